Context: an optimization exercise on an open-source flow, tuned for small area, a short achievable clock period and few clock cycles. The choices shown serve that exercise and are no tape-out recipe. At most, simulation tests tie the RTL to the original design; equivalence was not proved. The runs stand in the order in which they began. Some may have run side by side, so a run need not build on the results above it, and the first need not be the original design. Not every run is shown, and edits may drop behaviour that the tests do not exercise. No functional check of the RTL was part of run 2.

$ cat flow/config.mk
export PLATFORM = sky130hd
export DESIGN_NAME = spmv_top
export DESIGN_NICKNAME = spmv_top
export VERILOG_FILES = /design/flow/design.v
export SDC_FILE = /design/flow/constraint.sdc
export NUM_CORES = 4
export LEC_CHECK = 0
export CAP_MARGIN = 20
export CORE_MARGIN = 2
export CORE_UTILIZATION = 40
export SLEW_MARGIN = 20
$ cat flow/constraint.sdc
create_clock -name core_clock -period 9.0 [get_ports {clk}]
set_input_delay 1.8000 -clock core_clock [delete_from_list [all_inputs] [get_ports {clk}]]
set_output_delay 1.8000 -clock core_clock [all_outputs]
set_load 0.01 [all_outputs]
$ cat flow/design.v
module spmv_stream #(
  parameter int N = 32,
  parameter int IDX_W = $clog2(N),
  parameter int DW = 8,
  parameter int ACC_W = 2*DW+IDX_W,
  parameter bit SKIP_ZERO = 0
) (
  input  logic             clk,
  input  logic             rst_n,
  input  logic             in_valid,
  input  logic             weight_valid,
  input  logic [IDX_W-1:0] in_row,
  input  logic [IDX_W-1:0] in_col,
  input  logic [DW-1:0]    in_data,
  input  logic             out_ready,
  output logic             out_valid,
  output logic [IDX_W-1:0] out_row,
  output logic [ACC_W-1:0] out_data,
  output logic             out_last,
  output logic             busy
);
  typedef enum logic [1:0] {IDLE, VEC, MAT, DRAIN} state_t;
  state_t state, state_nxt;
  logic [N-1:0][DW-1:0] vec;
  logic [N-1:0][ACC_W-1:0] acc;
  logic [IDX_W-1:0] base, nxt;
  logic [2*DW-1:0] prod;
  logic vec_we, acc_we, load, xfer, done;
  always_ff @(posedge clk or negedge rst_n)
    if (!rst_n) state <= IDLE;
    else state <= state_nxt;
  always_comb begin
    state_nxt = (state == IDLE || state == VEC) ? (in_valid ? VEC : weight_valid ? MAT : state) :
                state == MAT ? (weight_valid ? MAT : DRAIN) :
                done ? IDLE : DRAIN;
  end
  always_comb begin
    busy = state != IDLE;
    xfer = out_valid && out_ready;
    done = xfer && out_last;
    vec_we = in_valid && (state == IDLE || state == VEC);
    acc_we = weight_valid && (state == MAT || ((state == IDLE || state == VEC) && !in_valid));
    load = (state == MAT && !weight_valid) || (xfer && !out_last);
    base = state == MAT ? '0 : out_row + 1'b1;
    prod = {{DW{1'b0}}, in_data} * {{DW{1'b0}}, vec[in_col]};
    nxt = IDX_W'(N-1);
    for (int i = N-1; i >= 0; i--)
      if (i >= int'(base) && (!SKIP_ZERO || acc[i] != '0)) nxt = IDX_W'(i);
  end
  always_ff @(posedge clk or negedge rst_n)
    if (!rst_n) begin
      vec <= '0;
      acc <= '0;
      out_valid <= 1'b0;
      out_row <= '0;
      out_data <= '0;
      out_last <= 1'b0;
    end else if (done) begin
      vec <= '0;
      acc <= '0;
      out_valid <= 1'b0;
      out_row <= '0;
      out_data <= '0;
      out_last <= 1'b0;
    end else begin
      if (vec_we) vec[in_row] <= in_data;
      if (acc_we) acc[in_row] <= acc[in_row] + ACC_W'(prod);
      if (load) begin
        out_valid <= 1'b1;
        out_row <= nxt;
        out_data <= acc[nxt];
        out_last <= nxt == IDX_W'(N-1);
      end
    end
endmodule
module spmv_top (
  input  logic        clk,
  input  logic        rst_n,
  input  logic        in_valid,
  input  logic        weight_valid,
  input  logic [4:0]  in_row,
  input  logic [4:0]  in_col,
  input  logic [7:0]  in_data,
  input  logic        out_ready,
  output logic        out_valid,
  output logic [4:0]  out_row,
  output logic [20:0] out_data,
  output logic        out_last,
  output logic        busy
);
  spmv_stream #(.N(32), .DW(8), .SKIP_ZERO(1)) u_spmv (
    .clk(clk), .rst_n(rst_n), .in_valid(in_valid), .weight_valid(weight_valid),
    .in_row(in_row), .in_col(in_col), .in_data(in_data), .out_ready(out_ready),
    .out_valid(out_valid), .out_row(out_row), .out_data(out_data), .out_last(out_last),
    .busy(busy));
endmodule
$ cat flow/run.sh
#!/bin/bash
# synth_recipe.tcl (not shown) runs the flow's synth.tcl, then flattens the netlist and writes it again
# the make line also repeats each setting of config.mk as NAME=value (left out here)
make -C /OpenROAD-flow-scripts/flow DESIGN_CONFIG=/design/flow/config.mk WORK_HOME=/design/flow/orfs CLKGATE_MAP_FILE= SYNTH_SCRIPT=/design/flow/synth_recipe.tcl finish
==> results by group, run 1 <==
Yosys
  – Cell taking the most area after synthesis: dfrtp_1
  – Synthesized area per cell: about 12 um2
  – Post-synthesis sequential area ratio: 44.7%
  – Mux contribution to synthesized area: 17.2%
  – Post-synthesis compound-gate area fraction: around a fifth
  – Synth warn: 1
  – Number of enable flip-flop cells after synthesis: 0
  – Ys async rst share: 100%
  – Synthesized Nets: around 4800
  – Post-synthesis simple-gate area fraction: under 10%
  – Post-Syn Area: between 0.05 and 0.06 mm2
  – Top post-synthesis cells by area: dfrtp_1, a22o_1, mux4_2
  – Post-synthesis register bit count: about 960
  – Synthesized instance count: ~4600
  – Main combinational cell family by area after synthesis: compound AO/OA/AOI/OAI gates
  – Post-synthesis cell type count: 80
  – XOR/XNOR Fraction of Synth Area: less than 1%
  – Adder-cell share of the synthesized area: about 3%
  – Ys flop type: dfrtp_1
  – Share of the synthesized area in the top cell type: approximately 45%

Clock tree
  – CTS clk-pin slew, worst paths: approximately 0.060 ns
  – # Post-CTS Setup Buffers: 0
  – H-tree levels: 3
  – CTS root buf: clkbuf_16
  – Total CTS buffers: 105
  – CTS sink cnt: roughly 960
  – TritonCTS clock tree: done
  – Worst-skew pair later-pin latency: about 0.76 ns
  – CTS resizes: 0
  – Hold-fix buffers, CTS: 0
  – Max clock buf depth: 3

Timing
  – TNS Setup: 0 ns
  – Final hold violations: 0
  – FMAX: around 0.12 GHz
  – Final Critical Period: between 8 and 9 ns
  – Final period util: 91.8%
  – Final critical-path setup slack: roughly 0.74 ns
  – Worst Skew: ~0.071 ns
  – Pins Over Slew Limit: 0
  – Slew headroom: between 6 and 7%
  – Slew of the pin with the lowest slew margin: about 1.4 ns
  – Final setup violation count: 0
  – RSZ-0062 raised after global routing: no

Finish
  – Nets: roughly 4700
  – Synth-to-layout area growth: 12.6%
  – Share of layout cells above drive strength 1: between 15 and 20%
  – Util after Layout: between 40 and 50%

Routing
  – Vias after detailed routing: roughly 45000
  – Via/cell ratio: 7.08
  – Routed WL per cell: between 30 and 40 um
  – Drt total wl: around 220000 um
  – First-pass DRT Iterations: 6
  – DRC Markers: 0
  – Initial DRC Count: around 6400
  – Routed Antenna Nets: 0

Worst setup path
  – Critical path's largest stage delay: ~0.9 ns
  – Critical Path RT: 9.61 ns
  – Worst Setup Start Kind: input pin
  – Worst path slowest cell: o21ai_0
  – WS Path Type: in -> reg
  – Critical path endpoint category: flip-flop
  – CP most frequent cell: nor2_1
  – Worst-path fanout max: 24
  – CP Data Arrival Time: just under 9 ns

Placed design
  – Pre-CTS WS: approximately 0.095 ns
  – # port buffers: 51
  – Hpwl dp: 155000 um
  – Placer Congestion: just under 1

Global routing
  – Antenna violations before repair: 3
  – GRT Total Usage: a little under a third
  – Global route overflow: 0
  – First-pass GRT wire length: around 320000 um
  – Largest net degree at the start of global routing: 173
  – Vias in the first global route: around 43000

Floorplan
  – Die Span Y: around 370 um
  – Die area: about 0.14 mm2
  – IO Count: between 50 and 60
  – Area of the core: about 0.13 mm2
  – Die X: ~370 um
  – Std-Cell Rows: 134
  – Initial Util: between 40% and 50%

Job
  – Max_cap viols: 0

Status
  – Status: complete, no violations

Hold path
  – Hold WC Path Type: reg -> reg
-- cells by family (layout without fill, tap and decap cells) --
kind of cell    after synthesis  count (layout)
compound gates             1433            1433
simple gates                994             994
flops                       958             958
mux                         611             611
buf+inv                     530             519
fa+ha+maj                    98              98
xor+xnor                     22              22
other cells                   0               1
-- synthesized netlist by cell type, types with 57 or more instances --
library cell  number
a32o_1            82
nand3_1           96
o21ai_0          141
and3_1            81
mux4_2           242
nor2_1           128
nor3_1            60
nand2_1          309
buf_2             82
dfrtp_1          958
clkbuf_1         316
and2_1            57
mux2i_1          323
nor4_1           112
a22o_1           792
a21oi_1          142
inv_1             77
-- worst max-delay path: cells and delay by family --
kind                       cells  cell delay [ns]
buffers and inverters          5             0.80
adders and majority gates      6             2.31
muxes                          1             0.09
AOI/OAI and AO/OA             10             2.54
and+or+nand+nor                7             1.26
-- sequential cells by signal, summed over array words and instances, names as in the netlist --
| register | flops |
|---|---|
| u_spmv.out_row | 5 |
| u_spmv.vec | 256 |
| u_spmv.acc | 672 |
| u_spmv.out_data | 21 |
| u_spmv.out_valid | 1 |
| u_spmv.out_last | 1 |
| u_spmv.state | 2 |
-- cells in the final DEF, fill, tap and decap left out, types with 107 or more instances in the layout --
master / n
a22o_1: 792
mux2i_1: 323
mux4_2: 242
nor4_1: 110
dfrtp_1: 958
o21ai_0: 141
nor2_1: 110
clkbuf_16: 107
nand2_1: 309
a21oi_1: 110
buf_4: 176
-- through the flow --
stage	cells	cell area (um2)	hold WS [ns]
after CTS	6403	60400	0.492
final	6404	60400	0.492
after global routing	6403	60400	0.497
after detailed placement	6210	56700	0.476
after global placement	6210	56700	0.473
after floorplan	4646	53600	0.461
-- cell type report --
type                    count  area (um2)
well taps                1768        2210
clock buffers             148        3040
repair buffers            249        2280
inverters                  77         289
diodes                      1        2.50
flip-flops and latches    958       24000
clock inverters            45         574
fillers                 12199       72900
multi-input cells        3158       28000
-- worst paths after layout --
check,from,endpoint,slack (ns),depth (start not counted)
worst min-delay path,u_spmv.vec[62],u_spmv.vec[62],0.49,1
worst min register to register,u_spmv.vec[62],u_spmv.vec[62],0.49,1
worst max-delay path,in_row[0],u_spmv.acc[38],0.74,29
worst max register to register,u_spmv.acc[234],u_spmv.acc[38],1.82,25
max in group asynchronous,rst_n,u_spmv.vec[218],6.32,2
min in group asynchronous,rst_n,u_spmv.acc[657],1.14,1
-- metal layers --
| metal | up-vias | track usage (%) | share of wire, % |
|---|---|---|---|
| li1 | 17980 | - | - |
| met1 | 23503 | 44.9 | 40 |
| met2 | 3321 | 45.2 | 42 |
| met3 | 546 | 8.99 | 12 |
| met4 | 6 | 14.9 | 5.4 |
| met5 | - | 0.210 | 0.032 |
Testbench counts, summed over its fixed seeds: cycles 17,786.
Power of run 1 is left out: the tool's default activity adds up to more than one toggle a clock period on the data nets, which glitch-free logic cannot reach.
==> inputs of run 2 (changes only) <==
==> flow/design.v (replaced) <==
module spmv_stream #(
  parameter int N = 32,
  parameter int IDX_W = $clog2(N),
  parameter int DW = 8,
  parameter int ACC_W = 2*DW+IDX_W,
  parameter bit SKIP_ZERO = 0
) (
  input  logic             clk,
  input  logic             rst_n,
  input  logic             in_valid,
  input  logic             weight_valid,
  input  logic [IDX_W-1:0] in_row,
  input  logic [IDX_W-1:0] in_col,
  input  logic [DW-1:0]    in_data,
  input  logic             out_ready,
  output logic             out_valid,
  output logic [IDX_W-1:0] out_row,
  output logic [ACC_W-1:0] out_data,
  output logic             out_last,
  output logic             busy
);
  localparam logic [2:0] IDLE = 3'd0, VEC = 3'd1, MAT = 3'd2, FLUSH = 3'd3, DRAIN = 3'd4;
  logic [2:0] state, state_nxt;
  logic [N-1:0][DW-1:0] vec;
  logic [N-1:0][ACC_W-1:0] acc;
  logic [N-1:0] vv;    
  logic [N-1:0] tf;    
  logic p1_vw, p1_mw;
  logic [IDX_W-1:0] p1_row, p1_col;
  logic [DW-1:0] p1_data;
  logic p2_we;
  logic [2*DW-1:0] p2_prod;
  logic [IDX_W-1:0] ra, ra_nxt, first;
  logic [DW-1:0] vsel;
  logic [2*DW-1:0] prod;
  logic [ACC_W-1:0] rd, sum;
  logic [N-1:0] tf_nxt, ra_dec;
  logic idle_vec, xfer, done, load, drain_nxt;
  always_comb begin
    idle_vec = state == IDLE || state == VEC;
    case (state)
      IDLE, VEC: state_nxt = in_valid ? VEC : weight_valid ? MAT : state;
      MAT:       state_nxt = weight_valid ? MAT : FLUSH;
      FLUSH:     state_nxt = DRAIN;
      default:   state_nxt = done ? IDLE : DRAIN;
    endcase
  end
  always_ff @(posedge clk or negedge rst_n)
    if (!rst_n) state <= IDLE;
    else state <= state_nxt;
  assign busy = state != IDLE;
  always_ff @(posedge clk or negedge rst_n)
    if (!rst_n) begin
      p1_vw <= 1'b0;
      p1_mw <= 1'b0;
    end else begin
      p1_vw <= in_valid && idle_vec;
      p1_mw <= weight_valid && (state == MAT || (idle_vec && !in_valid));
    end
  always_ff @(posedge clk) begin
    p1_row <= in_row;
    p1_col <= in_col;
    p1_data <= in_data;
  end
  always_ff @(posedge clk)
    if (p1_vw) vec[p1_row] <= p1_data;
  always_ff @(posedge clk or negedge rst_n)
    if (!rst_n) vv <= '0;
    else if (done) vv <= '0;
    else if (p1_vw) vv[p1_row] <= 1'b1;
  always_comb begin
    vsel = vv[p1_col] ? vec[p1_col] : '0;
    prod = {{DW{1'b0}}, p1_data} * {{DW{1'b0}}, vsel};
  end
  always_ff @(posedge clk or negedge rst_n)
    if (!rst_n) p2_we <= 1'b0;
    else p2_we <= p1_mw && p1_data != '0 && vsel != '0;
  always_ff @(posedge clk)
    p2_prod <= prod;
  always_comb begin
    rd = tf[ra] ? acc[ra] : '0;
    sum = rd + ACC_W'(p2_prod);
    ra_dec = '0;
    ra_dec[ra] = 1'b1;
    xfer = out_valid && out_ready;
    done = xfer && out_last;
    load = state == DRAIN && !out_last && (!out_valid || out_ready);
    tf_nxt = tf;
    if (p2_we) tf_nxt = tf_nxt | ra_dec;
    if (load) tf_nxt = tf_nxt & ~ra_dec;
    first = IDX_W'(N-1);
    for (int i = N-2; i >= 0; i--)
      if (tf_nxt[i]) first = IDX_W'(i);
    drain_nxt = state == FLUSH || (state == DRAIN && !done);
    ra_nxt = drain_nxt ? first : p1_row;
  end
  always_ff @(posedge clk)
    if (p2_we) acc[ra] <= sum;
  always_ff @(posedge clk or negedge rst_n)
    if (!rst_n) tf <= '0;
    else tf <= tf_nxt;
  always_ff @(posedge clk)
    ra <= ra_nxt;
  always_ff @(posedge clk or negedge rst_n)
    if (!rst_n) begin
      out_valid <= 1'b0;
      out_last <= 1'b0;
    end else if (done) begin
      out_valid <= 1'b0;
      out_last <= 1'b0;
    end else if (load) begin
      out_valid <= rd != '0 || ra == IDX_W'(N-1);
      out_last <= ra == IDX_W'(N-1);
    end
  always_ff @(posedge clk)
    if (load) begin
      out_row <= ra;
      out_data <= rd;
    end
endmodule
module spmv_top (
  input  logic        clk,
  input  logic        rst_n,
  input  logic        in_valid,
  input  logic        weight_valid,
  input  logic [4:0]  in_row,
  input  logic [4:0]  in_col,
  input  logic [7:0]  in_data,
  input  logic        out_ready,
  output logic        out_valid,
  output logic [4:0]  out_row,
  output logic [20:0] out_data,
  output logic        out_last,
  output logic        busy
);
  spmv_stream #(.N(32), .DW(8), .SKIP_ZERO(1)) u_spmv (
    .clk(clk), .rst_n(rst_n), .in_valid(in_valid), .weight_valid(weight_valid),
    .in_row(in_row), .in_col(in_col), .in_data(in_data), .out_ready(out_ready),
    .out_valid(out_valid), .out_row(out_row), .out_data(out_data), .out_last(out_last),
    .busy(busy));
endmodule
==> run 2 against run 1 <==
Synthesized cell count down 2.3%. Critical path depth down 9. Clock skew up 0.015 ns. Hold slack better by 0.0063 ns. Sequential share of layout area up 12 points. Cell count down 0.89%. Fmax up 19%. Global-route usage down 8.4 points. Still clean. Setup slack better by 1.3 ns.
==> results by group, run 2 <==
Status
  – Status: complete, no violations

Timing
  – Slew of the pin with the lowest slew margin: 1.17 ns (-0.224 ns)
  – Final Critical Period: 6.95 ns (-1.31 ns)
  – Worst Skew: 0.0863 ns (+0.0153 ns)
  – RSZ-0062 raised after global routing: no
  – Pins Over Slew Limit: 0 (unchanged)
  – FMAX: 0.144 GHz (+19%)
  – Final period util: 77.2% (-15 points)
  – Slew headroom: 21.6% (+15 points)
  – Final setup violation count: 0 (unchanged)
  – TNS Setup: 0 ns (unchanged)
  – Final critical-path setup slack: 2.05 ns (+1.31 ns)
  – Final hold violations: 0 (unchanged)

Clock tree
  – Hold-fix buffers, CTS: 0 (unchanged)
  – CTS sink cnt: 1065 (+11%)
  – # Post-CTS Setup Buffers: 0 (unchanged)
  – CTS root buf: clkbuf_16
  – Max clock buf depth: 3 (unchanged)
  – CTS clk-pin slew, worst paths: 0.06 ns (about the same)
  – TritonCTS clock tree: done
  – Worst-skew pair later-pin latency: 0.75 ns (about the same)
  – H-tree levels: 3 (unchanged)
  – CTS resizes: 0 (unchanged)
  – Total CTS buffers: 114 (+8.6%)

Placed design
  – Hpwl dp: 105000 um (-32%)
  – # port buffers: 51 (unchanged)
  – Pre-CTS WS: 2.04 ns (+1.94 ns)
  – Placer Congestion: 0.886 (-9.3%)

Yosys
  – Most instantiated cells after synthesis: nand2_1, edfxtp_1, o21ai_0
  – Synth warn: 1 (unchanged)
  – Post-Syn Area: 0.0548 mm2 (+2.1%)
  – Number of enable flip-flop cells after synthesis: 954 (+954)
  – Synthesized Nets: 4659 (-2.3%)
  – Cell taking the most area after synthesis: edfxtp_1
  – Post-synthesis cell type count: 90 (+13%)
  – Ys async rst share: 6.76% (-93 points)
  – Synthesized instance count: 4539 (-2.3%)
  – Ys flop type: edfxtp_1
  – Share of the synthesized area in the top cell type: 52.3% (+7.6 points)
  – Most common cell in the synthesized netlist: nand2_1
  – Post-synthesis register bit count: 1065 (+11%)
  – Top post-synthesis cells by area: edfxtp_1, mux4_2, o21ai_0
  – Synthesized area per cell: 12.1 um2 (+4.5%)
  – Post-synthesis sequential area ratio: 57.0% (+12 points)

Worst setup path
  – Critical Path RT: 9.61 ns (about the same)
  – Worst-path fanout max: 43 (+79%)
  – WS Path Type: reg -> reg
  – CP Data Arrival Time: 7.55 ns (-1.32 ns)
  – Critical path endpoint category: flip-flop
  – Worst Setup Start Kind: flip-flop

Routing
  – DRC Markers: 0 (unchanged)
  – Drt total wl: 166000 um (-25%)
  – First-pass DRT Iterations: 6 (unchanged)
  – Routed WL per cell: 26.2 um (-24%)
  – Vias after detailed routing: 38526 (-15%)
  – Routed Antenna Nets: 0 (unchanged)
  – Initial DRC Count: 5393 (-16%)
  – Via/cell ratio: 6.07 (-14%)

Global routing
  – Gr busiest metal: met2
  – Met3 usage: 5.07% (-3.9 points)
  – Antenna violations before repair: 13 (+10)
  – Largest net degree at the start of global routing: 187 (+8.1%)
  – GR Util met1: 33.6% (-11 points)
  – First-pass GRT wire length: 247000 um (-23%)
  – GRT Total Usage: 23.4% (-8.4 points)
  – Vias in the first global route: 36700 (-15%)
  – GRT met2 Usage: 34.7% (-11 points)
  – Global route overflow: 0 (unchanged)

Finish
  – Biggest regs: u_spmv.acc x672, u_spmv.vec x256
  – Nets: 4584 (-1.8%)
  – Most common cell after layout, fill and taps aside: nand2_1
  – Commonest cells after routing, fill and taps aside: nand2_1, edfxtp_1, o21ai_0
  – Most flops, register: u_spmv.acc
  – Synth-to-layout area growth: 10.9%
  – Max reg flops: 672 (unchanged)
  – Util after Layout: 44.7% (-0.56 points)
  – Share of layout cells above drive strength 1: 14.7% (-2.2 points)

Floorplan
  – Std-Cell Rows: 135 (+0.75%)
  – IO Count: 52 (unchanged)
  – Area of the core: 0.136 mm2 (+1.8%)
  – Die Span Y: 374 um (+1.0%)
  – Die X: 374 um (+1.0%)
  – Initial Util: 40.4% (+0.15 points)
  – Die area: 0.140 mm2 (+2.1%)

Hold path
  – Hold WC Path Type: reg -> reg

Job
  – Max_cap viols: 0 (unchanged)
-- run 2: changes by cell type in the layout (fill, tap and decap cells not counted), moves of 48 or more --
cell      change
nand3_1      -48
dfrtp_1     -888
nand2_1     +690
nor4_1       -95
a22o_1      -792
mux2i_1     -260
o21ai_0     +717
edfxtp_1    +954
buf_4        -85
and3_1       -65
a32o_1       -80
-- run 2: worst paths after layout --
path / start / endpoint / slack, ns / depth (start not counted)
min in group asynchronous: rst_n / u_spmv.vv[5] / 0.93 / 1
max: u_spmv.p1_col[0] / u_spmv.p2_prod[15] / 2.05 / 20
max reg2reg: u_spmv.p1_col[0] / u_spmv.p2_prod[15] / 2.05 / 20
min reg2reg: u_spmv.vv[12] / u_spmv.vv[12] / 0.50 / 2
min: u_spmv.vv[12] / u_spmv.vv[12] / 0.50 / 2
max in group asynchronous: rst_n / u_spmv.p2_we / 7.43 / 2
-- run 2: stage by stage --
stage	hold slack (ns)	area, um2	cells
floorplan	0.403	54800	4539
detailed placement	0.484	57000	6128
global placement	0.472	57000	6128
CTS	0.498	60600	6342
global route	0.527	60700	6343
finish	0.498	60700	6347
-- run 2: final cells by class --
class / count / area, um2
clock buffers: 160 / 3190
multi-input cells: 3052 / 21900
inverters: 81 / 304
clock inverters: 54 / 485
well taps: 1781 / 2230
diodes: 4 / 10.0
flip-flops and latches: 1065 / 31300
repair buffers: 150 / 1360
fillers: 12397 / 74900
-- run 2: cells by family (layout without fill, tap and decap cells) --
group	Yosys count	after routing	synth area share, %
AND/OR/NAND/NOR	1377	1377	10.5
AO/OA/AOI/OAI	1109	1109	11.0
flip-flops	1065	1065	57.0
multiplexers	433	433	14.7
buffers and inverters	422	445	3.47
adder cells (fa/ha/maj)	97	97	2.72
XOR/XNOR	36	36	0.576
other	0	4	0
-- run 2: per-layer routing --
layer	wire length, um	vias to the layer above	part of all wire (%)
met5	89	-	0.054
met4	6310	10	3.8
met3	16200	336	9.8
met2	73400	1933	44
met1	70200	19516	42
li1	-	16731	-
-- run 2: worst max-delay path, stage by stage (launching register included) --
cell and delay (ns):
dfxtp_4 0.95, buf_4 0.44, mux4_2 0.56, mux4_2 0.49, mux2i_1 0.27, nor2_1 0.20, and2_1 0.21, fa_1 0.47
inv_1 0.06, fa_1 0.53, inv_1 0.05, fa_1 0.49, fa_1 0.41, ha_1 0.31, a21boi_0 0.14, o21ai_0 0.18
nand2b_1 0.11, a21o_1 0.20, a41o_1 0.25, o41a_1 0.32, xnor2_1 0.13
Power of run 2 is not shown: the default activity estimate is doubtful for this run.
==> inputs of run 3 (changes only) <==
--- a/flow/design.v
+++ b/flow/design.v
@@ -20,4 +20,5 @@
   output logic             busy
 );
+  localparam int PW = 2*DW;
   localparam logic [2:0] IDLE = 3'd0, VEC = 3'd1, MAT = 3'd2, FLUSH = 3'd3, DRAIN = 3'd4;
   logic [2:0] state, state_nxt;
@@ -30,11 +31,18 @@
   logic [DW-1:0] p1_data;
   logic p2_we;
-  logic [2*DW-1:0] p2_prod;
+  logic [PW-1:0] p2_ps, p2_pc;
   logic [IDX_W-1:0] ra, ra_nxt, first;
   logic [DW-1:0] vsel;
-  logic [2*DW-1:0] prod;
-  logic [ACC_W-1:0] rd, sum;
-  logic [N-1:0] tf_nxt, ra_dec;
-  logic idle_vec, xfer, done, load, drain_nxt;
+  logic [PW-1:0] pp [DW];
+  logic [PW-1:0] l1 [6];
+  logic [PW-1:0] l2 [4];
+  logic [PW-1:0] l3 [3];
+  logic [PW-1:0] ps, pc;
+  logic [ACC_W-1:0] rd, cs_s, cs_c, sum;
+  logic [N-1:0] ra_dec, enc_in;
+  logic idle_vec, xfer, done, load;
+  function automatic logic [PW-1:0] maj(input logic [PW-1:0] a, b, c);
+    maj = (a & b) | (a & c) | (b & c);
+  endfunction
   always_comb begin
     idle_vec = state == IDLE || state == VEC;
@@ -63,6 +71,8 @@
     p1_data <= in_data;
   end
-  always_ff @(posedge clk)
-    if (p1_vw) vec[p1_row] <= p1_data;
+  for (genvar i = 0; i < N; i++) begin : g_vec
+    always_ff @(posedge clk)
+      if (p1_vw && p1_row == IDX_W'(i)) vec[i] <= p1_data;
+  end
   always_ff @(posedge clk or negedge rst_n)
     if (!rst_n) vv <= '0;
@@ -71,14 +81,28 @@
   always_comb begin
     vsel = vv[p1_col] ? vec[p1_col] : '0;
-    prod = {{DW{1'b0}}, p1_data} * {{DW{1'b0}}, vsel};
+    for (int j = 0; j < DW; j++)
+      pp[j] = PW'(p1_data & {DW{vsel[j]}}) << j;
+    l1[0] = pp[0] ^ pp[1] ^ pp[2];  l1[1] = maj(pp[0], pp[1], pp[2]) << 1;
+    l1[2] = pp[3] ^ pp[4] ^ pp[5];  l1[3] = maj(pp[3], pp[4], pp[5]) << 1;
+    l1[4] = pp[6];                  l1[5] = pp[7];
+    l2[0] = l1[0] ^ l1[1] ^ l1[2];  l2[1] = maj(l1[0], l1[1], l1[2]) << 1;
+    l2[2] = l1[3] ^ l1[4] ^ l1[5];  l2[3] = maj(l1[3], l1[4], l1[5]) << 1;
+    l3[0] = l2[0] ^ l2[1] ^ l2[2];  l3[1] = maj(l2[0], l2[1], l2[2]) << 1;
+    l3[2] = l2[3];
+    ps = l3[0] ^ l3[1] ^ l3[2];
+    pc = maj(l3[0], l3[1], l3[2]) << 1;
   end
   always_ff @(posedge clk or negedge rst_n)
     if (!rst_n) p2_we <= 1'b0;
     else p2_we <= p1_mw && p1_data != '0 && vsel != '0;
-  always_ff @(posedge clk)
-    p2_prod <= prod;
+  always_ff @(posedge clk) begin
+    p2_ps <= ps;
+    p2_pc <= pc;
+  end
   always_comb begin
     rd = tf[ra] ? acc[ra] : '0;
-    sum = rd + ACC_W'(p2_prod);
+    cs_s = rd ^ ACC_W'(p2_ps) ^ ACC_W'(p2_pc);
+    cs_c = ACC_W'({rd & ACC_W'(p2_ps) | rd & ACC_W'(p2_pc) | ACC_W'(p2_ps) & ACC_W'(p2_pc), 1'b0});
+    sum = cs_s + cs_c;
     ra_dec = '0;
     ra_dec[ra] = 1'b1;
@@ -86,18 +110,22 @@
     done = xfer && out_last;
     load = state == DRAIN && !out_last && (!out_valid || out_ready);
-    tf_nxt = tf;
-    if (p2_we) tf_nxt = tf_nxt | ra_dec;
-    if (load) tf_nxt = tf_nxt & ~ra_dec;
+    enc_in = (tf | (p2_we ? ra_dec : '0)) & ~(state == DRAIN ? ra_dec : '0);
     first = IDX_W'(N-1);
     for (int i = N-2; i >= 0; i--)
-      if (tf_nxt[i]) first = IDX_W'(i);
-    drain_nxt = state == FLUSH || (state == DRAIN && !done);
-    ra_nxt = drain_nxt ? first : p1_row;
+      if (enc_in[i]) first = IDX_W'(i);
+    case (state)
+      FLUSH:   ra_nxt = first;
+      DRAIN:   ra_nxt = load ? first : ra;
+      default: ra_nxt = p1_row;
+    endcase
   end
-  always_ff @(posedge clk)
-    if (p2_we) acc[ra] <= sum;
-  always_ff @(posedge clk or negedge rst_n)
-    if (!rst_n) tf <= '0;
-    else tf <= tf_nxt;
+  for (genvar i = 0; i < N; i++) begin : g_acc
+    always_ff @(posedge clk)
+      if (p2_we && ra_dec[i]) acc[i] <= sum;
+    always_ff @(posedge clk or negedge rst_n)
+      if (!rst_n) tf[i] <= 1'b0;
+      else if (load && ra_dec[i]) tf[i] <= 1'b0;
+      else if (p2_we && ra_dec[i]) tf[i] <= 1'b1;
+  end
   always_ff @(posedge clk)
     ra <= ra_nxt;
--- a/flow/config.mk
+++ b/flow/config.mk
@@ -6,6 +6,8 @@
 export NUM_CORES = 4
 export LEC_CHECK = 0
+export ABC_CLOCK_PERIOD_IN_PS = 3000
 export CAP_MARGIN = 20
 export CORE_MARGIN = 2
 export CORE_UTILIZATION = 40
+export SETUP_SLACK_MARGIN = 5
 export SLEW_MARGIN = 20
==> run 3 against run 2 <==
Hold slack worse by 0.0051 ns. Critical path depth stayed put. First-iteration DRC count is 46% lower.
==> results by group, run 3 <==
Status
  – Status: complete, no violations

Timing
  – TNS Setup: 0 ns (unchanged)
  – FMAX: 0.199 GHz (+39%)
  – RSZ-0062 raised after global routing: yes
  – Final hold violations: 0 (unchanged)
  – Slew of the pin with the lowest slew margin: 1.31 ns (+0.140 ns)
  – Pins Over Slew Limit: 0 (unchanged)
  – Worst Skew: 0.0483 ns (-0.0380 ns)
  – Slew headroom: 12.8% (-8.7 points)
  – Final Critical Period: 5.01 ns (-1.93 ns)
  – Final period util: 55.7% (-21 points)
  – Final setup violation count: 0 (unchanged)
  – Final critical-path setup slack: 3.99 ns (+1.93 ns)

Finish
  – Most flops, register: u_spmv.acc
  – Share of layout cells above drive strength 1: 32.5% (+18 points)
  – Ant diodes: 0 (-4)
  – Most common cell after layout, fill and taps aside: edfxtp_1
  – Biggest regs: u_spmv.acc x672, u_spmv.vec x256
  – Layout fillers: 9014 (-27%)
  – Max reg flops: 672 (unchanged)
  – Commonest cells after routing, fill and taps aside: edfxtp_1, mux4_2, buf_4
  – Nets: 3010 (-34%)
  – Synth-to-layout area growth: 24.9%

Routing
  – First-pass DRT Iterations: 6 (unchanged)
  – Vias after detailed routing: 26515 (-31%)
  – Via/cell ratio: 5.92 (-2.5%)
  – DRC Markers: 0 (unchanged)
  – Initial DRC Count: 2935 (-46%)
  – Routed Antenna Nets: 0 (unchanged)
  – Routed WL per cell: 29.4 um (+12%)
  – Drt total wl: 132000 um (-21%)

Worst setup path
  – CP Cell Sequence: buf_12 -> mux4_2 -> mux2i_4 -> mux4_2 -> buf_12 -> buf_12 -> a21oi_4 -> fa_1 -> ha_4 -> a21o_1 -> a21oi_2 -> o21ai_1 -> a41o_1 -> o211ai_1 -> a21boi_2 -> o21ai_2 -> buf_6 -> mux2i_4 -> buf_6 -> buf_16
  – Worst-path fanout max: 8 (-81%)
  – Worst Setup Start Kind: flip-flop
  – Critical path endpoint category: flip-flop
  – Reg-to-reg setup timing slack: 3.99 ns (+1.93 ns)
  – Worst r2r src: u_spmv.ra[3]
  – CP most frequent cell: buf_12
  – Worst path slowest cell: mux4_2
  – Critical Path RT: 9.56 ns (-0.05 ns)
  – Register-to-Register Path Depth: 20 (unchanged)
  – Reg-to-reg endpoint: u_spmv.acc[270]
  – WS Path Type: reg -> reg
  – Critical path's largest stage delay: 0.51 ns (-0.44 ns)
  – CP Data Arrival Time: 5.57 ns (-1.98 ns)

Hold path
  – Hold WC Path Type: reg -> reg
  – Worst hold stages: 2 (unchanged)
  – Hold_sp: u_spmv.vv[28]
  – Worst hold endpoint: u_spmv.vv[28]

Placed design
  – Placer Congestion: 0.853 (-3.8%)
  – # port buffers: 51 (unchanged)
  – Pre-CTS WS: 2.56 ns (+0.527 ns)
  – Hpwl dp: 72400 um (-31%)

Global routing
  – GRT Total Usage: 22.4% (-1.1 points)
  – Global route overflow: 0 (unchanged)
  – First-pass GRT wire length: 188000 um (-24%)
  – Antenna violations before repair: 1 (-12)
  – Vias in the first global route: 26747 (-27%)
  – Largest net degree at the start of global routing: 73 (-61%)

Yosys
  – Most instantiated cells after synthesis: edfxtp_1, mux4_2, nor2_1
  – Main combinational cell family by area after synthesis: multiplexers
  – Synthesized area per cell: 17.6 um2 (+46%)
  – Number of enable flip-flop cells after synthesis: 959 (+0.52%)
  – Top post-synthesis cells by area: edfxtp_1, mux4_2, dfrtp_1
  – Adder-cell share of the synthesized area: 3.46% (+0.73 points)
  – Cell taking the most area after synthesis: edfxtp_1
  – Post-synthesis cell type count: 73 (-19%)
  – Share of the synthesized area in the top cell type: 63.9% (+12 points)
  – Post-Syn Area: 0.0450 mm2 (-18%)
  – Post-synthesis sequential area ratio: 69.9% (+13 points)
  – Post-synthesis compound-gate area fraction: 5.30% (-5.7 points)
  – Ys async rst share: 6.70% (-0.063 points)
  – Post-synthesis register bit count: 1075 (+0.94%)
  – Most common cell in the synthesized netlist: edfxtp_1
  – Post-synthesis simple-gate area fraction: 5.16% (-5.3 points)
  – Synth warn: 5 (+4)
  – Mux contribution to synthesized area: 14.0% (-0.72 points)
  – Synthesized instance count: 2566 (-43%)
  – XOR/XNOR Fraction of Synth Area: 0.408% (-0.17 points)
  – Synthesized Nets: 2684 (-42%)
  – Ys flop type: edfxtp_1

Floorplan
  – Initial Util: 40.2% (-0.17 points)
  – Die X: 340 um (-9.2%)
  – IO Count: 52 (unchanged)
  – Std-Cell Rows: 123 (-8.9%)
  – Die Span Y: 340 um (-9.2%)
  – Die area: 0.115 mm2 (-18%)
  – Area of the core: 0.112 mm2 (-17%)

Clock tree
  – H-tree levels: 3 (unchanged)
  – Worst-skew pair later-pin latency: 0.71 ns (-0.04 ns)
  – Max clock buf depth: 3 (unchanged)
  – CTS root buf: clkbuf_16
  – TritonCTS clock tree: done
  – Total CTS buffers: 107 (-6.1%)
  – CTS sink cnt: 1075 (+0.94%)
  – CTS clk-pin slew, worst paths: 0.06 ns (about the same)

Job
  – Max_cap viols: 0 (unchanged)
==> run 3: what timing repair did <==
action / 4_1_cts / 5_1_grt
hold buffers: 0 / 0
resized for setup: 290 / 112
setup endpoints to repair: 1367 / 554
pin swaps: 80 / 57
setup buffers: 133 / 34
gates cloned: 36 / 9
==> run 3: worst max-delay path by stage <==
stage	start	endpoint	cells after the start
after floorplan	u_spmv.ra[1]	u_spmv.acc[113]	18
after global placement	u_spmv.ra[0]	u_spmv.acc[143]	14
after detailed placement	u_spmv.ra[0]	u_spmv.acc[206]	14
after CTS	u_spmv.ra[3]	u_spmv.acc[41]	20
after global routing	u_spmv.ra[1]	u_spmv.acc[270]	20
final	u_spmv.ra[3]	u_spmv.acc[270]	20
==> run 3: layout make-up <==
cell class	count	area, um2	area share [%]
clock buffers	137	2840	5.05
repair buffers	339	4340	7.72
flip-flops and latches	1075	31500	56.0
well taps	1500	1880	3.34
clock inverters	61	606	1.08
repair inverters	1	7.51	0.0133
multi-input cells	1318	14900	26.5
inverters	50	200	0.356
==> run 3: critical path: cells and delay by family (launching register included) <==
family,cells,cell delay (ns)
compound gates,8,1.43
mux,4,1.25
buf+inv,6,0.91
fa+ha+maj,2,0.78
flops,1,0.50
==> run 3: cells by family after synthesis <==
logic type | Yosys count
adder cells (fa/ha/maj) | 95
AND/OR/NAND/NOR | 483
AO/OA/AOI/OAI | 363
XOR/XNOR | 21
multiplexers | 343
buffers and inverters | 186
flip-flops | 1075
==> run 3: routing by layer <==
metal	track usage [%]	share of wire, %	vias to the layer above
li1	-	-	10915
met1	30.2	39	13932
met2	37.4	49	1386
met3	3.15	7.7	280
met4	7.50	3.6	2
met5	0	0.0099	-
==> run 3: through the flow <==
step,cell area (um2),cells,utilization (%),hold slack [ns]
2_1_floorplan,46100,2566,-,0.457
3_3_place_gp,48200,4071,43.0,0.472
3_5_place_dp,48200,4071,43.0,0.481
4_1_cts,55200,4438,49.3,0.496
5_1_grt,56300,4481,50.2,0.529
6_report,56300,4481,50.2,0.493
Testbench counts for the RTL of run 3, summed over its fixed seeds: cycles 18,170.
Power of run 3 is not shown: the default activity estimate is doubtful for this run.
==> inputs of run 4 (changes only) <==
--- a/flow/config.mk
+++ b/flow/config.mk
@@ -6,8 +6,6 @@
 export NUM_CORES = 4
 export LEC_CHECK = 0
-export ABC_CLOCK_PERIOD_IN_PS = 3000
 export CAP_MARGIN = 20
 export CORE_MARGIN = 2
 export CORE_UTILIZATION = 40
-export SETUP_SLACK_MARGIN = 5
 export SLEW_MARGIN = 20
==> run 4 against run 3 <==
Still clean. Sequential share of layout area grew 5.4 points. Count of clock-buffer cells in the layout shrank 11. Hold slack gained 0.0010 ns. Synthesized area is the same. Fmax shrank 24%. Critical endpoint is now u_spmv.acc[397].
==> results by group, run 4 <==
Placed design
  – # port buffers: 51 (unchanged)
  – Placer Congestion: 0.900 (+5.5%)
  – Placed Area: 0.0478 mm2 (-0.77%)
  – Hpwl dp: 73500 um (+1.5%)

Yosys
  – XOR/XNOR Fraction of Synth Area: 0.408% (unchanged)
  – Number of enable flip-flop cells after synthesis: 959 (unchanged)
  – Most instantiated cells after synthesis: edfxtp_1, mux4_2, nor2_1
  – Post-synthesis compound-gate area fraction: 5.30% (unchanged)
  – Post-synthesis simple-gate area fraction: 5.16% (unchanged)
  – Ys async rst share: 6.70% (unchanged)
  – Adder-cell share of the synthesized area: 3.46% (unchanged)
  – Post-synthesis register bit count: 1075 (unchanged)
  – Cell taking the most area after synthesis: edfxtp_1
  – Post-Syn Area: 0.0450 mm2 (unchanged)
  – Synth warn: 5 (unchanged)
  – Mux contribution to synthesized area: 14.0% (unchanged)
  – Share of the synthesized area in the top cell type: 63.9% (unchanged)
  – Most common cell in the synthesized netlist: edfxtp_1
  – Synthesized instance count: 2566 (unchanged)
  – Main combinational cell family by area after synthesis: multiplexers
  – Synthesized area per cell: 17.6 um2 (unchanged)
  – Post-synthesis sequential area ratio: 69.9% (unchanged)
  – Ys flop type: edfxtp_1
  – Post-synthesis cell type count: 73 (unchanged)
  – Synthesized Nets: 2684 (unchanged)
  – Top post-synthesis cells by area: edfxtp_1, mux4_2, dfrtp_1

Timing
  – RSZ-0062 raised after global routing: no
  – Worst Skew: 0.0422 ns (-0.00610 ns)
  – Slew headroom: 22.5% (+9.7 points)
  – Final Critical Period: 6.60 ns (+1.58 ns)
  – Slew of the pin with the lowest slew margin: 1.16 ns (-0.145 ns)
  – Final period util: 73.3% (+18 points)
  – TNS Setup: 0 ns (unchanged)
  – Pins Over Slew Limit: 0 (unchanged)
  – FMAX: 0.152 GHz (-24%)
  – Final hold violations: 0 (unchanged)
  – Final setup violation count: 0 (unchanged)

Clock tree
  – CTS root buf: clkbuf_16
  – CTS clk-pin slew, worst paths: 0.06 ns (about the same)
  – Total CTS buffers: 106 (-0.93%)
  – TritonCTS clock tree: done
  – Hold-fix buffers, CTS: 0 (unchanged)
  – CTS sink cnt: 1075 (unchanged)
  – H-tree levels: 3 (unchanged)
  – # Post-CTS Setup Buffers: 0 (-100%)
  – Max clock buf depth: 3 (unchanged)
  – Worst-skew pair later-pin latency: 0.70 ns (about the same)
  – CTS resizes: 0 (-100%)

Status
  – Status: complete, no violations

Global routing
  – GRT Total Usage: 20.5% (-1.9 points)
  – Global route overflow: 0 (unchanged)
  – Largest net degree at the start of global routing: 107 (+47%)
  – First-pass GRT wire length: 174000 um (-7.6%)
  – Antenna violations before repair: 3 (+2)
  – Vias in the first global route: 25272 (-5.5%)

Finish
  – Most flops, register: u_spmv.acc
  – Layout fillers: 9620 (+6.7%)
  – Biggest regs: u_spmv.acc x672, u_spmv.vec x256
  – Commonest cells after routing, fill and taps aside: edfxtp_1, mux4_2, nor2_1
  – Final Cell Area: 0.0513 mm2 (-8.8%)
  – Max reg flops: 672 (unchanged)
  – Ant diodes: 0 (unchanged)
  – Most common cell after layout, fill and taps aside: edfxtp_1
  – Nets: 2792 (-7.2%)
  – Share of layout cells above drive strength 1: 19.7% (-13 points)
  – Synth-to-layout area growth: 14.0%

Worst setup path
  – Reg-to-reg endpoint: u_spmv.acc[397]
  – WS Path Type: reg -> reg
  – Worst Setup EP: u_spmv.acc[397]
  – Critical Path RT: 9.37 ns (-0.19 ns)
  – Register-to-Register Path Depth: 14 (-30%)
  – Worst r2r src: u_spmv.ra[4]
  – Reg-to-reg setup timing slack: 2.40 ns (-1.58 ns)
  – CP Data Arrival Time: 6.96 ns (+1.39 ns)
  – Worst Setup Start Kind: flip-flop
  – Critical path endpoint category: flip-flop
  – Worst-path fanout max: 32 (+24)
  – Setup crit start: u_spmv.ra[4]

Routing
  – DRC Markers: 0 (unchanged)
  – Vias after detailed routing: 24878 (-6.2%)
  – Routed Antenna Nets: 0 (unchanged)
  – First-pass DRT Iterations: 5 (-1)
  – Via/cell ratio: 5.84 (-1.3%)
  – Drt total wl: 119000 um (-9.8%)
  – Routed WL per cell: 27.9 um (-5.1%)
  – Initial DRC Count: 2738 (-6.7%)

Hold path
  – Hold WC Path Type: reg -> reg

Floorplan
  – Die X: 340 um (unchanged)
  – Initial Util: 40.2% (unchanged)
  – IO Count: 52 (unchanged)
  – Die area: 0.115 mm2 (unchanged)
  – Std-Cell Rows: 123 (unchanged)
  – Area of the core: 0.112 mm2 (unchanged)
  – Die Span Y: 340 um (unchanged)

Job
  – Max_cap viols: 0 (unchanged)
run 4: cell count changes in the layout (fill, tap and decap cells not counted), moves of 26 or more:
| cell | before | now |
|---|---|---|
| buf_4 | 144 | 81 |
| buf_16 | 27 | 0 |
| and2_4 | 28 | 0 |
| ha_4 | 26 | 0 |
| ha_1 | 19 | 45 |
| and2_1 | 47 | 75 |
| buf_12 | 54 | 4 |
| buf_6 | 47 | 0 |
run 4: through the flow:
step	setup WS [ns]	std cells	hold slack [ns]	util [%]
after floorplan	1.01	2566	0.456	-
after global placement	2.27	4065	0.472	42.6
after detailed placement	2.01	4065	0.482	42.7
after CTS	1.98	4259	0.497	45.8
after global routing	1.99	4260	0.519	45.8
final	2.40	4260	0.494	45.8
run 4: final cells by class:
cell class	count	area (um2)	share of cell area, %
clock buffers	126	2810	5.47
clock inverters	68	687	1.34
inverters	50	188	0.366
multi-input cells	1305	13100	25.5
flip-flops and latches	1075	31500	61.3
well taps	1500	1880	3.66
repair buffers	136	1200	2.33
run 4: worst min-delay path by stage:
stage | from | endpoint | slack (ns) | cells past startpoint
floorplan | u_spmv.ra[1] | u_spmv.out_row[1] | 0.46 | 0
finish | u_spmv.vv[22] | u_spmv.vv[22] | 0.49 | 2
global route | u_spmv.vv[2] | u_spmv.vv[2] | 0.52 | 2
detailed placement | u_spmv.vv[2] | u_spmv.vv[2] | 0.48 | 2
global placement | u_spmv.vv[3] | u_spmv.vv[3] | 0.47 | 2
CTS | u_spmv.vv[7] | u_spmv.vv[7] | 0.50 | 2
run 4: cells by family (layout without fill, tap and decap cells):
logic type,count (synthesis),after routing
flip-flops,1075,1075
AND/OR/NAND/NOR,483,483
AO/OA/AOI/OAI,363,363
multiplexers,343,343
buffers and inverters,186,380
adder cells (fa/ha/maj),95,95
XOR/XNOR,21,21
run 4: worst max-delay path, cell delays in order (launching register included):
cell and delay, ns:
edfxtp_1 0.89, inv_1 0.56, mux4_2 0.90, a21oi_1 0.57, ha_1 0.34, ha_2 0.22, fa_2 0.42, a21oi_1 0.20
a2bb2oi_1 0.30, a211oi_1 0.16, nor3_1 0.27, o31ai_1 0.10, a21oi_1 0.41, nor2_1 0.19, xor2_4 0.64
run 4: metal layers:
layer,vias up,part of all wire (%),track usage [%]
li1,10436,-,-
met2,1041,48,33.3
met4,0,2.6,5.53
met1,13208,42,28.8
met3,193,7.1,3.40
met5,-,0,0
Power of run 4 is not shown: the default activity estimate is doubtful for this run.
==> inputs of run 5 (changes only) <==
--- a/flow/design.v
+++ b/flow/design.v
@@ -27,11 +27,11 @@
   logic [N-1:0] vv;    
   logic [N-1:0] tf;    
-  logic p1_vw, p1_mw;
-  logic [IDX_W-1:0] p1_row, p1_col;
-  logic [DW-1:0] p1_data;
+  logic p1_mw;
+  logic [DW-1:0] p1_data, p1_vsel;
+  logic [IDX_W-1:0] ra, ra_nxt, first;
   logic p2_we;
+  logic [IDX_W-1:0] p2_row;
   logic [PW-1:0] p2_ps, p2_pc;
-  logic [IDX_W-1:0] ra, ra_nxt, first;
-  logic [DW-1:0] vsel;
+  logic [ACC_W-1:0] p2_rd;
   logic [PW-1:0] pp [DW];
   logic [PW-1:0] l1 [6];
@@ -40,6 +40,6 @@
   logic [PW-1:0] ps, pc;
   logic [ACC_W-1:0] rd, cs_s, cs_c, sum;
-  logic [N-1:0] ra_dec, enc_in;
-  logic idle_vec, xfer, done, load;
+  logic [N-1:0] ra_dec, wr_dec, enc_in;
+  logic idle_vec, vec_we, mat_beat, xfer, done, load;
   function automatic logic [PW-1:0] maj(input logic [PW-1:0] a, b, c);
     maj = (a & b) | (a & c) | (b & c);
@@ -47,4 +47,6 @@
   always_comb begin
     idle_vec = state == IDLE || state == VEC;
+    vec_we = in_valid && idle_vec;
+    mat_beat = weight_valid && (state == MAT || (idle_vec && !in_valid));
     case (state)
       IDLE, VEC: state_nxt = in_valid ? VEC : weight_valid ? MAT : state;
@@ -58,29 +60,22 @@
     else state <= state_nxt;
   assign busy = state != IDLE;
-  always_ff @(posedge clk or negedge rst_n)
-    if (!rst_n) begin
-      p1_vw <= 1'b0;
-      p1_mw <= 1'b0;
-    end else begin
-      p1_vw <= in_valid && idle_vec;
-      p1_mw <= weight_valid && (state == MAT || (idle_vec && !in_valid));
-    end
-  always_ff @(posedge clk) begin
-    p1_row <= in_row;
-    p1_col <= in_col;
-    p1_data <= in_data;
-  end
   for (genvar i = 0; i < N; i++) begin : g_vec
     always_ff @(posedge clk)
-      if (p1_vw && p1_row == IDX_W'(i)) vec[i] <= p1_data;
+      if (vec_we && in_row == IDX_W'(i)) vec[i] <= in_data;
   end
   always_ff @(posedge clk or negedge rst_n)
     if (!rst_n) vv <= '0;
     else if (done) vv <= '0;
-    else if (p1_vw) vv[p1_row] <= 1'b1;
+    else if (vec_we) vv[in_row] <= 1'b1;
+  always_ff @(posedge clk or negedge rst_n)
+    if (!rst_n) p1_mw <= 1'b0;
+    else p1_mw <= mat_beat;
+  always_ff @(posedge clk) begin
+    p1_data <= in_data;
+    p1_vsel <= vv[in_col] ? vec[in_col] : '0;
+  end
   always_comb begin
-    vsel = vv[p1_col] ? vec[p1_col] : '0;
     for (int j = 0; j < DW; j++)
-      pp[j] = PW'(p1_data & {DW{vsel[j]}}) << j;
+      pp[j] = PW'(p1_data & {DW{p1_vsel[j]}}) << j;
     l1[0] = pp[0] ^ pp[1] ^ pp[2];  l1[1] = maj(pp[0], pp[1], pp[2]) << 1;
     l1[2] = pp[3] ^ pp[4] ^ pp[5];  l1[3] = maj(pp[3], pp[4], pp[5]) << 1;
@@ -92,23 +87,27 @@
     ps = l3[0] ^ l3[1] ^ l3[2];
     pc = maj(l3[0], l3[1], l3[2]) << 1;
+    rd = tf[ra] ? acc[ra] : '0;
   end
   always_ff @(posedge clk or negedge rst_n)
     if (!rst_n) p2_we <= 1'b0;
-    else p2_we <= p1_mw && p1_data != '0 && vsel != '0;
+    else p2_we <= p1_mw && p1_data != '0 && p1_vsel != '0;
   always_ff @(posedge clk) begin
     p2_ps <= ps;
     p2_pc <= pc;
+    p2_row <= ra;
+    p2_rd <= (p2_we && p2_row == ra) ? sum : rd;
   end
   always_comb begin
-    rd = tf[ra] ? acc[ra] : '0;
-    cs_s = rd ^ ACC_W'(p2_ps) ^ ACC_W'(p2_pc);
-    cs_c = ACC_W'({rd & ACC_W'(p2_ps) | rd & ACC_W'(p2_pc) | ACC_W'(p2_ps) & ACC_W'(p2_pc), 1'b0});
+    cs_s = p2_rd ^ ACC_W'(p2_ps) ^ ACC_W'(p2_pc);
+    cs_c = ACC_W'({p2_rd & ACC_W'(p2_ps) | p2_rd & ACC_W'(p2_pc) | ACC_W'(p2_ps) & ACC_W'(p2_pc), 1'b0});
     sum = cs_s + cs_c;
     ra_dec = '0;
     ra_dec[ra] = 1'b1;
+    wr_dec = '0;
+    wr_dec[p2_row] = p2_we;
     xfer = out_valid && out_ready;
     done = xfer && out_last;
     load = state == DRAIN && !out_last && (!out_valid || out_ready);
-    enc_in = (tf | (p2_we ? ra_dec : '0)) & ~(state == DRAIN ? ra_dec : '0);
+    enc_in = (tf | wr_dec) & ~(state == DRAIN ? ra_dec : '0);
     first = IDX_W'(N-1);
     for (int i = N-2; i >= 0; i--)
@@ -117,14 +116,14 @@
       FLUSH:   ra_nxt = first;
       DRAIN:   ra_nxt = load ? first : ra;
-      default: ra_nxt = p1_row;
+      default: ra_nxt = in_row;
     endcase
   end
   for (genvar i = 0; i < N; i++) begin : g_acc
     always_ff @(posedge clk)
-      if (p2_we && ra_dec[i]) acc[i] <= sum;
+      if (wr_dec[i]) acc[i] <= sum;
     always_ff @(posedge clk or negedge rst_n)
       if (!rst_n) tf[i] <= 1'b0;
       else if (load && ra_dec[i]) tf[i] <= 1'b0;
-      else if (p2_we && ra_dec[i]) tf[i] <= 1'b1;
+      else if (wr_dec[i]) tf[i] <= 1'b1;
   end
   always_ff @(posedge clk)
--- a/flow/config.mk
+++ b/flow/config.mk
@@ -9,3 +9,4 @@
 export CORE_MARGIN = 2
 export CORE_UTILIZATION = 40
+export SETUP_SLACK_MARGIN = 5
 export SLEW_MARGIN = 20
==> run 5 against run 4 <==
Still clean on timing, DRC and antenna. Synthesized area is 1.6% higher. Via count grew 0.78%. Cell count is 0.87% higher. Utilization is 0.23 points higher. Global-route usage shrank 0.31 points. Critical path depth is 9 lower. Setup slack better by 2.6 ns. Critical endpoint is now u_spmv.vec[73]. Largest cell class unchanged. Highest routed layer is now met5.
==> results by group, run 5 <==
Status
  – Status: complete, no violations

Yosys
  – Most common cell in the synthesized netlist: edfxtp_1
  – Post-Syn Area: 0.0458 mm2 (+1.6%)
  – Synthesized area per cell: 17.9 um2 (+1.7%)
  – Synthesized instance count: 2564 (-0.078%)
  – Top post-synthesis cells by area: edfxtp_1, mux4_2, dfrtp_1
  – Share of the synthesized area in the top cell type: 62.9% (-1.0 points)
  – Cell taking the most area after synthesis: edfxtp_1
  – Ys async rst share: 6.47% (-0.23 points)
  – Most instantiated cells after synthesis: edfxtp_1, mux4_2, nor2_1
  – Synth warn: 5 (unchanged)
  – Number of enable flip-flop cells after synthesis: 959 (unchanged)
  – Post-synthesis sequential area ratio: 69.8% (-0.13 points)
  – Synthesized Nets: 2683 (-0.037%)
  – Ys flop type: edfxtp_1
  – Post-synthesis register bit count: 1098 (+2.1%)
  – Post-synthesis cell type count: 87 (+19%)

Finish
  – Nets: 2810 (+0.64%)
  – Share of layout cells above drive strength 1: 22.1% (+2.3 points)
  – Ant diodes: 0 (unchanged)
  – Synth-to-layout area growth: 14.6%
  – Most common cell after layout, fill and taps aside: edfxtp_1
  – Max reg flops: 672 (unchanged)
  – Commonest cells after routing, fill and taps aside: edfxtp_1, mux4_2, nor2_1
  – Biggest regs: u_spmv.acc x672, u_spmv.vec x256
  – Most flops, register: u_spmv.acc

Floorplan
  – IO Count: 52 (unchanged)
  – Die Span Y: 342 um (+0.80%)
  – Die X: 342 um (+0.80%)
  – Std-Cell Rows: 124 (+0.81%)
  – Die area: 0.117 mm2 (+1.6%)
  – Area of the core: 0.114 mm2 (+1.6%)
  – Initial Util: 40.2% (about the same)

Hold path
  – Worst hold stages: 2 (unchanged)
  – Hold WC Path Type: reg -> reg
  – Worst hold endpoint: u_spmv.vv[1]
  – Hold_sp: u_spmv.vv[1]

Worst setup path
  – Worst-path fanout max: 10 (-69%)
  – Reg-to-reg setup timing slack: 5.09 ns (+2.69 ns)
  – Critical path endpoint category: flip-flop
  – Critical Path RT: 9.28 ns (-0.09 ns)
  – WS Path Type: in -> reg
  – Worst r2r src: u_spmv.ra[1]
  – Reg-to-reg endpoint: u_spmv.ra[3]
  – CP Data Arrival Time: 4.25 ns (-2.71 ns)
  – Worst Setup Start Kind: input pin
  – Register-to-Register Path Depth: 12 (-2)

Timing
  – Final Critical Period: 3.97 ns (-2.63 ns)
  – Worst Skew: 0.0450 ns (+0.00279 ns)
  – Final period util: 44.1% (-29 points)
  – TNS Setup: 0 ns (unchanged)
  – Slew of the pin with the lowest slew margin: 1.13 ns (-0.0324 ns)
  – Final hold violations: 0 (unchanged)
  – FMAX: 0.252 GHz (+66%)
  – Pins Over Slew Limit: 0 (unchanged)
  – Final setup violation count: 0 (unchanged)
  – Slew headroom: 24.5% (+2.0 points)
  – RSZ-0062 raised after global routing: yes

Routing
  – Routed WL per cell: 27.7 um (-0.81%)
  – First-pass DRT Iterations: 5 (unchanged)
  – Initial DRC Count: 2789 (+1.9%)
  – DRC Markers: 0 (unchanged)
  – Via/cell ratio: 5.84 (about the same)
  – Routed Antenna Nets: 0 (unchanged)
  – Vias after detailed routing: 25073 (+0.78%)
  – Drt total wl: 119000 um (about the same)

Clock tree
  – Hold-fix buffers, CTS: 0 (unchanged)
  – H-tree levels: 3 (unchanged)
  – CTS root buf: clkbuf_16
  – Worst-skew pair later-pin latency: 0.71 ns (about the same)
  – TritonCTS clock tree: done
  – CTS clk-pin slew, worst paths: 0.06 ns (about the same)
  – Max clock buf depth: 3 (unchanged)
  – Total CTS buffers: 109 (+2.8%)
  – CTS sink cnt: 1098 (+2.1%)

Global routing
  – GRT Total Usage: 20.2% (-0.31 points)
  – First-pass GRT wire length: 174000 um (-0.13%)
  – Global route overflow: 0 (unchanged)
  – Vias in the first global route: 25714 (+1.7%)
  – Largest net degree at the start of global routing: 73 (-32%)
  – Antenna violations before repair: 2 (-1)

Placed design
  – Hpwl dp: 71600 um (-2.7%)
  – Placer Congestion: 0.876 (-2.7%)
  – # port buffers: 51 (unchanged)

Job
  – Max_cap viols: 0 (unchanged)
[run 5: changes by cell type in the layout (fill, tap and decap cells not counted), moves of 12 or more]
| cell | before | now |
|---|---|---|
| a21oi_4 | 0 | 15 |
| a31oi_1 | 50 | 38 |
| clkbuf_1 | 13 | 27 |
| mux2_2 | 1 | 16 |
| a21oi_1 | 111 | 67 |
| dfxtp_1 | 42 | 68 |
| and3_1 | 3 | 22 |
| a22oi_1 | 42 | 75 |
| mux2i_1 | 112 | 88 |
| nand2_1 | 113 | 76 |
[run 5: metal layers]
| layer | GRT usage (%) | vias up | part of all wire, % |
|---|---|---|---|
| met2 | 33.1 | 1145 | 49 |
| met4 | 6.42 | 2 | 3.0 |
| li1 | - | 10534 | - |
| met3 | 3.72 | 223 | 7.9 |
| met1 | 27.5 | 13169 | 41 |
| met5 | 0 | - | 0.011 |
[run 5: kinds of logic after synthesis]
family	share of synthesized area, %
flip-flops	69.8
AND/OR/NAND/NOR	4.92
AO/OA/AOI/OAI	5.63
multiplexers	13.9
buffers and inverters	1.80
adder cells (fa/ha/maj)	3.43
XOR/XNOR	0.569
[run 5: timing repair]
action,4_1_cts,5_1_grt
setup buffers,4,9
resized for setup,8,17
gates cloned,0,1
pin swaps,1,3
setup endpoints to repair,54,49
[run 5: final cells by class]
type / count / area [um2]
multi-input cells: 1283 / 13500
clock inverters: 61 / 693
repair buffers: 141 / 1230
clock buffers: 144 / 2970
fillers: 9666 / 61400
inverters: 58 / 221
flip-flops and latches: 1098 / 31900
well taps: 1512 / 1890
[run 5: how the worst max path moves through the flow]
stage                             from             end  slack [ns]  cells past startpoint
after floorplan           u_spmv.ra[0]    u_spmv.ra[3]        5.01                     17
after global placement       in_row[1]   u_spmv.vv[10]        4.27                     11
after detailed placement     in_row[0]   u_spmv.vv[14]        4.25                     11
after CTS                 u_spmv.ra[0]    u_spmv.ra[3]        5.01                     12
after global routing      u_spmv.ra[1]    u_spmv.ra[3]        4.87                     12
final                        in_row[1]  u_spmv.vec[73]        5.03                      5
[run 5: worst max-delay path, cell delays in order]
cell and delay [ns]:
clkdlybuf4s50_1 0.59, inv_1 0.19, ha_1 0.56, nand2_1 0.21, nor2_1 0.90
[run 5: stage by stage]
| stage | util, % | hold WS (ns) | setup WS [ns] | instance area, um2 | cells |
|---|---|---|---|---|---|
| floorplan | - | 0.360 | 5.01 | 45800 | 2564 |
| global placement | 42.6 | 0.473 | 4.27 | 48500 | 4075 |
| detailed placement | 42.7 | 0.491 | 4.25 | 48600 | 4078 |
| CTS | 45.9 | 0.505 | 5.01 | 52300 | 4287 |
| global route | 46.1 | 0.514 | 4.87 | 52400 | 4297 |
| finish | 46.1 | 0.499 | 5.03 | 52400 | 4297 |
Testbench counts for the RTL of run 5, summed over its fixed seeds: cycles 18,170.
Power of run 5 is not shown: the default activity estimate is doubtful for this run.
==> inputs of run 6 (changes only) <==
==> flow/design.v (replaced) <==
module spmv_stream #(
  parameter int N = 32,
  parameter int IDX_W = $clog2(N),
  parameter int DW = 8,
  parameter int ACC_W = 2*DW+IDX_W,
  parameter bit SKIP_ZERO = 0
) (
  input  logic             clk,
  input  logic             rst_n,
  input  logic             in_valid,
  input  logic             weight_valid,
  input  logic [IDX_W-1:0] in_row,
  input  logic [IDX_W-1:0] in_col,
  input  logic [DW-1:0]    in_data,
  input  logic             out_ready,
  output logic             out_valid,
  output logic [IDX_W-1:0] out_row,
  output logic [ACC_W-1:0] out_data,
  output logic             out_last,
  output logic             busy
);
  localparam int PW = 2*DW;
  localparam int LW = (ACC_W + 1) / 2;
  localparam int HW = ACC_W - LW;
  localparam logic [2:0] IDLE = 3'd0, VEC = 3'd1, MAT = 3'd2, F1 = 3'd3, F2 = 3'd4,
                         DRAIN = 3'd5;
  logic [2:0] state, state_nxt;
  logic [N-1:0][DW-1:0] vec;
  logic [N-1:0][ACC_W-1:0] acc;    
  logic [N-1:0] accc;              
  logic [N-1:0] vv;    
  logic [N-1:0] tf;    
  logic p1_vw, p1_mw;
  logic [IDX_W-1:0] p1_row, p1_col;
  logic [DW-1:0] p1_data;
  logic p2_mw;
  logic [DW-1:0] p2_data, p2_vsel;
  logic [IDX_W-1:0] ra, ra_enc;
  logic [N-1:0] ra_oh, ra_oh_nxt, first_oh, below;
  logic p3_we;
  logic [IDX_W-1:0] p3_row;
  logic [PW-1:0] p3_ps, p3_pc;
  logic [ACC_W-1:0] p3_rd;
  logic p3_rc;
  logic [PW-1:0] pp [DW];
  logic [PW-1:0] l1 [6];
  logic [PW-1:0] l2 [4];
  logic [PW-1:0] l3 [3];
  logic [PW-1:0] ps, pc;
  logic [ACC_W-1:0] rd, cs_s, cs_c, nsum;
  logic rc, nc;
  logic [LW:0] lo_sum;
  logic [HW-1:0] hi_val;
  logic [N-1:0] p1_row_oh, wr_dec, enc_in;
  logic idle_vec, xfer, done, load;
  function automatic logic [PW-1:0] maj(input logic [PW-1:0] a, b, c);
    maj = (a & b) | (a & c) | (b & c);
  endfunction
  always_comb begin
    idle_vec = state == IDLE || state == VEC;
    case (state)
      IDLE, VEC: state_nxt = in_valid ? VEC : weight_valid ? MAT : state;
      MAT:       state_nxt = weight_valid ? MAT : F1;
      F1:        state_nxt = F2;
      F2:        state_nxt = DRAIN;
      default:   state_nxt = done ? IDLE : DRAIN;
    endcase
  end
  always_ff @(posedge clk or negedge rst_n)
    if (!rst_n) begin
      state <= IDLE;
      busy <= 1'b0;
    end else begin
      state <= state_nxt;
      busy <= state_nxt != IDLE;
    end
  always_ff @(posedge clk or negedge rst_n)
    if (!rst_n) begin
      p1_vw <= 1'b0;
      p1_mw <= 1'b0;
    end else begin
      p1_vw <= in_valid && idle_vec;
      p1_mw <= weight_valid && (state == MAT || (idle_vec && !in_valid));
    end
  always_ff @(posedge clk) begin
    p1_row <= in_row;
    p1_col <= in_col;
    p1_data <= in_data;
  end
  always_comb begin
    p1_row_oh = '0;
    p1_row_oh[p1_row] = 1'b1;
  end
  for (genvar i = 0; i < N; i++) begin : g_vec
    always_ff @(posedge clk)
      if (p1_vw && p1_row_oh[i]) vec[i] <= p1_data;
    always_ff @(posedge clk or negedge rst_n)
      if (!rst_n) vv[i] <= 1'b0;
      else if (done) vv[i] <= 1'b0;
      else if (p1_vw && p1_row_oh[i]) vv[i] <= 1'b1;
  end
  always_ff @(posedge clk or negedge rst_n)
    if (!rst_n) p2_mw <= 1'b0;
    else p2_mw <= p1_mw;
  always_ff @(posedge clk) begin
    p2_data <= p1_data;
    p2_vsel <= vv[p1_col] ? vec[p1_col] : '0;
    ra <= p1_row;
  end
  always_comb begin
    for (int j = 0; j < DW; j++)
      pp[j] = PW'(p2_data & {DW{p2_vsel[j]}}) << j;
    l1[0] = pp[0] ^ pp[1] ^ pp[2];  l1[1] = maj(pp[0], pp[1], pp[2]) << 1;
    l1[2] = pp[3] ^ pp[4] ^ pp[5];  l1[3] = maj(pp[3], pp[4], pp[5]) << 1;
    l1[4] = pp[6];                  l1[5] = pp[7];
    l2[0] = l1[0] ^ l1[1] ^ l1[2];  l2[1] = maj(l1[0], l1[1], l1[2]) << 1;
    l2[2] = l1[3] ^ l1[4] ^ l1[5];  l2[3] = maj(l1[3], l1[4], l1[5]) << 1;
    l3[0] = l2[0] ^ l2[1] ^ l2[2];  l3[1] = maj(l2[0], l2[1], l2[2]) << 1;
    l3[2] = l2[3];
    ps = l3[0] ^ l3[1] ^ l3[2];
    pc = maj(l3[0], l3[1], l3[2]) << 1;
    rd = '0;
    rc = 1'b0;
    for (int i = 0; i < N; i++) begin
      rd = rd | (acc[i] & {ACC_W{ra_oh[i] & tf[i]}});
      rc = rc | (accc[i] & ra_oh[i] & tf[i]);
    end
  end
  always_ff @(posedge clk or negedge rst_n)
    if (!rst_n) p3_we <= 1'b0;
    else p3_we <= p2_mw && p2_data != '0 && p2_vsel != '0;
  always_ff @(posedge clk) begin
    p3_ps <= ps;
    p3_pc <= pc;
    p3_row <= ra;
    if (p3_we && p3_row == ra) begin
      p3_rd <= nsum;
      p3_rc <= nc;
    end else begin
      p3_rd <= rd;
      p3_rc <= rc;
    end
  end
  always_comb begin
    cs_s = p3_rd ^ ACC_W'(p3_ps) ^ ACC_W'(p3_pc);
    cs_c = ACC_W'({p3_rd & ACC_W'(p3_ps) | p3_rd & ACC_W'(p3_pc) | ACC_W'(p3_ps) & ACC_W'(p3_pc), 1'b0});
    lo_sum = {1'b0, cs_s[LW-1:0]} + {1'b0, cs_c[LW-1:0]};
    nsum = {cs_s[ACC_W-1:LW] + cs_c[ACC_W-1:LW] + HW'(p3_rc), lo_sum[LW-1:0]};
    nc = lo_sum[LW];
    wr_dec = '0;
    wr_dec[p3_row] = p3_we;
    xfer = out_valid && out_ready;
    done = xfer && out_last;
    load = state == DRAIN && !out_last && (!out_valid || out_ready);
    enc_in = (tf | wr_dec) & ~(state == DRAIN ? ra_oh : '0);
    below[0] = 1'b0;
    for (int i = 1; i < N; i++)
      below[i] = below[i-1] | enc_in[i-1];
    first_oh = enc_in & ~below;
    first_oh[N-1] = !below[N-1];
    case (state)
      F2:      ra_oh_nxt = first_oh;
      DRAIN:   ra_oh_nxt = load ? first_oh : ra_oh;
      default: ra_oh_nxt = p1_row_oh;
    endcase
  end
  for (genvar i = 0; i < N; i++) begin : g_acc
    always_ff @(posedge clk)
      if (wr_dec[i]) begin
        acc[i] <= nsum;
        accc[i] <= nc;
      end
    always_ff @(posedge clk or negedge rst_n)
      if (!rst_n) tf[i] <= 1'b0;
      else if (load && ra_oh[i]) tf[i] <= 1'b0;
      else if (wr_dec[i]) tf[i] <= 1'b1;
  end
  always_ff @(posedge clk)
    ra_oh <= ra_oh_nxt;
  always_comb begin
    hi_val = rd[ACC_W-1:LW] + HW'(rc);
    ra_enc = '0;
    for (int i = 0; i < N; i++)
      if (ra_oh[i]) ra_enc = ra_enc | IDX_W'(i);
  end
  always_ff @(posedge clk or negedge rst_n)
    if (!rst_n) begin
      out_valid <= 1'b0;
      out_last <= 1'b0;
    end else if (done) begin
      out_valid <= 1'b0;
      out_last <= 1'b0;
    end else if (load) begin
      out_valid <= rd[LW-1:0] != '0 || hi_val != '0 || ra_oh[N-1];
      out_last <= ra_oh[N-1];
    end
  always_ff @(posedge clk)
    if (load) begin
      out_row <= ra_enc;
      out_data <= {hi_val, rd[LW-1:0]};
    end
endmodule
module spmv_top (
  input  logic        clk,
  input  logic        rst_n,
  input  logic        in_valid,
  input  logic        weight_valid,
  input  logic [4:0]  in_row,
  input  logic [4:0]  in_col,
  input  logic [7:0]  in_data,
  input  logic        out_ready,
  output logic        out_valid,
  output logic [4:0]  out_row,
  output logic [20:0] out_data,
  output logic        out_last,
  output logic        busy
);
  spmv_stream #(.N(32), .DW(8), .SKIP_ZERO(1)) u_spmv (
    .clk(clk), .rst_n(rst_n), .in_valid(in_valid), .weight_valid(weight_valid),
    .in_row(in_row), .in_col(in_col), .in_data(in_data), .out_ready(out_ready),
    .out_valid(out_valid), .out_row(out_row), .out_data(out_data), .out_last(out_last),
    .busy(busy));
endmodule
==> flow/flow/run.sh (new file) <==
#!/bin/bash
set -euo pipefail
bash standard.sh SETUP_SLACK_MARGIN=6 finish > flow_make.log 2>&1
==> flow/standard.sh (new file) <==
#!/bin/bash
# synth_recipe.tcl (not shown) runs the flow's synth.tcl, then flattens the netlist and writes it again
# the make line also repeats each setting of config.mk as NAME=value (left out here)
make -C /OpenROAD-flow-scripts/flow DESIGN_CONFIG=/design/flow/config.mk WORK_HOME=/design/flow/orfs CLKGATE_MAP_FILE= SYNTH_SCRIPT=/design/flow/synth_recipe.tcl "${@:-finish}"
--- a/flow/config.mk
+++ b/flow/config.mk
@@ -9,4 +9,5 @@
 export CORE_MARGIN = 2
 export CORE_UTILIZATION = 40
-export SETUP_SLACK_MARGIN = 5
+export CTS_BUF_LIST = sky130_fd_sc_hd__clkbuf_8
+export CTS_CLUSTER_SIZE = 30
 export SLEW_MARGIN = 20
removed: flow/run.sh
==> run 6 against run 5 <==
Synthesized area increased by 1.7%. Count of clock-buffer cells in the layout increased by 50. Hold slack got worse by 0.13 ns. Register-to-register slack improved by 0.60 ns. First-iteration DRC count increased by 63%. Critical path depth decreased by 4. Non-clock buffer count increased by 196. Critical endpoint is now out_data[17]. Highest routed layer unchanged.
==> results by group, run 6 <==
Routing
  – Routed WL per cell: 31.9 um (+15%)
  – Initial DRC Count: 4544 (+63%)
  – Routed Antenna Nets: 0 (unchanged)
  – Via/cell ratio: 6.14 (+5.2%)
  – DRC Markers: 0 (unchanged)
  – Drt total wl: 154000 um (+30%)
  – Vias after detailed routing: 29710 (+18%)
  – First-pass DRT Iterations: 7 (+2)

Worst setup path
  – Critical path endpoint category: primary output
  – WS Path Type: reg -> out
  – Stages on the worst setup path: 1 (-4)
  – Buf/Inv on CP: 1 (-1)
  – Register-to-Register Path Depth: 13 (+1)
  – Delay-heaviest family, CP: flip-flops
  – Worst Setup Start Kind: flip-flop
  – Worst path slowest cell: edfxtp_1
  – CP Cell Sequence: buf_6
  – CP Data Arrival Time: 1.60 ns (-2.65 ns)
  – Worst-path fanout max: 1 (-9)
  – Critical Path RT: 7.20 ns (-2.08 ns)
  – Critical path's largest stage delay: 0.52 ns (-0.38 ns)

Timing
  – RSZ-0062 raised after global routing: yes
  – Final period util: 37.8% (-6.3 points)
  – Final setup violation count: 0 (unchanged)
  – Final hold violations: 0 (unchanged)
  – Slew of the pin with the lowest slew margin: 1.29 ns (+0.161 ns)
  – FMAX: 0.294 GHz (+17%)
  – Final Critical Period: 3.40 ns (-0.566 ns)
  – Pins Over Slew Limit: 0 (unchanged)
  – Worst Skew: 0.0762 ns (+0.0313 ns)
  – Slew headroom: 13.9% (-11 points)
  – TNS Setup: 0 ns (unchanged)

Yosys
  – Post-Syn Area: 0.0466 mm2 (+1.7%)
  – Number of enable flip-flop cells after synthesis: 1018 (+6.2%)
  – Synthesized instance count: 2750 (+7.3%)
  – Post-synthesis sequential area ratio: 73.6% (+3.8 points)
  – Ys async rst share: 6.25% (-0.22 points)
  – Synthesized Nets: 2867 (+6.9%)
  – Share of the synthesized area in the top cell type: 65.7% (+2.7 points)
  – Synthesized area per cell: 16.9 um2 (-5.2%)
  – Post-synthesis register bit count: 1184 (+7.8%)
  – Most instantiated cells after synthesis: edfxtp_1, a22oi_1, nor2_1
  – Cell taking the most area after synthesis: edfxtp_1
  – Synth warn: 5 (unchanged)
  – Post-synthesis cell type count: 76 (-13%)
  – Ys flop type: edfxtp_1
  – Most common cell in the synthesized netlist: edfxtp_1
  – Top post-synthesis cells by area: edfxtp_1, mux4_2, dfrtp_1

Global routing
  – Antenna violations before repair: 6 (+4)
  – Vias in the first global route: 28793 (+12%)
  – First-pass GRT wire length: 211000 um (+22%)
  – Largest net degree at the start of global routing: 66 (-9.6%)
  – GRT Total Usage: 24.9% (+4.7 points)
  – Global route overflow: 0 (unchanged)

Finish
  – Commonest cells after routing, fill and taps aside: edfxtp_1, a22oi_1, clkbuf_8
  – Synth-to-layout area growth: 21.6%
  – Most flops, register: u_spmv.acc
  – Final Cell Area: 0.0566 mm2 (+8.0%)
  – Biggest regs: u_spmv.acc x672, u_spmv.vec x256
  – Nets: 3274 (+17%)
  – Most common cell after layout, fill and taps aside: edfxtp_1
  – Max reg flops: 672 (unchanged)
  – Share of layout cells above drive strength 1: 28.2% (+6.1 points)

Placed design
  – Placer Congestion: 0.885 (+1.0%)
  – Placed Area: 0.0494 mm2 (+1.6%)
  – Hpwl dp: 79700 um (+11%)
  – # port buffers: 51 (unchanged)

Floorplan
  – Area of the core: 0.116 mm2 (+1.8%)
  – IO Count: 52 (unchanged)
  – Std-Cell Rows: 125 (+0.81%)
  – Die X: 345 um (+0.85%)
  – Die area: 0.119 mm2 (+1.7%)
  – Initial Util: 40.2% (about the same)
  – Die Span Y: 345 um (+0.85%)

Clock tree
  – Hold-fix buffers, CTS: 0 (unchanged)
  – H-tree levels: 4 (+1)
  – Total CTS buffers: 188 (+72%)
  – CTS root buf: clkbuf_8
  – Max clock buf depth: 3 (unchanged)
  – Worst-skew pair later-pin latency: 0.91 ns (+0.20 ns)
  – CTS sink cnt: 1184 (+7.8%)
  – TritonCTS clock tree: done
  – CTS clk-pin slew, worst paths: 0.06 ns (about the same)

Hold path
  – Worst hold stages: 0 (-2)
  – Hold WC Path Type: reg -> reg

Status
  – Status: complete, no violations

Job
  – Max_cap viols: 0 (unchanged)
## run 6: changes by cell type after synthesis, sizes merged, moves of 25 or more
cell	change
a31oi	-33
a22o	+43
and3	+25
nand4	+58
a22oi	+129
a221oi	+47
mux2i	-79
nand3	+66
edfxtp	+59
mux4	-144
## run 6: layer usage
metal | vias up | GRT usage, % | routed length [um]
met5 | - | 0 | 82
met4 | 10 | 10.8 | 8210
met3 | 471 | 7.02 | 21000
met2 | 2222 | 37.1 | 67500
met1 | 15195 | 34.1 | 57300
li1 | 11812 | - | -
## run 6: logic make-up (layout without fill, tap and decap cells)
group	Yosys count	in the layout	synth area share, %
mux	121	121	5.08
xor+xnor	36	38	0.677
other cells	0	6	0
compound gates	479	480	7.77
flops	1184	1184	73.6
buf+inv	186	738	2.07
fa+ha+maj	94	94	3.35
simple gates	650	653	7.47
## run 6: cell type report
cell class	count	area [um2]
well taps	1524	1910
repair buffers	337	3740
diodes	6	15.0
flip-flops and latches	1184	34300
clock buffers	194	2670
multi-input cells	1386	12900
clock inverters	147	833
inverters	60	230
fillers	9398	59300
## run 6: worst paths after layout
| check | from | end | slack, ns |
|---|---|---|---|
| min reg2reg | u_spmv.ra[2] | u_spmv.p3_row[2] | 0.37 |
| min in group asynchronous | rst_n | u_spmv.state[1] | 0.75 |
| max in group asynchronous | rst_n | u_spmv.p3_we | 6.97 |
| min | u_spmv.ra[2] | u_spmv.p3_row[2] | 0.37 |
| max | u_spmv.out_data[17] | out_data[17] | 5.60 |
| max reg2reg | u_spmv.tf[23] | u_spmv.out_valid | 5.69 |
## run 6: stage by stage
| stage | utilization (%) | hold WS (ns) | std cells | setup WS, ns |
|---|---|---|---|---|
| floorplan | - | 0.331 | 2750 | 5.84 |
| global placement | 42.6 | 0.348 | 4279 | 4.96 |
| detailed placement | 42.6 | 0.362 | 4279 | 4.91 |
| CTS | 47.8 | 0.373 | 4765 | 5.55 |
| global route | 48.9 | 0.373 | 4833 | 5.55 |
| finish | 48.9 | 0.372 | 4838 | 5.60 |
## run 6: repair_timing
item | CTS | global route
setup endpoints to repair | 521 | 560
pin swaps | 67 | 58
setup buffers | 128 | 56
cloned | 17 | 10
resized for setup | 370 | 115
Testbench counts for the RTL of run 6, summed over its fixed seeds: cycles 18,362.
Power of run 6 is not shown: the default activity estimate is doubtful for this run.
==> inputs of run 7 (changes only) <==
--- a/flow/design.v
+++ b/flow/design.v
@@ -49,5 +49,5 @@
   logic [PW-1:0] ps, pc;
   logic [ACC_W-1:0] rd, cs_s, cs_c, nsum;
-  logic rc, nc;
+  logic rc, rv, nc;
   logic [LW:0] lo_sum;
   logic [HW-1:0] hi_val;
@@ -122,8 +122,12 @@
     rd = '0;
     rc = 1'b0;
+    rv = 1'b0;
     for (int i = 0; i < N; i++) begin
-      rd = rd | (acc[i] & {ACC_W{ra_oh[i] & tf[i]}});
-      rc = rc | (accc[i] & ra_oh[i] & tf[i]);
-    end
+      rd = rd | (acc[i] & {ACC_W{ra_oh[i]}});
+      rc = rc | (accc[i] & ra_oh[i]);
+      rv = rv | (tf[i] & ra_oh[i]);
+    end
+    rd = rd & {ACC_W{rv}};
+    rc = rc & rv;
   end
   always_ff @(posedge clk or negedge rst_n)
@@ -192,5 +196,5 @@
       out_last <= 1'b0;
     end else if (load) begin
-      out_valid <= rd[LW-1:0] != '0 || hi_val != '0 || ra_oh[N-1];
+      out_valid <= ra_oh[N-1] || rd[LW-1:0] != '0 || (rc ? ~&rd[ACC_W-1:LW] : |rd[ACC_W-1:LW]);
       out_last <= ra_oh[N-1];
     end
--- a/flow/config.mk
+++ b/flow/config.mk
@@ -9,5 +9,3 @@
 export CORE_MARGIN = 2
 export CORE_UTILIZATION = 40
-export CTS_BUF_LIST = sky130_fd_sc_hd__clkbuf_8
-export CTS_CLUSTER_SIZE = 30
 export SLEW_MARGIN = 20
==> run 7 against run 6 <==
Sequential share of layout area rose by 0.66 points. Cell area fell by 1.1%. Critical endpoint is now out_data[14]. Global-route usage barely moved. Largest cell class unchanged. Highest routed layer is now met4. Utilization rose by 0.14 points. Clock skew fell by 0.039 ns. Still clean on timing, DRC and antenna. Via count fell by 3.1%. Non-clock buffer count fell by 55.
==> results by group, run 7 <==
Yosys
  – Synthesized Nets: 2864 (-0.10%)
  – Number of enable flip-flop cells after synthesis: 1018 (unchanged)
  – Share of the synthesized area in the top cell type: 66.3% (+0.61 points)
  – Post-Syn Area: 0.0461 mm2 (-0.92%)
  – Post-synthesis sequential area ratio: 74.3% (+0.69 points)
  – Synthesized area per cell: 16.8 um2 (-0.82%)
  – Ys flop type: edfxtp_1
  – Post-synthesis register bit count: 1184 (unchanged)
  – Post-synthesis cell type count: 79 (+3.9%)
  – Most common cell in the synthesized netlist: edfxtp_1
  – Cell taking the most area after synthesis: edfxtp_1
  – Top post-synthesis cells by area: edfxtp_1, a22oi_1, mux4_2
  – Synth warn: 5 (unchanged)
  – Most instantiated cells after synthesis: edfxtp_1, a22oi_1, nor2_1
  – Synthesized instance count: 2747 (-0.11%)
  – Ys async rst share: 6.25% (unchanged)

Hold path
  – Hold_sp: u_spmv.ra[1]
  – Worst hold stages: 0 (unchanged)
  – Worst hold endpoint: u_spmv.p3_row[1]
  – Hold WC Path Type: reg -> reg

Placed design
  – Hpwl dp: 83100 um (+4.3%)
  – Placer Congestion: 0.911 (+3.0%)
  – # port buffers: 51 (unchanged)

Timing
  – TNS Setup: 0 ns (unchanged)
  – RSZ-0062 raised after global routing: yes
  – Final Critical Period: 3.23 ns (-0.169 ns)
  – FMAX: 0.309 GHz (+5.2%)
  – Final setup violation count: 0 (unchanged)
  – Pins Over Slew Limit: 0 (unchanged)
  – Slew of the pin with the lowest slew margin: 1.19 ns (-0.0980 ns)
  – Final hold violations: 0 (unchanged)
  – Slew headroom: 20.6% (+6.7 points)
  – Final period util: 35.9% (-1.9 points)
  – Worst Skew: 0.0372 ns (-0.0391 ns)

Routing
  – First-pass DRT Iterations: 6 (-1)
  – Initial DRC Count: 4712 (+3.7%)
  – DRC Markers: 0 (unchanged)
  – Routed WL per cell: 32.5 um (+2.1%)
  – Via/cell ratio: 6.23 (+1.4%)
  – Drt total wl: 150000 um (-2.5%)
  – Routed Antenna Nets: 0 (unchanged)
  – Vias after detailed routing: 28788 (-3.1%)

Clock tree
  – CTS root buf: clkbuf_16
  – CTS clk-pin slew, worst paths: 0.07 ns (about the same)
  – CTS sink cnt: 1184 (unchanged)
  – Worst-skew pair later-pin latency: 0.71 ns (-0.20 ns)
  – H-tree levels: 3 (-1)
  – Total CTS buffers: 116 (-38%)
  – Max clock buf depth: 3 (unchanged)
  – TritonCTS clock tree: done

Finish
  – Commonest cells after routing, fill and taps aside: edfxtp_1, a22oi_1, nor2_1
  – Share of layout cells above drive strength 1: 25.5% (-2.7 points)
  – Most flops, register: u_spmv.acc
  – Biggest regs: u_spmv.acc x672, u_spmv.vec x256
  – Synth-to-layout area growth: 21.5%
  – Most common cell after layout, fill and taps aside: edfxtp_1
  – Nets: 3127 (-4.5%)
  – Max reg flops: 672 (unchanged)
  – Layout fillers: 9320 (-0.83%)

Floorplan
  – IO Count: 52 (unchanged)
  – Area of the core: 0.114 mm2 (-1.3%)
  – Std-Cell Rows: 124 (-0.80%)
  – Die Span Y: 344 um (-0.46%)
  – Die area: 0.118 mm2 (-0.92%)
  – Initial Util: 40.3% (+0.17 points)
  – Die X: 344 um (-0.46%)

Worst setup path
  – Critical path endpoint category: primary output
  – Worst-path fanout max: 1 (unchanged)
  – Buf/Inv on CP: 1 (unchanged)
  – Worst Setup Start Kind: flip-flop
  – CP Data Arrival Time: 1.43 ns (-0.17 ns)
  – Register-to-Register Path Depth: 12 (-1)
  – Reg-to-reg endpoint: u_spmv.acc[230]
  – Critical path's largest stage delay: 0.54 ns (+0.02 ns)
  – CP Cell Sequence: buf_2
  – Reg-to-reg setup timing slack: 5.97 ns (+0.28 ns)
  – Stages on the worst setup path: 1 (unchanged)
  – Delay-heaviest family, CP: flip-flops
  – Worst path slowest cell: edfxtp_1
  – Worst r2r src: u_spmv.p3_ps[11]
  – Critical Path RT: 7.20 ns (about the same)
  – WS Path Type: reg -> out

Global routing
  – Vias in the first global route: 27976 (-2.8%)
  – First-pass GRT wire length: 207000 um (-1.8%)
  – Global route overflow: 0 (unchanged)
  – Antenna violations before repair: 1 (-5)
  – GRT Total Usage: 24.9% (about the same)
  – Largest net degree at the start of global routing: 61 (-7.6%)

Status
  – Status: complete, no violations

Job
  – Max_cap viols: 0 (unchanged)
## run 7: cell count changes after synthesis, sizes merged, moves of 15 or more
cell	change
a21oi	+15
a22oi	+75
and2	-39
and3	-40
buf	-51
clkbuf	+70
nand3	-65
nand4	+21
nor2	+25
or4	-16
## run 7: cell families after synthesis
kind of cell | Yosys count | synth area share, %
DFF | 1184 | 74.3
and+or+nand+nor | 564 | 6.25
AOI/OAI and AO/OA | 551 | 8.71
buffers and inverters | 205 | 1.74
muxes | 116 | 5.00
adders and majority gates | 94 | 3.38
xor gates and xnor gates | 33 | 0.643
## run 7: worst max path at each step
stage                   startpoint                  to  slack [ns]
3_3_place_gp             out_ready  u_spmv.out_data[5]        5.12
3_5_place_dp       u_spmv.p3_rd[1]     u_spmv.acc[219]        4.93
5_1_grt        u_spmv.out_data[14]        out_data[14]        5.73
2_1_floorplan     u_spmv.p3_rd[11]    u_spmv.p3_rd[19]        5.94
6_report       u_spmv.out_data[14]        out_data[14]        5.77
4_1_cts        u_spmv.out_data[14]        out_data[14]        5.76
## run 7: repair_timing
item                       CTS  global route
setup buffers               66            53
resized for setup          337           130
setup endpoints to repair  692           650
cloned                       8             8
pin swaps                   38            54
hold buffers                 0             0
## run 7: layout make-up
class	count	area, um2	area share (%)
inverters	60	225	0.402
well taps	1512	1890	3.38
repair buffers	282	3000	5.35
clock buffers	139	3090	5.52
clock inverters	76	818	1.46
multi-input cells	1366	12700	22.7
diodes	2	5.00	0.00893
flip-flops and latches	1184	34300	61.2
## run 7: metal layers
layer | vias to the layer above | track usage (%) | part of all wire (%)
li1 | 11489 | - | -
met1 | 14797 | 33.9 | 38
met2 | 2108 | 38.2 | 45
met3 | 394 | 5.63 | 12
met4 | 0 | 11.5 | 5.6
met5 | - | 0 | 0
## run 7: metrics by stage
| step | util [%] | cell area, um2 | setup WS [ns] | std cells | hold WS (ns) |
|---|---|---|---|---|---|
| 2_1_floorplan | - | 46500 | 5.94 | 2747 | 0.331 |
| 3_3_place_gp | 43.1 | 49300 | 5.12 | 4268 | 0.348 |
| 3_5_place_dp | 43.2 | 49400 | 4.93 | 4269 | 0.345 |
| 4_1_cts | 48.0 | 54900 | 5.76 | 4558 | 0.359 |
| 5_1_grt | 49.0 | 56000 | 5.73 | 4619 | 0.361 |
| 6_report | 49.0 | 56000 | 5.77 | 4621 | 0.355 |
Testbench counts for the RTL of run 7, summed over its fixed seeds: cycles 18,362.
Power of run 7 is not shown: the default activity estimate is doubtful for this run.
==> inputs of run 8 (changes only) <==
--- a/flow/config.mk
+++ b/flow/config.mk
@@ -9,3 +9,6 @@
 export CORE_MARGIN = 2
 export CORE_UTILIZATION = 40
+export CTS_BUF_LIST = sky130_fd_sc_hd__clkbuf_16
+export CTS_CLUSTER_DIAMETER = 60
+export CTS_CLUSTER_SIZE = 30
 export SLEW_MARGIN = 20
==> run 8 against run 7 <==
Still clean. Synthesized area stayed put. Die area stayed put. Count of clock-buffer cells in the layout is 59 lower. Global-route usage is 0.20 points lower. First-iteration DRC count is 1.9% higher. Cell area is 2.1% lower. Sequential share of layout area is 1.3 points higher. Largest cell class unchanged.
==> results by group, run 8 <==
Timing
  – Worst Skew: 0.0524 ns (+0.0153 ns)
  – Final setup violation count: 0 (unchanged)
  – Slew headroom: 18.8% (-1.8 points)
  – Final period util: 35.6% (-0.37 points)
  – Pins Over Slew Limit: 0 (unchanged)
  – TNS Setup: 0 ns (unchanged)
  – Slew of the pin with the lowest slew margin: 1.22 ns (+0.0247 ns)
  – FMAX: 0.312 GHz (+1.0%)
  – Final hold violations: 0 (unchanged)
  – Final Critical Period: 3.20 ns (-0.0333 ns)
  – RSZ-0062 raised after global routing: yes

Global routing
  – GR Util met1: 34.0% (+0.13 points)
  – GRT met2 Usage: 38.0% (-0.17 points)
  – Vias in the first global route: 27407 (-2.0%)
  – Gr busiest metal: met2
  – Global route overflow: 0 (unchanged)
  – Antenna violations before repair: 2 (+1)
  – GRT Total Usage: 24.7% (-0.20 points)
  – Largest net degree at the start of global routing: 61 (unchanged)
  – Met3 usage: 5.33% (-0.29 points)
  – First-pass GRT wire length: 206000 um (-0.86%)

Finish
  – Share of layout cells above drive strength 1: 24.1% (-1.4 points)
  – Biggest regs: u_spmv.acc x672, u_spmv.vec x256
  – Final Cell Area: 0.0548 mm2 (-2.1%)
  – Finished Layout Cells: 4534 (-1.9%)
  – Most flops, register: u_spmv.acc
  – Nets: 3072 (-1.8%)
  – Max reg flops: 672 (unchanged)
  – Synth-to-layout area growth: 18.9%
  – Layout fillers: 9416 (+1.0%)
  – Commonest cells after routing, fill and taps aside: edfxtp_1, a22oi_1, nor2_1
  – Most common cell after layout, fill and taps aside: edfxtp_1

Placed design
  – Dpl cells: 4269 (unchanged)
  – # port buffers: 51 (unchanged)
  – Placer Congestion: 0.911 (unchanged)
  – Hpwl dp: 83100 um (unchanged)
  – Placed Area: 0.0494 mm2 (unchanged)

Yosys
  – Most common cell in the synthesized netlist: edfxtp_1
  – Post-synthesis cell type count: 79 (unchanged)
  – Post-synthesis simple-gate area fraction: 6.25% (unchanged)
  – Most instantiated cells after synthesis: edfxtp_1, a22oi_1, nor2_1
  – Number of enable flip-flop cells after synthesis: 1018 (unchanged)
  – Post-synthesis register bit count: 1184 (unchanged)
  – Post-Syn Area: 0.0461 mm2 (unchanged)
  – Share of the synthesized area in the top cell type: 66.3% (unchanged)
  – Post-synthesis sequential area ratio: 74.3% (unchanged)
  – Synthesized instance count: 2747 (unchanged)
  – Ys async rst share: 6.25% (unchanged)
  – XOR/XNOR Fraction of Synth Area: 0.643% (unchanged)
  – Main combinational cell family by area after synthesis: compound AO/OA/AOI/OAI gates
  – Ys flop type: edfxtp_1
  – Top post-synthesis cells by area: edfxtp_1, a22oi_1, mux4_2
  – Post-synthesis compound-gate area fraction: 8.71% (unchanged)
  – Mux contribution to synthesized area: 5.00% (unchanged)
  – Synth warn: 5 (unchanged)
  – Cell taking the most area after synthesis: edfxtp_1
  – Adder-cell share of the synthesized area: 3.38% (unchanged)
  – Synthesized area per cell: 16.8 um2 (unchanged)
  – Synthesized Nets: 2864 (unchanged)

Worst setup path
  – Worst path slowest cell: edfxtp_1
  – Critical Path RT: 7.20 ns (about the same)
  – Worst Setup Start Kind: flip-flop
  – WS Path Type: reg -> out
  – Critical path's largest stage delay: 0.53 ns (about the same)
  – Critical path endpoint category: primary output
  – Worst-path fanout max: 1 (unchanged)
  – Delay-heaviest family, CP: flip-flops
  – CP Cell Sequence: buf_2
  – Buf/Inv on CP: 1 (unchanged)
  – CP Data Arrival Time: 1.40 ns (-0.03 ns)

Hold path
  – Hold WC Path Type: reg -> reg

Clock tree
  – CTS sink cnt: 1184 (unchanged)
  – Worst-skew pair later-pin latency: 0.70 ns (about the same)
  – Max clock buf depth: 3 (unchanged)
  – CTS clk-pin slew, worst paths: 0.10 ns (+0.03 ns)
  – TritonCTS clock tree: done
  – CTS root buf: clkbuf_16
  – H-tree levels: 3 (unchanged)
  – Total CTS buffers: 79 (-32%)

Routing
  – Drt total wl: 148000 um (-1.4%)
  – Routed Antenna Nets: 0 (unchanged)
  – Initial DRC Count: 4802 (+1.9%)
  – First-pass DRT Iterations: 6 (unchanged)
  – Via/cell ratio: 6.27 (+0.57%)
  – Vias after detailed routing: 28408 (-1.3%)
  – Routed WL per cell: 32.7 um (+0.45%)
  – DRC Markers: 0 (unchanged)

Floorplan
  – Die area: 0.118 mm2 (unchanged)
  – Die Span Y: 344 um (unchanged)
  – Std-Cell Rows: 124 (unchanged)
  – Die X: 344 um (unchanged)
  – Area of the core: 0.114 mm2 (unchanged)
  – IO Count: 52 (unchanged)
  – Initial Util: 40.3% (unchanged)

Status
  – Status: complete, no violations

Job
  – Max_cap viols: 0 (unchanged)
[run 8: layout make-up]
cell class | count | area [um2] | share of cell area (%)
flip-flops and latches | 1184 | 34300 | 62.6
multi-input cells | 1366 | 12700 | 23.1
repair buffers | 264 | 2720 | 4.96
clock buffers | 80 | 2000 | 3.65
well taps | 1512 | 1890 | 3.45
clock inverters | 67 | 1020 | 1.86
inverters | 60 | 225 | 0.411
diodes | 1 | 2.50 | 0.00456
[run 8: through the flow]
step	hold WS, ns	util, %	setup slack [ns]
floorplan	0.331	-	5.94
global placement	0.348	43.1	5.12
detailed placement	0.345	43.2	4.93
CTS	0.357	47.1	5.77
global route	0.363	48.0	5.75
finish	0.353	48.0	5.80
[run 8: path summary, 6_finish.rpt]
path | startpoint | endpoint | slack [ns] | cells after the start
setup / recovery | u_spmv.out_data[14] | out_data[14] | 5.80 | 1
hold / removal | u_spmv.p1_mw | u_spmv.p2_mw | 0.35 | 0
setup reg to reg | u_spmv.p3_ps[11] | u_spmv.acc[629] | 5.93 | 12
hold reg to reg | u_spmv.p1_mw | u_spmv.p2_mw | 0.35 | 0
max in group asynchronous | rst_n | u_spmv.out_valid | 6.83 | 2
min in group asynchronous | rst_n | u_spmv.vv[26] | 1.02 | 1
[run 8: metal layers]
layer / wire length, um / part of all wire, % / up-vias
li1: - / - / 11342
met3: 16700 / 11 / 390
met5: 0 / 0 / -
met4: 7720 / 5.2 / 0
met1: 56300 / 38 / 14686
met2: 67500 / 46 / 1990
[run 8: cells by family after synthesis]
family | after synthesis
adder cells (fa/ha/maj) | 94
XOR/XNOR | 33
AND/OR/NAND/NOR | 564
flip-flops | 1184
multiplexers | 116
buffers and inverters | 205
AO/OA/AOI/OAI | 551
[run 8: repair_timing]
item	4_1_cts	5_1_grt
resized for setup	328	131
pin swaps	39	40
setup buffers	58	47
endpoints found under the setup margin	690	577
endpoints found under the hold margin	0	0
gates cloned	9	3
hold buffers	0	0
Power of run 8 is not shown: the default activity estimate is doubtful for this run.
==> inputs of run 9 (changes only) <==
==> flow/flow/run.sh (replaced) <==
#!/bin/bash
set -euo pipefail
bash standard.sh SETUP_SLACK_MARGIN=5.8 finish > flow_make.log 2>&1
==> run 9 against run 8 <==
Still clean on timing, DRC and antenna. Critical path depth is 3 higher. Sequential cell count is the same. Global-route usage shrank 0.26 points. Non-clock buffer count decreased by 67. Clock skew up 0.013 ns. Sequential share of layout area grew 1.7 points. Synthesized area unchanged. Critical endpoint is now u_spmv.vec[186]. Largest cell class unchanged.
==> results by group, run 9 <==
Floorplan
  – Die area: 0.118 mm2 (unchanged)
  – Die X: 344 um (unchanged)
  – IO Count: 52 (unchanged)
  – Initial Util: 40.3% (unchanged)
  – Die Span Y: 344 um (unchanged)
  – Std-Cell Rows: 124 (unchanged)
  – Area of the core: 0.114 mm2 (unchanged)

Finish
  – Final Cell Area: 0.0533 mm2 (-2.7%)
  – Commonest cells after routing, fill and taps aside: edfxtp_1, a22oi_1, nor2_1
  – FF/Latch Area: 0.0343 mm2 (about the same)
  – Biggest regs: u_spmv.acc x672, u_spmv.vec x256
  – Multi-input logic area: 0.0122 mm2 (-4.0%)
  – Max reg flops: 672 (unchanged)
  – Most flops, register: u_spmv.acc
  – Most common cell after layout, fill and taps aside: edfxtp_1
  – Synth-to-layout area growth: 15.6%
  – Finished Layout Cells: 4462 (-1.6%)
  – Nets: 3002 (-2.3%)
  – Share of layout cells above drive strength 1: 19.5% (-4.6 points)
  – Layout fillers: 9539 (+1.3%)

Clock tree
  – H-tree levels: 3 (unchanged)
  – CTS sink cnt: 1184 (unchanged)
  – CTS root buf: clkbuf_16
  – Total CTS buffers: 78 (-1.3%)
  – TritonCTS clock tree: done
  – Max clock buf depth: 3 (unchanged)
  – Worst-skew pair later-pin latency: 0.71 ns (about the same)
  – CTS clk-pin slew, worst paths: 0.08 ns (-0.02 ns)

Routing
  – Routed Antenna Nets: 0 (unchanged)
  – Initial DRC Count: 4358 (-9.2%)
  – Routed WL per cell: 32.6 um (-0.26%)
  – Via/cell ratio: 6.27 (about the same)
  – First-pass DRT Iterations: 7 (+1)
  – Drt total wl: 145000 um (-1.8%)
  – DRC Markers: 0 (unchanged)
  – Vias after detailed routing: 27969 (-1.5%)

Yosys
  – Synthesized area per cell: 16.8 um2 (unchanged)
  – Cell taking the most area after synthesis: edfxtp_1
  – Post-synthesis cell type count: 79 (unchanged)
  – Top post-synthesis cells by area: edfxtp_1, a22oi_1, mux4_2
  – Ys flop type: edfxtp_1
  – Number of enable flip-flop cells after synthesis: 1018 (unchanged)
  – Post-Syn Area: 0.0461 mm2 (unchanged)
  – Most common cell in the synthesized netlist: edfxtp_1
  – Synthesized Nets: 2864 (unchanged)
  – Share of the synthesized area in the top cell type: 66.3% (unchanged)
  – Synth warn: 5 (unchanged)
  – Post-synthesis sequential area ratio: 74.3% (unchanged)
  – Post-synthesis register bit count: 1184 (unchanged)
  – Most instantiated cells after synthesis: edfxtp_1, a22oi_1, nor2_1
  – Synthesized instance count: 2747 (unchanged)
  – Ys async rst share: 6.25% (unchanged)

Global routing
  – Antenna violations before repair: 1 (-1)
  – First-pass GRT wire length: 204000 um (-1.0%)
  – GRT Total Usage: 24.4% (-0.26 points)
  – Vias in the first global route: 27414 (+0.026%)
  – Largest net degree at the start of global routing: 61 (unchanged)
  – Global route overflow: 0 (unchanged)

Timing
  – Worst Skew: 0.0650 ns (+0.0126 ns)
  – RSZ-0062 raised after global routing: yes
  – Final hold violations: 0 (unchanged)
  – TNS Setup: 0 ns (unchanged)
  – Final Critical Period: 3.23 ns (+0.0260 ns)
  – Final setup violation count: 0 (unchanged)
  – Final period util: 35.9% (+0.29 points)
  – FMAX: 0.310 GHz (-0.81%)
  – Pins Over Slew Limit: 0 (unchanged)
  – Slew headroom: 26.2% (+7.4 points)
  – Slew of the pin with the lowest slew margin: 1.11 ns (-0.110 ns)

Worst setup path
  – Setup crit start: u_spmv.p1_row[1]
  – CP Data Arrival Time: 3.53 ns (+2.13 ns)
  – WS Path Type: reg -> reg
  – Worst r2r src: u_spmv.p1_row[1]
  – Critical path endpoint category: flip-flop
  – Worst-path fanout max: 11 (+10)
  – Worst Setup Start Kind: flip-flop
  – Critical Path RT: 9.30 ns (+2.10 ns)

Hold path
  – Hold WC Path Type: reg -> reg
  – Hold_sp: u_spmv.p1_mw

Placed design
  – # port buffers: 51 (unchanged)
  – Placer Congestion: 0.905 (-0.75%)
  – Placed Area: 0.0492 mm2 (-0.33%)
  – Dpl cells: 4266 (-0.070%)
  – Hpwl dp: 82000 um (-1.4%)

Job
  – Max_cap viols: 0 (unchanged)

Status
  – Status: complete, no violations
-- run 9: timing repair --
action / 4_1_cts / 5_1_grt
gates resized for setup: 158 / 87
hold buffers: 0 / 0
setup buffers: 26 / 18
pin swaps: 16 / 13
cloned: 5 / 2
endpoints found under the setup margin: 445 / 425
-- run 9: critical path, cell delays in order (launching register included) --
cell and delay [ns]:
dfxtp_1 0.56, nor3_1 0.16, xnor2_1 0.62, nand2_1 0.62, nor2_1 0.91
-- run 9: cell families after synthesis --
kind of cell / share of synthesized area (%)
xor gates and xnor gates: 0.643
AOI/OAI and AO/OA: 8.71
and+or+nand+nor: 6.25
adders and majority gates: 3.38
buffers and inverters: 1.74
muxes: 5.00
DFF: 74.3
-- run 9: final cells by class --
type,count,area share [%]
Inverter,60,0.422
Multi-Input combinational cell,1364,22.8
Clock inverter,66,1.81
Antenna cell,1,0.00469
Sequential cell,1184,64.3
Clock buffer,78,3.66
Timing Repair Buffer,197,3.45
Tap cell,1512,3.55
-- run 9: metal layers --
layer / global-route usage [%] / part of all wire [%] / vias to the layer above
met5: 0 / 0 / -
met4: 10.3 / 5.0 / 0
met3: 4.48 / 11 / 362
met2: 37.8 / 45 / 1935
met1: 34.1 / 38 / 14486
li1: - / - / 11186
-- run 9: final timing paths --
kind,end,slack [ns],depth (start not counted)
min in group asynchronous,u_spmv.vv[15],1.06,1
worst min register to register,u_spmv.p2_mw,0.35,0
worst max-delay path,u_spmv.vec[186],5.77,4
worst min-delay path,u_spmv.p2_mw,0.35,0
worst max register to register,u_spmv.vec[186],5.77,4
max in group asynchronous,u_spmv.out_last,6.86,2
-- run 9: stage by stage --
step           utilization [%]  hold slack [ns]  setup slack (ns)
2_1_floorplan                -            0.331              5.80
3_3_place_gp              43.0            0.345              5.05
3_5_place_dp              43.0            0.337              4.92
4_1_cts                   46.2            0.355              5.77
5_1_grt                   46.6            0.367              5.56
6_report                  46.6            0.352              5.77
Power of run 9 is not shown: the default activity estimate is doubtful for this run.
==> inputs of run 10 (changes only) <==
--- a/flow/design.v
+++ b/flow/design.v
@@ -38,5 +38,5 @@
   logic [IDX_W-1:0] ra, ra_enc;
   logic [N-1:0] ra_oh, ra_oh_nxt, first_oh, below;
-  logic p3_we;
+  logic p3_we, p3_we_d;
   logic [IDX_W-1:0] p3_row;
   logic [PW-1:0] p3_ps, p3_pc;
@@ -120,4 +120,5 @@
     ps = l3[0] ^ l3[1] ^ l3[2];
     pc = maj(l3[0], l3[1], l3[2]) << 1;
+    p3_we_d = p2_mw && p2_data != '0 && p2_vsel != '0;
     rd = '0;
     rc = 1'b0;
@@ -133,5 +134,5 @@
   always_ff @(posedge clk or negedge rst_n)
     if (!rst_n) p3_we <= 1'b0;
-    else p3_we <= p2_mw && p2_data != '0 && p2_vsel != '0;
+    else p3_we <= p3_we_d;
   always_ff @(posedge clk) begin
     p3_ps <= ps;
@@ -156,6 +157,8 @@
     xfer = out_valid && out_ready;
     done = xfer && out_last;
-    load = state == DRAIN && !out_last && (!out_valid || out_ready);
-    enc_in = (tf | wr_dec) & ~(state == DRAIN ? ra_oh : '0);
+    load = state == F2 ? (ra_oh & wr_dec) == '0 :
+           state == DRAIN && !out_last && (!out_valid || out_ready);
+    enc_in = (tf | wr_dec | (state == F1 && p3_we_d ? ra_oh : '0)) &
+             ~(state == F2 || state == DRAIN ? ra_oh : '0);
     below[0] = 1'b0;
     for (int i = 1; i < N; i++)
@@ -164,6 +167,6 @@
     first_oh[N-1] = !below[N-1];
     case (state)
-      F2:      ra_oh_nxt = first_oh;
-      DRAIN:   ra_oh_nxt = load ? first_oh : ra_oh;
+      F1:      ra_oh_nxt = first_oh;
+      F2, DRAIN: ra_oh_nxt = load ? first_oh : ra_oh;
       default: ra_oh_nxt = p1_row_oh;
     endcase
==> flow/flow/run.sh (replaced) <==
#!/bin/bash
set -euo pipefail
bash standard.sh SETUP_SLACK_MARGIN=6 finish > flow_make.log 2>&1
==> run 10 against run 9 <==
Still clean on timing, DRC and antenna. Synthesized area up 2.2%. Sequential cell count unchanged. Critical path depth down 3. Non-clock buffer count up 96. Count of clock-buffer cells in the layout rose by 9. Die area up 2.2%. Clock skew fell by 0.015 ns. Routed wire length is 11% higher. Setup slack lost 0.032 ns. Synthesized cell count increased by 5.5%. First-iteration DRC count is 2.6% lower. Critical path type is now reg -> out. Largest cell class unchanged. Highest routed layer is now met5.
==> results by group, run 10 <==
Status
  – Status: complete, no violations

Finish
  – Commonest cells after routing, fill and taps aside: edfxtp_1, a22oi_1, buf_4
  – Layout fillers: 9405 (-1.4%)
  – Synth-to-layout area growth: 21.1%
  – Nets: 3251 (+8.3%)
  – Share of layout cells above drive strength 1: 26.0% (+6.5 points)
  – Multi-input logic area: 0.0140 mm2 (+15%)
  – Most flops, register: u_spmv.acc
  – FF/Latch Area: 0.0343 mm2 (about the same)
  – Final Cell Area: 0.0571 mm2 (+7.0%)
  – Most common cell after layout, fill and taps aside: edfxtp_1
  – Biggest regs: u_spmv.acc x672, u_spmv.vec x256
  – Max reg flops: 672 (unchanged)

Floorplan
  – Die Span Y: 347 um (+1.1%)
  – Die area: 0.121 mm2 (+2.2%)
  – Die X: 347 um (+1.1%)
  – IO Count: 52 (unchanged)
  – Area of the core: 0.117 mm2 (+1.9%)
  – Initial Util: 40.4% (+0.11 points)
  – Std-Cell Rows: 125 (+0.81%)

Timing
  – Final setup violation count: 0 (unchanged)
  – Slew of the pin with the lowest slew margin: 0.990 ns (-0.116 ns)
  – Final Critical Period: 3.26 ns (+0.0316 ns)
  – TNS Setup: 0 ns (unchanged)
  – Final hold violations: 0 (unchanged)
  – Slew headroom: 34.0% (+7.8 points)
  – FMAX: 0.307 GHz (-0.97%)
  – Final period util: 36.2% (+0.35 points)
  – Pins Over Slew Limit: 0 (unchanged)
  – RSZ-0062 raised after global routing: yes
  – Worst Skew: 0.0498 ns (-0.0152 ns)

Worst setup path
  – Register-to-Register Path Depth: 12 (+8)
  – Buf/Inv on CP: 1 (+1)
  – Worst-path fanout max: 1 (-10)
  – Worst path slowest cell: edfxtp_1
  – CP Cell Sequence: buf_6
  – Delay-heaviest family, CP: flip-flops
  – Stages on the worst setup path: 1 (-3)
  – Critical path's largest stage delay: 0.57 ns (-0.34 ns)
  – Critical Path RT: 7.20 ns (-2.10 ns)
  – CP Data Arrival Time: 1.46 ns (-2.07 ns)
  – Critical path endpoint category: primary output
  – Worst Setup Start Kind: flip-flop
  – WS Path Type: reg -> out

Placed design
  – Hpwl dp: 83400 um (+1.7%)
  – Placer Congestion: 0.869 (-4.0%)
  – # port buffers: 51 (unchanged)
  – Placed Area: 0.0501 mm2 (+1.9%)

Yosys
  – Synth warn: 5 (unchanged)
  – Cell taking the most area after synthesis: edfxtp_1
  – Synthesized instance count: 2898 (+5.5%)
  – Number of enable flip-flop cells after synthesis: 1018 (unchanged)
  – Synthesized area per cell: 16.3 um2 (-3.1%)
  – Top post-synthesis cells by area: edfxtp_1, a22oi_1, mux4_2
  – Post-synthesis cell type count: 89 (+13%)
  – Post-synthesis sequential area ratio: 72.7% (-1.6 points)
  – Ys flop type: edfxtp_1
  – Post-Syn Area: 0.0471 mm2 (+2.2%)
  – Most instantiated cells after synthesis: edfxtp_1, a22oi_1, nor2_1
  – Share of the synthesized area in the top cell type: 64.9% (-1.4 points)
  – Ys async rst share: 6.25% (unchanged)
  – Post-synthesis register bit count: 1184 (unchanged)
  – Synthesized Nets: 3014 (+5.2%)
  – Most common cell in the synthesized netlist: edfxtp_1

Routing
  – Via/cell ratio: 6.38 (+1.8%)
  – Vias after detailed routing: 30196 (+8.0%)
  – First-pass DRT Iterations: 6 (-1)
  – DRC Markers: 0 (unchanged)
  – Initial DRC Count: 4245 (-2.6%)
  – Routed WL per cell: 34.1 um (+4.5%)
  – Drt total wl: 161000 um (+11%)
  – Routed Antenna Nets: 0 (unchanged)

Hold path
  – Hold WC Path Type: reg -> reg
  – Worst hold stages: 0 (unchanged)

Global routing
  – Antenna violations before repair: 6 (+5)
  – GRT Total Usage: 26.1% (+1.6 points)
  – First-pass GRT wire length: 222000 um (+9.0%)
  – Vias in the first global route: 29094 (+6.1%)
  – Largest net degree at the start of global routing: 75 (+23%)
  – Global route overflow: 0 (unchanged)

Job
  – Max_cap viols: 0 (unchanged)

Clock tree
  – Total CTS buffers: 84 (+7.7%)
  – Worst-skew pair later-pin latency: 0.70 ns (about the same)
  – CTS clk-pin slew, worst paths: 0.08 ns (about the same)
  – CTS root buf: clkbuf_16
  – Max clock buf depth: 3 (unchanged)
  – H-tree levels: 3 (unchanged)
  – TritonCTS clock tree: done
  – CTS sink cnt: 1184 (unchanged)
## run 10: cell count changes after synthesis, moves of 8 or more
cell	delta
a22o_1	-36
buf_1	+13
o21ai_0	+9
a22oi_1	+93
a21o_1	-8
nand4_1	+8
o21a_1	+19
nand2_1	+33
nor2_1	-18
clkbuf_1	-8
a221oi_1	-35
## run 10: worst paths after layout
check,from,to,slack (ns)
setup / recovery,u_spmv.out_data[9],out_data[9],5.74
setup reg to reg,u_spmv.p3_row[0],u_spmv.ra_oh[6],5.83
max in group asynchronous,rst_n,u_spmv.out_last,7.27
min in group asynchronous,rst_n,u_spmv.busy,1.16
hold reg to reg,u_spmv.ra[4],u_spmv.p3_row[4],0.36
hold / removal,u_spmv.ra[4],u_spmv.p3_row[4],0.36
## run 10: logic make-up (layout without fill, tap and decap cells)
family / Yosys count / after routing / synth area share, %
AOI/OAI and AO/OA: 638 / 639 / 9.82
xor gates and xnor gates: 36 / 42 / 0.685
adders and majority gates: 93 / 93 / 3.28
buffers and inverters: 219 / 512 / 1.89
DFF: 1184 / 1184 / 72.7
muxes: 122 / 122 / 5.04
other: 0 / 1 / 0
and+or+nand+nor: 606 / 614 / 6.59
## run 10: worst register-to-register path, delay by kind of cell (launching register included)
family                     cells  cell delay [ns]
and+or+nand+nor                3             0.82
AOI/OAI and AO/OA              3             0.74
buffers and inverters          4             0.45
DFF                            1             0.36
adders and majority gates      1             0.25
xor gates and xnor gates       1             0.22
## run 10: repair_timing
item	4_1_cts	5_1_grt
gates resized for setup	388	152
hold buffers	0	0
pin swaps	66	70
gates cloned	30	5
setup buffers	99	34
setup endpoints to repair	866	703
## run 10: cell type report
| type | count | area share (%) |
|---|---|---|
| Clock inverter | 70 | 1.69 |
| Clock buffer | 87 | 3.82 |
| Multi-Input combinational cell | 1510 | 24.5 |
| Sequential cell | 1184 | 60.1 |
| Timing Repair Buffer | 293 | 6.14 |
| Tap cell | 1524 | 3.34 |
| Antenna cell | 1 | 0.00439 |
| Inverter | 62 | 0.417 |
## run 10: metrics by stage
step                      util [%]  setup slack (ns)  std cells  hold slack [ns]
final                         49.0              5.74       4731            0.356
after global routing          49.0              5.73       4730            0.366
after CTS                     48.0              5.73       4691            0.359
after detailed placement      43.0              4.90       4405            0.340
after global placement        43.0              4.96       4402            0.342
after floorplan                  -              5.92       2898            0.331
## run 10: routing by layer
layer  vias to the layer above  part of all wire, %  global-route usage [%]
met4                         4                  4.4                    10.3
met3                       395                   11                    5.49
li1                      12062                    -                       -
met2                      2096                   47                    41.7
met5                         -                0.019                       0
met1                     15639                   38                    34.9
Testbench counts for the RTL of run 10, summed over its fixed seeds: cycles 18,198.
Power of run 10 is not shown: the default activity estimate is doubtful for this run.

## static timing again, ports no longer ideal
The flow's constraints put no driver on any port. The routed layouts listed below were extracted and timed again, unchanged, in two steps. Step 1 sets driving cells, clkbuf_16 on the clock port and buf_2 on the other inputs (assumed; they add their load-dependent delay and slew). Step 2 moves the port delays by t, midway between the first and last clock arrival at a register: inputs arrive t later, outputs are due t later. That takes back most of the time a late clock gives input paths. a / b / c = ideal / step 1 / step 2; a / b = the first two.
run | t (ns) | setup slack, ns | slew at the worst register clock pin (ns) | worst data-port slew with drivers (ns)
run 1 | 0.804 | 0.740 / 0.624 / -0.180 | 0.07 / 0.07 | 0.19
run 2 | 0.794 | 2.054 / 2.054 / 2.054 | 0.07 / 0.07 | 0.03
run 3 | 0.754 | 3.986 / 3.986 / 3.986 | 0.07 / 0.07 | 0.05
run 4 | 0.744 | 2.403 / 2.403 / 2.403 | 0.07 / 0.07 | 0.04
run 5 | 0.755 | 5.031 / 5.056 / 4.315 | 0.07 / 0.07 | 0.05
run 6 | 0.947 | 5.597 / 5.526 / 4.981 | 0.07 / 0.07 | 0.05
run 7 | 0.763 | 5.766 / 5.692 / 5.252 | 0.07 / 0.07 | 0.04
run 8 | 0.744 | 5.799 / 5.728 / 5.424 | 0.11 / 0.11 | 0.04
run 9 | 0.750 | 5.773 / 5.726 / 5.137 | 0.11 / 0.11 | 0.04
run 10 | 0.745 | 5.741 / 5.668 / 5.330 | 0.10 / 0.10 | 0.06
With both steps, setup timing fails in run 1, where it was met with ideal ports. For run 1, which loses most, drivers alone change the setup slack by -0.116 ns; drivers and shift together by -0.920 ns.
